What follows belongs to an exercise in optimizing a design on an open flow for small area, a short achievable clock period and few clock cycles per item; a production flow would make more cautious choices. At most, simulation tests tie the RTL to the original design; equivalence was not proved. Order is by start time. A run may have started before the one above it ended, and the first run may already hold edits. Some runs may be left out. An edit can pass the tests and still lose a function that they never use. For run 2, only the layout was checked, not whether the RTL still works. Power and IR drop assume default switching activity.

## run.sh

```bash
#!/bin/bash
# synth_recipe.tcl (not shown) runs the flow's synth.tcl, then flattens the netlist and writes it again
# the make line also repeats each setting of config.mk as NAME=value (left out here)
make -C /OpenROAD-flow-scripts/flow DESIGN_CONFIG=/design/flow/config.mk WORK_HOME=/design/flow/orfs CLKGATE_MAP_FILE= SYNTH_SCRIPT=/design/flow/synth_recipe.tcl finish
```

## constraint.sdc

```tcl
create_clock -name core_clock -period 14.0 [get_ports {i_clk}]
set_input_delay 2.8000 -clock core_clock [delete_from_list [all_inputs] [get_ports {i_clk}]]
set_output_delay 2.8000 -clock core_clock [all_outputs]
set_load 0.01 [all_outputs]
```

## config.mk

```make
export PLATFORM = sky130hd
export DESIGN_NAME = depth_to_point_unprojection
export DESIGN_NICKNAME = depth_to_point_unprojection
export VERILOG_FILES = /design/flow/design.v
export SDC_FILE = /design/flow/constraint.sdc
export NUM_CORES = 4
export LEC_CHECK = 0
export CAP_MARGIN = 20
export CORE_MARGIN = 2
export CORE_UTILIZATION = 40
export PLACE_DENSITY = 0.6
export SLEW_MARGIN = 20
```

## design.v

```verilog
package dpu_pkg;
    localparam logic [2:0] REG_WIDTH  = 3'd0;
    localparam logic [2:0] REG_HEIGHT = 3'd1;
    localparam logic [2:0] REG_CSTR   = 3'd2;
    localparam logic [2:0] REG_RSTR   = 3'd3;
    localparam logic [2:0] REG_NEAR   = 3'd4;
    localparam logic [2:0] REG_FAR    = 3'd5;
    localparam logic [2:0] REG_IFX    = 3'd6;
    localparam logic [2:0] REG_IFY    = 3'd7;
    localparam logic [24:0] ONE_Q24 = 25'h1000000;
    typedef struct packed {
        logic [23:0] depth;
        logic [18:0] off_x;    
        logic [18:0] off_y;    
    } t_job;
endpackage
import dpu_pkg::*;
module dpu_front #(
    parameter int MAX_DIM    = 4096,
    parameter int MAX_STRIDE = 64
) (
    input  logic        i_clk,
    input  logic        i_rst_n,
    input  logic        i_valid,
    input  logic        i_stall_q,
    input  logic [24:0] i_depth_code,
    input  logic [12:0] i_image_width,
    input  logic [12:0] i_image_height,
    input  logic [6:0]  i_column_stride,
    input  logic [6:0]  i_row_stride,
    output logic        o_stall,
    output logic        o_push,
    output dpu_pkg::t_job        o_job
);
    localparam int DW = $clog2(MAX_DIM + 1);
    localparam int SW = $clog2(MAX_STRIDE + 1);
    logic [DW-1:0] r_col, r_row, n_col, n_row, w, h;
    logic [SW-1:0] r_cph, r_rph, n_cph, n_rph, cs, rs;
    logic          acc, keep;
    always_comb begin
        w  = (i_image_width == '0) ? DW'(1) :
             ({19'b0, i_image_width} > 32'(MAX_DIM)) ? DW'(MAX_DIM) : DW'(i_image_width);
        h  = (i_image_height == '0) ? DW'(1) :
             ({19'b0, i_image_height} > 32'(MAX_DIM)) ? DW'(MAX_DIM) : DW'(i_image_height);
        cs = (i_column_stride == '0) ? SW'(1) :
             ({25'b0, i_column_stride} > 32'(MAX_STRIDE)) ? SW'(MAX_STRIDE) :
             SW'(i_column_stride);
        rs = (i_row_stride == '0) ? SW'(1) :
             ({25'b0, i_row_stride} > 32'(MAX_STRIDE)) ? SW'(MAX_STRIDE) :
             SW'(i_row_stride);
    end
    assign o_stall = i_stall_q;
    assign acc     = i_valid && !i_stall_q;
    assign keep    = (r_cph == '0) && (r_rph == '0) && (i_depth_code < ONE_Q24);
    assign o_push  = acc && keep;
    assign o_job.depth = i_depth_code[23:0];
    assign o_job.off_x = 19'({1'b0, r_col, 1'b0}) - 19'(w);
    assign o_job.off_y = 19'({1'b0, r_row, 1'b0}) - 19'(h);
    always_comb begin
        n_col = r_col; n_row = r_row; n_cph = r_cph; n_rph = r_rph;
        if ({1'b0, r_col} + 1'b1 >= {1'b0, w}) begin
            n_col = '0;
            n_cph = '0;
            if ({1'b0, r_row} + 1'b1 >= {1'b0, h}) begin
                n_row = '0;
                n_rph = '0;
            end else begin
                n_row = r_row + 1'b1;
                n_rph = ({1'b0, r_rph} + 1'b1 >= {1'b0, rs}) ? '0 : r_rph + 1'b1;
            end
        end else begin
            n_col = r_col + 1'b1;
            n_cph = ({1'b0, r_cph} + 1'b1 >= {1'b0, cs}) ? '0 : r_cph + 1'b1;
        end
    end
    always_ff @(posedge i_clk) begin
        if (!i_rst_n) begin
            r_col <= '0; r_row <= '0; r_cph <= '0; r_rph <= '0;
        end else if (acc) begin
            r_col <= n_col; r_row <= n_row; r_cph <= n_cph; r_rph <= n_rph;
        end
    end
endmodule
import dpu_pkg::*;
module dpu_queue (
    input  logic i_clk,
    input  logic i_rst_n,
    input  logic i_push,
    input  dpu_pkg::t_job i_job,
    output logic o_full,
    output logic o_valid,
    input  logic i_pop,
    output dpu_pkg::t_job o_job
);
    logic [61:0] r_mem [2];    
    logic       r_wp, r_rp;
    logic [1:0] r_cnt;
    assign o_full  = r_cnt == 2'd2;
    assign o_valid = r_cnt != 2'd0;
    assign o_job   = r_mem[r_rp];
    always_ff @(posedge i_clk) begin
        if (i_push) r_mem[r_wp] <= i_job;
        if (!i_rst_n) begin
            r_wp <= 1'b0; r_rp <= 1'b0; r_cnt <= 2'd0;
        end else begin
            if (i_push) r_wp <= ~r_wp;
            if (i_pop)  r_rp <= ~r_rp;
            r_cnt <= r_cnt + {1'b0, i_push} - {1'b0, i_pop};
        end
    end
endmodule
module dpu_div (
    input  logic        i_clk,
    input  logic        i_rst_n,
    input  logic        i_start,
    input  logic [63:0] i_nf,
    input  logic [57:0] i_den,
    output logic        o_done,
    output logic [63:0] o_quo
);
    logic [6:0]  r_cnt;
    logic        r_busy;
    logic [58:0] r_rem;
    logic [63:0] r_q, r_lo;
    logic [57:0] r_den;
    logic [59:0] sh;
    logic [58:0] dif;
    assign sh  = {r_rem, r_lo[63]};
    assign dif = 59'(sh) - {1'b0, r_den};
    assign o_quo = r_q;
    always_ff @(posedge i_clk) begin
        o_done <= 1'b0;
        if (!i_rst_n) begin
            r_busy <= 1'b0;
            o_done <= 1'b0;
        end else if (i_start) begin
            r_rem <= {35'b0, i_nf[63:40]};
            r_lo  <= {i_nf[39:0], 24'b0};
            r_den <= i_den;
            r_q   <= '0;
            if (i_den == '0) begin
                o_done <= 1'b1;       
            end else if ({35'b0, i_nf[63:40]} >= {1'b0, i_den}) begin
                r_q <= '1;
                o_done <= 1'b1;
            end else begin
                r_busy <= 1'b1;
                r_cnt  <= 7'd64;
            end
        end else if (r_busy) begin
            if (sh >= {2'b0, r_den}) begin
                r_rem <= dif;
                r_q   <= {r_q[62:0], 1'b1};
            end else begin
                r_rem <= sh[58:0];
                r_q   <= {r_q[62:0], 1'b0};
            end
            r_lo  <= {r_lo[62:0], 1'b0};
            r_cnt <= r_cnt - 1'b1;
            if (r_cnt == 7'd1) begin
                r_busy <= 1'b0;
                o_done <= 1'b1;
            end
        end
    end
endmodule
import dpu_pkg::*;
module dpu_back (
    input  logic        i_clk,
    input  logic        i_rst_n,
    input  logic        i_valid,
    input  dpu_pkg::t_job        i_job,
    output logic        o_pop,
    input  logic [31:0] i_near,
    input  logic [31:0] i_far,
    input  logic [31:0] i_ifx,
    input  logic [31:0] i_ify,
    output logic        o_valid,
    input  logic        i_stall,
    output logic [31:0] o_x,
    output logic [31:0] o_y,
    output logic [31:0] o_z
);
    typedef enum logic [3:0] {
        S_IDLE, S_M1, S_M2, S_DEN, S_DIV, S_AX, S_PX, S_AY, S_PY, S_OUT
    } t_state;
    t_state      r_st;
    dpu_pkg::t_job        r_job;
    logic [63:0] r_p, r_q;
    logic [57:0] r_den;
    logic [57:0] den_sum;
    logic [63:0] r_z;
    logic [49:0] r_a;       
    logic [81:0] r_acc;
    logic [2:0]  r_part;
    logic        r_neg;
    logic        div_start, div_done;
    logic [63:0] div_q;
    logic [17:0] mag;
    logic        offneg;
    logic [18:0] off;
    logic [31:0] inv;
    logic [31:0] apart;
    logic [31:0] zpart;
    logic [63:0] pp;
    logic [81:0] addend;
    logic        addovf;
    logic [82:0] addsum;
    logic [48:0] val;
    logic [31:0] sat;
    assign o_pop     = (r_st == S_IDLE) && i_valid;
    assign div_start = (r_st == S_DEN);
    assign den_sum   = r_den + 58'(r_q);
    dpu_div u_div (
        .i_clk(i_clk), .i_rst_n(i_rst_n), .i_start(div_start),
        .i_nf(r_p), .i_den(den_sum), .o_done(div_done), .o_quo(div_q)
    );
    assign off    = (r_st == S_AX || r_st == S_PX) ? r_job.off_x : r_job.off_y;
    assign inv    = (r_st == S_AX || r_st == S_PX) ? i_ifx : i_ify;
    assign offneg = off[18];
    assign mag    = offneg ? 18'(-off) : off[17:0];
    assign apart  = r_part[1] ? 32'(r_a[49:32]) : r_a[31:0];
    assign zpart  = r_part[0] ? r_z[63:32] : r_z[31:0];
    assign pp     = 64'(apart) * 64'(zpart);
    always_comb begin
        case (r_part)
            3'd1, 3'd2: begin
                addend = {pp[49:0], 32'b0};
                addovf = pp[63:50] != '0;
            end
            3'd3: begin
                addend = {pp[17:0], 64'b0};
                addovf = pp[63:18] != '0;
            end
            default: begin
                addend = 82'(pp);
                addovf = 1'b0;
            end
        endcase
    end
    assign addsum = {1'b0, r_acc} + {1'b0, addend};
    assign val    = (r_acc[81:33] != '0 && r_acc[81:64] != '0) ? '1 : r_acc[81:33];
    function automatic logic [31:0] f_sat(input logic [63:0] m, input logic neg);
        if (neg) f_sat = (m >= 64'h80000000) ? 32'h80000000 : 32'd0 - m[31:0];
        else     f_sat = (m > 64'h7FFFFFFF) ? 32'h7FFFFFFF : m[31:0];
    endfunction
    assign sat = f_sat({15'b0, val}, r_neg);
    always_ff @(posedge i_clk) begin
        if (!i_rst_n) begin
            r_st    <= S_IDLE;
            o_valid <= 1'b0;
        end else begin
            case (r_st)
                S_IDLE: if (i_valid) begin
                    r_job <= i_job;
                    r_st  <= S_M1;
                end
                S_M1: begin
                    r_p <= 64'(i_near) * 64'(i_far);
                    r_q <= 64'(i_far) * 64'(25'(ONE_Q24 - {1'b0, r_job.depth}));
                    r_st <= S_M2;
                end
                S_M2: begin
                    r_den <= 58'(r_q);
                    r_q   <= 64'(i_near) * 64'(r_job.depth);
                    r_st  <= S_DEN;
                end
                S_DEN: begin
                    r_den <= den_sum;
                    r_st  <= S_DIV;
                end
                S_DIV: if (div_done) begin
                    r_z  <= div_q;
                    r_st <= S_AX;
                end
                S_AX, S_AY: begin
                    r_a    <= 50'(mag) * 50'(inv);
                    r_neg  <= (r_st == S_AY) ? !offneg : offneg;
                    r_acc  <= '0;
                    r_part <= 3'd0;
                    r_st   <= (r_st == S_AX) ? S_PX : S_PY;
                end
                S_PX, S_PY: begin
                    if (r_part != 3'd4) begin
                        r_acc  <= (addovf || addsum[82]) ? '1 : addsum[81:0];
                        r_part <= r_part + 3'd1;
                    end else begin
                        if (r_st == S_PX) begin
                            o_x  <= sat;
                            r_st <= S_AY;
                        end else begin
                            o_y     <= sat;
                            o_z     <= f_sat(r_z, 1'b1);
                            o_valid <= 1'b1;
                            r_st    <= S_OUT;
                        end
                    end
                end
                S_OUT: if (!i_stall) begin
                    o_valid <= 1'b0;
                    r_st    <= S_IDLE;
                end
                default: r_st <= S_IDLE;
            endcase
        end
    end
endmodule
import dpu_pkg::*;
module depth_to_point_unprojection #(
    parameter int MAX_DIM    = 4096,
    parameter int MAX_STRIDE = 64
) (
    input  logic        i_clk,
    input  logic        i_rst_n,
    input  logic        i_valid,
    output logic        o_stall,
    input  logic [24:0] i_depth_code,
    output logic        o_valid,
    input  logic        i_stall,
    output logic [31:0] o_point_x,
    output logic [31:0] o_point_y,
    output logic [31:0] o_point_z,
    input  logic        i_cfg_we,
    input  logic [2:0]  i_cfg_index,
    input  logic [31:0] i_cfg_data
);
    logic [12:0] r_w, r_h;
    logic [6:0]  r_cs, r_rs;
    logic [31:0] r_near, r_far, r_ifx, r_ify;
    logic        push, qfull, qvalid, pop;
    dpu_pkg::t_job        fjob, bjob;
    always_ff @(posedge i_clk) begin
        if (!i_rst_n) begin
            r_w <= 13'd1200; r_h <= 13'd900; r_cs <= 7'd10; r_rs <= 7'd10;
            r_near <= 32'd655; r_far <= 32'd3276800;
            r_ifx <= 32'd2966000; r_ify <= 32'd2966000;
        end else if (i_cfg_we) begin
            case (i_cfg_index)
                REG_WIDTH:  r_w    <= i_cfg_data[12:0];
                REG_HEIGHT: r_h    <= i_cfg_data[12:0];
                REG_CSTR:   r_cs   <= i_cfg_data[6:0];
                REG_RSTR:   r_rs   <= i_cfg_data[6:0];
                REG_NEAR:   r_near <= i_cfg_data;
                REG_FAR:    r_far  <= i_cfg_data;
                REG_IFX:    r_ifx  <= i_cfg_data;
                REG_IFY:    r_ify  <= i_cfg_data;
                default: ;
            endcase
        end
    end
    dpu_front #(.MAX_DIM(MAX_DIM), .MAX_STRIDE(MAX_STRIDE)) u_front (
        .i_clk(i_clk), .i_rst_n(i_rst_n), .i_valid(i_valid), .i_stall_q(qfull),
        .i_depth_code(i_depth_code), .i_image_width(r_w), .i_image_height(r_h),
        .i_column_stride(r_cs), .i_row_stride(r_rs),
        .o_stall(o_stall), .o_push(push), .o_job(fjob)
    );
    dpu_queue u_queue (
        .i_clk(i_clk), .i_rst_n(i_rst_n), .i_push(push), .i_job(fjob),
        .o_full(qfull), .o_valid(qvalid), .i_pop(pop), .o_job(bjob)
    );
    dpu_back u_back (
        .i_clk(i_clk), .i_rst_n(i_rst_n), .i_valid(qvalid), .i_job(bjob), .o_pop(pop),
        .i_near(r_near), .i_far(r_far), .i_ifx(r_ifx), .i_ify(r_ify),
        .o_valid(o_valid), .i_stall(i_stall),
        .o_x(o_point_x), .o_y(o_point_y), .o_z(o_point_z)
    );
endmodule
```

==> results of run 1 <==
through the flow:
| step | setup slack (ns) | hold WS [ns] | area [sq um] | utilization [%] | cells |
|---|---|---|---|---|---|
| CTS | 0.572 | 0.422 | 203000 | 43.0 | 26721 |
| floorplan | 2.36 | 0.400 | 189000 | - | 20795 |
| finish | 0.975 | 0.422 | 203000 | 43.1 | 26737 |
| global route | 0.263 | 0.438 | 203000 | 43.1 | 26725 |
| detailed placement | 0.561 | 0.418 | 198000 | 42.1 | 26471 |
| global placement | 0.756 | 0.404 | 198000 | 42.1 | 26470 |
layout by cell type, fill, tap and decap left out, types with 88 or more instances in the layout:
| cell type | instances |
|---|---|
| nand2_1 | 4020 |
| inv_1 | 3765 |
| fa_1 | 3622 |
| ha_1 | 1329 |
| nor2_1 | 1078 |
| edfxtp_1 | 865 |
| and2_1 | 786 |
| a21oi_1 | 715 |
| o21ai_0 | 421 |
| buf_4 | 372 |
| xnor2_1 | 290 |
| a21o_1 | 285 |
| xor2_1 | 217 |
| nand3_1 | 177 |
| clkdlybuf4s50_1 | 161 |
| dfxtp_1 | 154 |
| mux2_2 | 143 |
| clkbuf_16 | 143 |
| nor3_1 | 132 |
| nand4_1 | 109 |
| o21bai_1 | 107 |
| conb_1 | 96 |
| and3_1 | 88 |
Yosys cell counts, drive strengths merged, types with 19 or more instances:
| cell | number |
|---|---|
| a21o | 286 |
| nand2 | 4022 |
| and2 | 789 |
| o31ai | 36 |
| mux2 | 144 |
| o21a | 65 |
| a31oi | 75 |
| buf | 76 |
| nor2b | 93 |
| o211ai | 42 |
| nand4 | 111 |
| edfxtp | 865 |
| o22ai | 51 |
| a31o | 19 |
| or3 | 47 |
| a21oi | 720 |
| o311ai | 30 |
| or4 | 26 |
| and4 | 25 |
| fa | 3622 |
| nand2b | 82 |
| xnor2 | 311 |
| nor4 | 56 |
| mux2i | 106 |
| nor2 | 1085 |
| or2 | 26 |
| and3 | 93 |
| a211oi | 69 |
| o21ai | 471 |
| nand3 | 179 |
| xor2 | 230 |
| nand3b | 22 |
| nor3 | 139 |
| ha | 1329 |
| dfxtp | 219 |
| a21boi | 27 |
| o21bai | 107 |
| clkbuf | 1007 |
| inv | 3768 |
path summary, 6_finish.rpt:
| path | startpoint | endpoint | slack [ns] | cells after the start |
|---|---|---|---|---|
| worst min-delay path | u_back.u_div.r_q[63] | u_back.r_z[63] | 0.42 | 0 |
| worst min register to register | u_back.u_div.r_q[63] | u_back.r_z[63] | 0.42 | 0 |
| worst max register to register | u_back.r_part[1] | u_back.r_acc[25] | 0.98 | 43 |
| worst max-delay path | u_back.r_part[1] | u_back.r_acc[25] | 0.98 | 43 |
routing by layer:
| layer | GRT usage, % | vias to the layer above | part of all wire (%) |
|---|---|---|---|
| li1 | - | 63258 | - |
| met1 | 33.2 | 73707 | 41 |
| met2 | 40.6 | 5316 | 46 |
| met3 | 4.07 | 1282 | 7.1 |
| met4 | 11.6 | 6 | 5.5 |
| met5 | 0.170 | - | 0.025 |
final cells by class:
| cell class | count | area (sq um) |
|---|---|---|
| antenna | 13 | 32.5 |
| fill | 46083 | 268000 |
| sequential | 1084 | 30400 |
| clock buffer | 168 | 3710 |
| clock inverter | 82 | 832 |
| inverter | 3769 | 14200 |
| multi-input combinational | 14859 | 141000 |
| tap | 6223 | 7790 |
| timing repair buffer | 539 | 4500 |
logic make-up (layout without fill, tap and decap cells):
group	count (synthesis)	in the layout	share of synthesized area, %
AOI/OAI and AO/OA	2179	2179	7.25
xor gates and xnor gates	541	541	2.51
adders and majority gates	4951	4951	47.2
buffers and inverters	4852	4558	9.72
DFF	1084	1084	16.1
muxes	250	250	1.42
other	2	109	0.00398
and+or+nand+nor	6842	6842	15.8
state kept, by name, summed over array words and instances (netlist names), 40 cells and up:
register,count
u_queue.r_mem,108
u_back.r_acc,82
u_back.r_p,64
u_back.r_z,64
u_back.u_div.r_q,64
u_back.u_div.r_rem,59
u_back.r_den,58
u_back.u_div.r_den,58
u_back.r_q,57
u_back.r_job,54
u_back.r_a,50
u_back.u_div.r_lo,40
==> results by group, run 1 <==
Placement
  • HPWL Detailed: 467000 um
  • Port bufs: around 160
  • Routability Congestion: between 0.9 and 1

Worst setup path
  • Crit path required time: around 15 ns
  • Family with the most delay on the worst path: adder cells
  • Critical Path AT: 13.61 ns
  • Startpoint types: flip-flop
  • Slowest cell on the critical path: nor2b_2
  • CP bufs+invs: 12
  • Critical Path Fanout Max: 42
  • Slowest stage delay, CP: 0.70 ns
  • Crit Path Class: reg -> reg
  • Worst setup EP type: flip-flop
  • CP dominant cell by count: fa_1

Cells and area
  • P&R area growth vs syn: 7.30%
  • Fraction of layout cells with a size suffix above 1: under 10%
  • Final #Nets: ~25000

Floorplan
  • I/O pin cnt: roughly 160
  • Starting Density: 40.1%
  • Die height: 691 um
  • Die area: about 480000 sq um
  • Core ar.: about 470000 sq um
  • Row count: 252
  • Die span in x: roughly 690 um

Synthesis
  • Top_reg_cell synth: edfxtp_1
  • Async S/R FF share, synth: 0%
  • Synthesized area: around 190000 sq um
  • Largest cells by area after synthesis: fa_1, edfxtp_1, ha_1
  • Synth top area share: a little under two fifths
  • Synth warn: 5
  • Sequential element share of the synthesized area: approximately 16%
  • Synthesis-stage register bit count: 1084
  • Number of synthesized flops with an enable pin: 865
  • Synth Instances: a little over 20000
  • Average size of a mapped cell: 9.13 sq um
  • Top cell type by total area after synthesis: fa_1
  • Synth cell types: about 110

STA
  • Slew HR: 20.6%
  • Max Freq: between 70 and 80 MHz
  • Setup Skew: about 0.08 ns
  • Worst Tran Pin Value: roughly 1.2 ns
  • Final Setup Violations: 0
  • Crit path time final: 13.02 ns
  • Setup_tns: 0 ns
  • Final Hold Fails: 0
  • RSZ-0062 raised after global routing: false
  • Max-slew violations: 0
  • Fin crit share: between 90% and 100%

Clock tree
  • Max Buffers Root-to-Sink: 4
  • Cts bufs inserted: roughly 140
  • Sink Count: approximately 1100
  • CTS tree: built
  • CTS clk-pin slew, worst paths: about 0.070 ns
  • Clk Latency, worst-skew pair: 0.87 ns
  • Post-CTS Setup Bufs: 0
  • PostCTS Resize Cnt: 0
  • Root Buffer: clkbuf_16
  • H-tree levels: 4
  • Cts hold-fix bufs: 0

Global route
  • Total grt overflow: 0
  • Number of antenna violations at the first check in global routing: 20
  • Vias in the first global route: 150631
  • Largest net degree at the start of global routing: slightly below 90
  • First-pass GRT wire length: ~900000 um
  • GRT Util Overall: about a quarter

Outcome
  • Status: complete, no violations

Worst hold path
  • Worst min-delay path class: reg -> reg

Detailed routing
  • Routed Wire Length: 599000 um
  • Antenna Violating Nets Remaining: 0
  • # DRC: 0
  • Drt first pass iters: 6
  • Average wire per standard cell: about 22 um
  • Iteration-0 DRC Markers: around 11000
  • Vias post-DR: 143569
  • Vias/cell: about 5.4

Flow run
  • Number of max-cap violations: 0
Testbench counts, summed over its fixed seeds: cycles 192,383, points 2,345.
Power of run 1 is not shown: the default activity estimate is doubtful for this run.
==> run 2, diff against run 1 <==
==> design.v (replaced) <==
package dpu_pkg;
    localparam logic [2:0] REG_WIDTH  = 3'd0;
    localparam logic [2:0] REG_HEIGHT = 3'd1;
    localparam logic [2:0] REG_CSTR   = 3'd2;
    localparam logic [2:0] REG_RSTR   = 3'd3;
    localparam logic [2:0] REG_NEAR   = 3'd4;
    localparam logic [2:0] REG_FAR    = 3'd5;
    localparam logic [2:0] REG_IFX    = 3'd6;
    localparam logic [2:0] REG_IFY    = 3'd7;
    localparam int JOB_W = 52;
endpackage
import dpu_pkg::*;
module dpu_front (
    input  logic        i_clk,
    input  logic        i_rst_n,
    input  logic        i_valid,
    input  logic        i_stall_q,
    input  logic [24:0] i_depth_code,
    input  logic [12:0] i_image_width,
    input  logic [12:0] i_image_height,
    input  logic [6:0]  i_column_stride,
    input  logic [6:0]  i_row_stride,
    output logic        o_stall,
    output logic        o_push,
    output logic [JOB_W-1:0] o_job
);
    logic [12:0] r_col, r_row, n_col, n_row, w, h;
    logic [6:0]  r_cph, r_rph, n_cph, n_rph, cs, rs;
    logic        acc, keep;
    logic [13:0] c2, r2;
    logic [12:0] ax, ay;
    logic        nx, ny;
    always_comb begin
        w  = (i_image_width == '0) ? 13'd1 : (i_image_width > 13'd4096) ? 13'd4096 : i_image_width;
        h  = (i_image_height == '0) ? 13'd1 : (i_image_height > 13'd4096) ? 13'd4096 : i_image_height;
        cs = (i_column_stride == '0) ? 7'd1 : (i_column_stride > 7'd64) ? 7'd64 : i_column_stride;
        rs = (i_row_stride == '0) ? 7'd1 : (i_row_stride > 7'd64) ? 7'd64 : i_row_stride;
    end
    assign c2 = {r_col, 1'b0};
    assign r2 = {r_row, 1'b0};
    assign nx = c2 < {1'b0, w};
    assign ny = !(r2 < {1'b0, h});
    assign ax = nx ? 13'(w - c2[12:0]) : 13'(c2 - {1'b0, w});
    assign ay = ny ? 13'(r2 - {1'b0, h}) : 13'(h - r2[12:0]);
    assign o_stall = i_stall_q;
    assign acc     = i_valid && !i_stall_q;
    assign keep    = (r_cph == '0) && (r_rph == '0) && !i_depth_code[24];
    assign o_push  = acc && keep;
    assign o_job   = {ny, ay, nx, ax, i_depth_code[23:0]};
    always_comb begin
        n_col = r_col; n_row = r_row; n_cph = r_cph; n_rph = r_rph;
        if ({1'b0, r_col} + 1'b1 >= {1'b0, w}) begin
            n_col = '0;
            n_cph = '0;
            if ({1'b0, r_row} + 1'b1 >= {1'b0, h}) begin
                n_row = '0;
                n_rph = '0;
            end else begin
                n_row = r_row + 1'b1;
                n_rph = ({1'b0, r_rph} + 1'b1 >= {1'b0, rs}) ? '0 : r_rph + 1'b1;
            end
        end else begin
            n_col = r_col + 1'b1;
            n_cph = ({1'b0, r_cph} + 1'b1 >= {1'b0, cs}) ? '0 : r_cph + 1'b1;
        end
    end
    always_ff @(posedge i_clk) begin
        if (!i_rst_n) begin
            r_col <= '0; r_row <= '0; r_cph <= '0; r_rph <= '0;
        end else if (acc) begin
            r_col <= n_col; r_row <= n_row; r_cph <= n_cph; r_rph <= n_rph;
        end
    end
endmodule
import dpu_pkg::*;
module dpu_queue (
    input  logic i_clk,
    input  logic i_rst_n,
    input  logic i_push,
    input  logic [JOB_W-1:0] i_job,
    output logic o_full,
    output logic o_valid,
    input  logic i_pop,
    output logic [JOB_W-1:0] o_job
);
    logic [JOB_W-1:0] r_mem [2];
    logic       r_wp, r_rp;
    logic [1:0] r_cnt;
    assign o_full  = r_cnt[1];
    assign o_valid = r_cnt != 2'd0;
    assign o_job   = r_mem[r_rp];
    always_ff @(posedge i_clk) begin
        if (i_push) r_mem[r_wp] <= i_job;
        if (!i_rst_n) begin
            r_wp <= 1'b0; r_rp <= 1'b0; r_cnt <= 2'd0;
        end else begin
            if (i_push) r_wp <= ~r_wp;
            if (i_pop)  r_rp <= ~r_rp;
            r_cnt <= r_cnt + {1'b0, i_push} - {1'b0, i_pop};
        end
    end
endmodule
import dpu_pkg::*;
module dpu_div (
    input  logic        i_clk,
    input  logic        i_rst_n,
    input  logic        i_cfg_we,
    input  logic [31:0] i_near,
    input  logic [31:0] i_far,
    input  logic        i_valid,
    output logic        o_take,
    input  logic [31:0] i_mdh,
    input  logic [23:0] i_mdl,
    input  logic [44:0] i_ax,
    input  logic [44:0] i_ay,
    input  logic        i_nx,
    input  logic        i_ny,
    output logic        o_valid,
    input  logic        i_stall,
    output logic [31:0] o_x,
    output logic [31:0] o_y,
    output logic [31:0] o_z
);
    typedef enum logic [2:0] {S_IDLE, S_NF, S_NFT, S_DIV, S_TAIL} t_state;
    t_state      r_st;
    logic        r_nfok;
    logic [63:0] r_nf;
    logic [4:0]  r_cnt;
    logic [55:0] r_r, r_d;
    logic [31:0] r_z;
    logic [44:0] r_ax, r_ay;
    logic [63:0] r_accx, r_accy;
    logic        r_ovx, r_ovy;
    logic [1:0]  r_q;
    logic        r_hv;
    logic        r_nx, r_ny;
    logic        mode32, fz, free, load, nfstart, outw;
    logic [23:0] nfv;
    logic [3:0]  half;
    logic [56:0] t1, t2;
    logic [57:0] s1, s2;
    logic        g1, g2;
    logic [55:0] r1, r2;
    logic [66:0] hx, hy;
    assign mode32  = (i_near[31:24] != '0) || (i_far[31:24] != '0);
    assign fz      = i_far == '0;
    assign nfv     = i_near[23:0] | i_far[23:0];
    always_comb begin
        half = 4'd1;
        for (int i = 0; i < 24; i++) if (nfv[i]) half = 4'(i / 2 + 1);
    end
    assign outw    = (r_st == S_TAIL) && !o_valid;
    assign free    = (r_st == S_IDLE) || outw;
    assign load    = free && r_nfok && i_valid;
    assign nfstart = (r_st == S_IDLE) && !r_nfok && !i_cfg_we;
    assign o_take  = load;
    assign t1 = {r_r, r_z[31]};
    assign s1 = {1'b0, t1} - {2'b0, r_d};
    assign g1 = !s1[57];
    assign r1 = g1 ? s1[55:0] : t1[55:0];
    assign t2 = {r1, r_z[30]};
    assign s2 = {1'b0, t2} - {2'b0, r_d};
    assign g2 = !s2[57];
    assign r2 = g2 ? s2[55:0] : t2[55:0];
    assign hx = {1'b0, r_accx, 2'b0} + (r_q[1] ? {21'b0, r_ax, 1'b0} : 67'd0)
                                     + (r_q[0] ? {22'b0, r_ax} : 67'd0);
    assign hy = {1'b0, r_accy, 2'b0} + (r_q[1] ? {21'b0, r_ay, 1'b0} : 67'd0)
                                     + (r_q[0] ? {22'b0, r_ay} : 67'd0);
    function automatic logic [31:0] f_sat(input logic ov, input logic [30:0] m, input logic neg);
        if (ov) f_sat = neg ? 32'h80000000 : 32'h7FFFFFFF;
        else    f_sat = neg ? 32'd0 - {1'b0, m} : {1'b0, m};
    endfunction
    always_ff @(posedge i_clk) begin
        if (!i_rst_n) begin
            r_st    <= S_IDLE;
            r_nfok  <= 1'b0;
            o_valid <= 1'b0;
        end else begin
            if (o_valid && !i_stall) o_valid <= 1'b0;
            if (i_cfg_we) r_nfok <= 1'b0;
            case (r_st)
                S_NF:   r_st <= i_cfg_we ? S_IDLE : (r_cnt == '0) ? S_NFT : S_NF;
                S_NFT: begin
                    r_st <= S_IDLE;
                    if (!i_cfg_we) r_nfok <= 1'b1;
                end
                S_DIV:  if (r_cnt == '0) r_st <= S_TAIL;
                S_TAIL: if (!o_valid) begin
                    o_valid <= 1'b1;
                    r_st    <= S_IDLE;
                end
                default: r_st <= S_IDLE;
            endcase
            if (load) r_st <= S_DIV;
            else if (nfstart) r_st <= S_NF;
        end
    end
    always_ff @(posedge i_clk) begin
        if (load) begin
            r_cnt  <= mode32 ? 5'd15 : 5'(half - 4'd1);
            r_r    <= mode32 ? r_nf[63:8] : r_nf[55:0];
            r_z    <= mode32 ? {r_nf[7:0], 24'b0} : 32'd0;
            r_d    <= {i_mdh + i_far, i_mdl};
            r_ax   <= i_ax;
            r_ay   <= i_ay;
            r_nx   <= i_nx;
            r_ny   <= i_ny;
        end else if (nfstart) begin
            r_cnt  <= mode32 ? 5'd15 : 5'(5'd27 - {1'b0, half});
            r_z    <= i_far;
            r_ax   <= {13'b0, i_near};
        end else if (r_st == S_NF) begin
            r_cnt  <= r_cnt - 5'd1;
            r_q    <= r_z[31:30];
            r_z    <= {r_z[29:0], 2'b0};
        end else if (r_st == S_DIV) begin
            r_cnt  <= r_cnt - 5'd1;
            r_r    <= r2;
            r_q    <= {g1 && !fz, g2 && !fz};
            r_z    <= {r_z[29:0], g1 && !fz, g2 && !fz};
        end
        if (load || nfstart) r_hv <= 1'b0;
        else if (r_st == S_DIV || r_st == S_NF) r_hv <= 1'b1;
        if (load || nfstart) begin
            r_accx <= '0;
            r_accy <= '0;
            r_ovx  <= 1'b0;
            r_ovy  <= 1'b0;
        end else if (r_hv && (r_st == S_DIV || r_st == S_NF)) begin
            r_accx <= hx[63:0];
            r_accy <= hy[63:0];
            r_ovx  <= r_ovx || (hx[66:64] != '0);
            r_ovy  <= r_ovy || (hy[66:64] != '0);
        end
        if (r_st == S_NFT) r_nf <= hx[63:0];
        if (outw) begin
            o_x <= f_sat(r_ovx || (hx[66:64] != '0), hx[63:33], r_nx);
            o_y <= f_sat(r_ovy || (hy[66:64] != '0), hy[63:33], r_ny);
            o_z <= f_sat(r_z[31], r_z[30:0], 1'b1);
        end
    end
endmodule
import dpu_pkg::*;
module dpu_pre (
    input  logic        i_clk,
    input  logic        i_rst_n,
    input  logic        i_valid,
    input  logic [JOB_W-1:0] i_job,
    output logic        o_pop,
    input  logic [32:0] i_m,        
    input  logic [31:0] i_ifx,
    input  logic [31:0] i_ify,
    output logic        o_done,
    input  logic        i_take,
    output logic [31:0] o_mdh,      
    output logic [23:0] o_mdl,
    output logic [44:0] o_ax,
    output logic [44:0] o_ay,
    output logic        o_nx,
    output logic        o_ny
);
    logic        r_busy, r_done;
    logic [2:0]  r_cnt;
    logic [35:0] r_dh;           
    logic [23:0] r_dl;           
    logic [31:0] r_xh, r_yh;
    logic [13:0] r_xl, r_yl;      
    logic        last;
    logic [35:0] m36, ds;
    logic [33:0] xs, ys;
    assign last   = r_cnt == 3'd7;
    assign o_pop  = i_valid && (!r_busy || (r_done && i_take));
    assign o_done = r_done;
    assign o_mdh  = r_dh[31:0];
    assign o_mdl  = r_dl;
    assign o_ax   = {r_xh[30:0], r_xl};
    assign o_ay   = {r_yh[30:0], r_yl};
    assign m36 = {{3{i_m[32]}}, i_m};
    assign ds  = r_dh + (r_dl[0] ? m36 : 36'd0) + (r_dl[1] ? {m36[34:0], 1'b0} : 36'd0)
                      + (r_dl[2] ? {m36[33:0], 2'b0} : 36'd0);
    assign xs  = {2'b0, r_xh} + (r_xl[0] ? {2'b0, i_ifx} : 34'd0)
                              + (r_xl[1] ? {1'b0, i_ifx, 1'b0} : 34'd0);
    assign ys  = {2'b0, r_yh} + (r_yl[0] ? {2'b0, i_ify} : 34'd0)
                              + (r_yl[1] ? {1'b0, i_ify, 1'b0} : 34'd0);
    always_ff @(posedge i_clk) begin
        if (!i_rst_n) begin
            r_busy <= 1'b0;
            r_done <= 1'b0;
        end else if (o_pop) begin
            r_busy <= 1'b1;
            r_done <= 1'b0;
        end else if (r_done && i_take) begin
            r_busy <= 1'b0;
            r_done <= 1'b0;
        end else if (r_busy && last) begin
            r_done <= 1'b1;
        end
    end
    always_ff @(posedge i_clk) begin
        if (o_pop) begin
            r_cnt <= 3'd0;
            r_dh  <= '0;
            r_dl  <= i_job[23:0];
            r_xh  <= '0;
            r_xl  <= {1'b0, i_job[36:24]};
            o_nx  <= i_job[37];
            r_yh  <= '0;
            r_yl  <= {1'b0, i_job[50:38]};
            o_ny  <= i_job[51];
        end else if (r_busy && !r_done) begin
            r_cnt <= r_cnt + 3'd1;
            r_dh  <= {{3{ds[35]}}, ds[35:3]};
            r_dl  <= {ds[2:0], r_dl[23:3]};
            if (!last) begin
                r_xh <= xs[33:2];
                r_xl <= {xs[1:0], r_xl[13:2]};
                r_yh <= ys[33:2];
                r_yl <= {ys[1:0], r_yl[13:2]};
            end
        end
    end
endmodule
import dpu_pkg::*;
module depth_to_point_unprojection (
    input  logic        i_clk,
    input  logic        i_rst_n,
    input  logic        i_valid,
    output logic        o_stall,
    input  logic [24:0] i_depth_code,
    output logic        o_valid,
    input  logic        i_stall,
    output logic [31:0] o_point_x,
    output logic [31:0] o_point_y,
    output logic [31:0] o_point_z,
    input  logic        i_cfg_we,
    input  logic [2:0]  i_cfg_index,
    input  logic [31:0] i_cfg_data
);
    logic [12:0] r_w, r_h;
    logic [6:0]  r_cs, r_rs;
    logic [31:0] r_near, r_far, r_ifx, r_ify;
    logic [32:0] r_m;
    logic        push, qfull, qvalid, pop, adone, take, anx, any;
    logic [JOB_W-1:0] fjob, qjob;
    logic [31:0] amdh;
    logic [23:0] amdl;
    logic [44:0] aax, aay;
    always_ff @(posedge i_clk) begin
        if (!i_rst_n) begin
            r_w <= 13'd1200; r_h <= 13'd900; r_cs <= 7'd10; r_rs <= 7'd10;
            r_near <= 32'd655; r_far <= 32'd3276800;
            r_ifx <= 32'd2966000; r_ify <= 32'd2966000;
        end else if (i_cfg_we) begin
            case (i_cfg_index)
                REG_WIDTH:  r_w    <= i_cfg_data[12:0];
                REG_HEIGHT: r_h    <= i_cfg_data[12:0];
                REG_CSTR:   r_cs   <= i_cfg_data[6:0];
                REG_RSTR:   r_rs   <= i_cfg_data[6:0];
                REG_NEAR:   r_near <= i_cfg_data;
                REG_FAR:    r_far  <= i_cfg_data;
                REG_IFX:    r_ifx  <= i_cfg_data;
                REG_IFY:    r_ify  <= i_cfg_data;
                default: ;
            endcase
        end
    end
    always_ff @(posedge i_clk) r_m <= {1'b0, r_near} - {1'b0, r_far};
    dpu_front u_front (
        .i_clk(i_clk), .i_rst_n(i_rst_n), .i_valid(i_valid), .i_stall_q(qfull),
        .i_depth_code(i_depth_code), .i_image_width(r_w), .i_image_height(r_h),
        .i_column_stride(r_cs), .i_row_stride(r_rs),
        .o_stall(o_stall), .o_push(push), .o_job(fjob)
    );
    dpu_queue u_queue (
        .i_clk(i_clk), .i_rst_n(i_rst_n), .i_push(push), .i_job(fjob),
        .o_full(qfull), .o_valid(qvalid), .i_pop(pop), .o_job(qjob)
    );
    dpu_pre u_pre (
        .i_clk(i_clk), .i_rst_n(i_rst_n), .i_valid(qvalid), .i_job(qjob), .o_pop(pop),
        .i_m(r_m), .i_ifx(r_ifx), .i_ify(r_ify),
        .o_done(adone), .i_take(take), .o_mdh(amdh), .o_mdl(amdl), .o_ax(aax), .o_ay(aay),
        .o_nx(anx), .o_ny(any)
    );
    dpu_div u_div (
        .i_clk(i_clk), .i_rst_n(i_rst_n), .i_cfg_we(i_cfg_we),
        .i_near(r_near), .i_far(r_far),
        .i_valid(adone), .o_take(take), .i_mdh(amdh), .i_mdl(amdl), .i_ax(aax), .i_ay(aay),
        .i_nx(anx), .i_ny(any),
        .o_valid(o_valid), .i_stall(i_stall),
        .o_x(o_point_x), .o_y(o_point_y), .o_z(o_point_z)
    );
endmodule
==> results by group, run 2 <==
STA
  • Final Setup Violations: 0
  • Crit path time final: 9.50 ns
  • Setup Skew: approximately 0.042 ns
  • RSZ-0062 raised after global routing: false
  • Max-slew violations: 0
  • Hold_ws: around 0.44 ns
  • Final Hold Fails: 0
  • Setup_tns: 0 ns
  • Fin crit share: approximately two thirds
  • Max Freq: approximately 110 MHz
  • Slew HR: roughly 18%
  • Worst Tran Pin Value: between 1 and 1.5 ns

Floorplan
  • I/O pin cnt: 163
  • Die height: 430 um
  • Starting Density: about two fifths
  • Core ar.: between 150000 and 200000 sq um
  • Die span in x: about 430 um
  • Row count: between 150 and 200
  • Die area: roughly 190000 sq um

Worst setup path
  • Family with the most delay on the worst path: compound AO/OA/AOI/OAI gates
  • CP bufs+invs: 4
  • Critical Path AT: ~10 ns
  • Crit Path Class: reg -> reg
  • Startpoint types: flip-flop
  • Crit path required time: ~15 ns
  • Critical Path Fanout Max: 50
  • Worst setup EP type: flip-flop
  • Slowest cell on the critical path: a2111oi_1
  • Slowest stage delay, CP: just over 0.8 ns

Synthesis
  • Synth Instances: around 8400
  • Number of synthesized flops with an enable pin: ~560
  • Synthesis-stage register bit count: about 1000
  • Synth top area share: between 20% and 30%
  • Synth cell types: slightly above 90
  • Post-synth top cells: nand2_1, inv_1, a21oi_1
  • Most common cell in the synthesized netlist: nand2_1
  • Async S/R FF share, synth: 0%
  • Top cell type by total area after synthesis: edfxtp_1
  • Synth warn: 5
  • Average size of a mapped cell: roughly 8.6 sq um
  • Synthesized area: 72700 sq um
  • Top_reg_cell synth: edfxtp_1
  • Sequential element share of the synthesized area: between 30% and 40%
  • Largest cells by area after synthesis: edfxtp_1, dfxtp_1, ha_1

Cells and area
  • Max reg flops: 104
  • Seq. cell area: about 27000 sq um
  • Multi-input logic area: ~42000 sq um
  • Largest Register: u_queue.r_mem
  • Filler instances: 17536
  • Fraction of layout cells with a size suffix above 1: under 10%
  • Commonest non-fill, non-tap cells in the layout: nand2_1, inv_1, a21oi_1
  • Commonest non-fill, non-tap cell in the layout: nand2_1
  • P&R area growth vs syn: 11.7%
  • Final #Nets: 9218

Global route
  • First-pass GRT wire length: around 340000 um
  • Number of antenna violations at the first check in global routing: 15
  • Total grt overflow: 0
  • GRT Util Overall: about a quarter
  • Vias in the first global route: 57682
  • Largest net degree at the start of global routing: roughly 110

Power
  • Pleak: approximately 0.034 uW
  • Sw frac: between 30% and 40%
  • Power density over cell area: about 160 nW/um^2
  • Reg power frac: slightly above 30%
  • Switch Pwr: between 5000 and 6000 uW
  • Maximum vdd drop: approximately 140 uV
  • Cell-internal power: 7830 uW
  • Clock Power Share: between 20% and 30%
  • Combinational power share: about 42%

Clock tree
  • H-tree levels: 4
  • PostCTS Resize Cnt: 0
  • Sink Count: 1045
  • Root Buffer: clkbuf_16
  • Cts hold-fix bufs: 0
  • CTS tree: built
  • Cts bufs inserted: between 100 and 150
  • Post-CTS Setup Bufs: 0
  • Clk Latency, worst-skew pair: a little under 0.8 ns
  • CTS clk-pin slew, worst paths: about 0.06 ns
  • Max Buffers Root-to-Sink: 3

Detailed routing
  • Routed Wire Length: 220000 um
  • Routed length on met1: 97100 um
  • Met3 routed wirelength: between 10000 and 15000 um
  • Average wire per standard cell: just over 20 um
  • DR top layer: met5
  • Antenna Violating Nets Remaining: 0
  • Drt first pass iters: 6
  • Vias/cell: between 5 and 6
  • Routed length on met2: between 100000 and 150000 um
  • Iteration-0 DRC Markers: 4390
  • # DRC: 0
  • Vias post-DR: ~60000

Placement
  • Port bufs: approximately 160
  • HPWL Detailed: roughly 170000 um
  • Routability Congestion: 0.918

Worst hold path
  • Worst min-delay path class: reg -> reg

Outcome
  • Status: complete, no violations

Flow run
  • Number of max-cap violations: 0
run 2: cell type report:
class	instances	area share, %
well taps	2370	3.65
clock buffers	172	4.42
inverters	814	3.79
multi-input cells	6191	51.6
flip-flops and latches	1045	32.7
repair buffers	246	2.79
clock inverters	68	1.08
diodes	2	0.00617
run 2: cells by family (layout without fill, tap and decap cells):
group,count (synthesis),in the layout,share of synthesized area [%]
xor+xnor,422,422,5.11
compound gates,2005,2005,17.6
simple gates,2888,2888,17.7
fa+ha+maj,725,725,14.8
buf+inv,1178,1300,6.12
mux,151,151,2.10
other cells,0,2,0
flops,1045,1045,36.5
run 2: worst paths after layout:
kind,endpoint,from,slack [ns],cells past startpoint
max,u_div.r_r[22],u_div.r_d[1],4.50,28
min,u_div.r_ay[27],u_pre.r_yh[13],0.44,0
max reg2reg,u_div.r_r[22],u_div.r_d[1],4.50,28
min reg2reg,u_div.r_ay[27],u_pre.r_yh[13],0.44,0
run 2: through the flow:
step	area, sq um	setup WS, ns	total power, uW	util [%]	instances
floorplan	72700	2.83	7910	-	8414
global placement	76600	4.58	9250	42.5	10665
detailed placement	76700	4.30	9370	42.5	10666
CTS	81100	4.20	12900	44.9	10906
global route	81100	3.76	13800	44.9	10906
finish	81100	4.50	12900	44.9	10908
run 2: power groups by stage:
| stage | Sequential (uW) | Combinational (uW) | Clock [uW] |
|---|---|---|---|
| after floorplan | 3920 | 3990 | 0 |
| after global placement | 4060 | 5180 | 0 |
| after detailed placement | 4070 | 5300 | 0 |
| after CTS | 4010 | 5340 | 3600 |
| after global routing | 4040 | 6020 | 3720 |
| final | 4000 | 5350 | 3540 |
run 2: per-layer routing:
| layer | vias to the layer above | track usage [%] |
|---|---|---|
| met5 | - | 0 |
| met4 | 14 | 9.07 |
| met3 | 358 | 3.65 |
| met2 | 1621 | 37.8 |
| met1 | 28872 | 31.2 |
| li1 | 29044 | - |
==> run 3, diff against run 2 <==
==> design.v (replaced) <==
package dpu_pkg;
    localparam logic [2:0] REG_WIDTH  = 3'd0;
    localparam logic [2:0] REG_HEIGHT = 3'd1;
    localparam logic [2:0] REG_CSTR   = 3'd2;
    localparam logic [2:0] REG_RSTR   = 3'd3;
    localparam logic [2:0] REG_NEAR   = 3'd4;
    localparam logic [2:0] REG_FAR    = 3'd5;
    localparam logic [2:0] REG_IFX    = 3'd6;
    localparam logic [2:0] REG_IFY    = 3'd7;
    localparam int JOB_W = 52;
endpackage
import dpu_pkg::*;
module dpu_front (
    input  logic        i_clk,
    input  logic        i_rst_n,
    input  logic        i_valid,
    input  logic        i_stall_q,
    input  logic [24:0] i_depth_code,
    input  logic [12:0] i_image_width,
    input  logic [12:0] i_image_height,
    input  logic [6:0]  i_column_stride,
    input  logic [6:0]  i_row_stride,
    output logic        o_stall,
    output logic        o_push,
    output logic [JOB_W-1:0] o_job
);
    logic [12:0] r_col, r_row, n_col, n_row, w, h;
    logic [6:0]  r_cph, r_rph, n_cph, n_rph, cs, rs;
    logic        acc, keep;
    logic [14:0] dx, dy;
    logic [12:0] ax, ay;
    always_comb begin
        w  = (i_image_width == '0) ? 13'd1 : (i_image_width > 13'd4096) ? 13'd4096 : i_image_width;
        h  = (i_image_height == '0) ? 13'd1 : (i_image_height > 13'd4096) ? 13'd4096 : i_image_height;
        cs = (i_column_stride == '0) ? 7'd1 : (i_column_stride > 7'd64) ? 7'd64 : i_column_stride;
        rs = (i_row_stride == '0) ? 7'd1 : (i_row_stride > 7'd64) ? 7'd64 : i_row_stride;
    end
    assign dx = {1'b0, r_col, 1'b0} - {2'b0, w};
    assign dy = {1'b0, r_row, 1'b0} - {2'b0, h};
    assign ax = dx[12:0] ^ {13{dx[14]}};
    assign ay = dy[12:0] ^ {13{dy[14]}};
    assign o_stall = i_stall_q;
    assign acc     = i_valid && !i_stall_q;
    assign keep    = (r_cph == '0) && (r_rph == '0) && !i_depth_code[24];
    assign o_push  = acc && keep;
    assign o_job   = {dy[14], ay, dx[14], ax, i_depth_code[23:0]};
    always_comb begin
        n_col = r_col; n_row = r_row; n_cph = r_cph; n_rph = r_rph;
        if ({1'b0, r_col} + 1'b1 >= {1'b0, w}) begin
            n_col = '0;
            n_cph = '0;
            if ({1'b0, r_row} + 1'b1 >= {1'b0, h}) begin
                n_row = '0;
                n_rph = '0;
            end else begin
                n_row = r_row + 1'b1;
                n_rph = ({1'b0, r_rph} + 1'b1 >= {1'b0, rs}) ? '0 : r_rph + 1'b1;
            end
        end else begin
            n_col = r_col + 1'b1;
            n_cph = ({1'b0, r_cph} + 1'b1 >= {1'b0, cs}) ? '0 : r_cph + 1'b1;
        end
    end
    always_ff @(posedge i_clk) begin
        if (!i_rst_n) begin
            r_col <= '0; r_row <= '0; r_cph <= '0; r_rph <= '0;
        end else if (acc) begin
            r_col <= n_col; r_row <= n_row; r_cph <= n_cph; r_rph <= n_rph;
        end
    end
endmodule
import dpu_pkg::*;
module dpu_queue (
    input  logic i_clk,
    input  logic i_rst_n,
    input  logic i_push,
    input  logic [JOB_W-1:0] i_job,
    output logic o_full,
    output logic o_valid,
    input  logic i_pop,
    output logic [JOB_W-1:0] o_job
);
    logic r_v;
    assign o_full = r_v && !i_pop;
    assign o_valid = r_v;
    always_ff @(posedge i_clk) begin
        if (i_push) o_job <= i_job;
        if (!i_rst_n) r_v <= 1'b0;
        else if (i_push) r_v <= 1'b1;
        else if (i_pop) r_v <= 1'b0;
    end
endmodule
import dpu_pkg::*;
module dpu_div (
    input  logic        i_clk,
    input  logic        i_rst_n,
    input  logic        i_cfg_we,
    input  logic [31:0] i_near,
    input  logic [31:0] i_far,
    output logic [5:0]  o_br,
    output logic [3:0]  o_half,
    output logic        o_mode32,
    output logic        o_nfok,
    input  logic        i_valid,
    output logic        o_take,
    input  logic [55:0] i_d,
    input  logic [4:0]  i_skh,
    input  logic [44:0] i_ax,
    input  logic [44:0] i_ay,
    input  logic        i_nx,
    input  logic        i_ny,
    output logic        o_valid,
    input  logic        i_stall,
    output logic [31:0] o_x,
    output logic [31:0] o_y,
    output logic [31:0] o_z
);
    logic        r_div;          
    logic        r_tail;         
    logic        r_out;          
    logic        r_axl;          
    logic        r_hv;           
    logic        r_first;        
    logic        r_nfm, r_nft;   
    logic        r_nfok;
    logic [63:0] r_nf;
    logic [4:0]  r_cnt;
    logic [4:0]  r_len, r_lenp;  
    logic [55:0] r_r, r_d;
    logic [57:0] r_d3;
    logic [31:0] r_z;
    logic [44:0] r_ax, r_ay;
    logic [66:0] r_accx, r_accy;
    logic        r_ovx, r_ovy;
    logic [1:0]  r_q;
    logic        r_nx, r_ny, r_nxp, r_nyp;
    logic        mode32, fz, last, hold, step, load, nfstart, q1, q0;
    logic [23:0] nfv;
    logic [3:0]  half;
    logic [4:0]  len;
    logic [1:0]  fb;
    logic [31:0] zm;
    logic [57:0] t;
    logic [58:0] s1, s2, s3;
    logic        g1, g2, g3;
    logic [55:0] rn;
    logic [66:0] ax0, ay0;
    logic [66:0] hx, hy;
    assign mode32  = (i_near[31:24] != '0) || (i_far[31:24] != '0);
    assign fz      = i_far == '0;
    assign nfv     = i_near[23:0] | i_far[23:0];
    always_comb begin
        half = 4'd1;
        for (int i = 0; i < 24; i++) if (nfv[i]) half = 4'(i / 2 + 1);
        o_br = 6'd0;
        for (int i = 0; i < 48; i++) if (r_nf[i]) o_br = 6'(i + 1);
    end
    assign o_half   = half;
    assign o_mode32 = mode32;
    assign o_nfok   = r_nfok;
    assign len      = mode32 ? 5'd16 : 5'({1'b0, half} - i_skh);
    assign last    = r_div && (r_cnt == '0);
    assign hold    = last && (o_valid || r_tail || r_out);    
    assign step    = r_div && !hold;
    assign load    = (!r_div || step && last) && !r_axl && r_nfok && i_valid;
    assign nfstart = !r_div && !r_tail && !r_out && !r_axl && !r_nfm && !r_nft
                     && !r_nfok && !i_cfg_we;
    assign o_take  = load;
    always_comb begin
        fb = 2'b00;
        if (mode32) begin
            case (r_cnt)
                5'd15: fb = r_nf[7:6];
                5'd14: fb = r_nf[5:4];
                5'd13: fb = r_nf[3:2];
                5'd12: fb = r_nf[1:0];
                default: fb = 2'b00;
            endcase
        end
    end
    assign t  = {r_r, fb};
    assign s1 = {1'b0, t} - {3'b0, r_d};
    assign s2 = {1'b0, t} - {2'b0, r_d, 1'b0};
    assign s3 = {1'b0, t} - {1'b0, r_d3};
    assign g1 = !s1[58];
    assign g2 = !s2[58];
    assign g3 = !s3[58];
    assign rn = g3 ? s3[55:0] : g2 ? s2[55:0] : g1 ? s1[55:0] : t[55:0];
    assign q1 = g2 && !fz;
    assign q0 = (g3 || g1 && !g2) && !fz;
    always_comb begin
        for (int i = 0; i < 32; i++) zm[i] = r_z[i] && (5'(i / 2) < r_lenp);
    end
    assign ax0 = r_first ? 67'd0 : r_accx;
    assign ay0 = r_first ? 67'd0 : r_accy;
    assign hx = {ax0[64:0], 2'b0} + (r_q[1] ? {21'b0, r_ax, 1'b0} : 67'd0)
                                  + (r_q[0] ? {22'b0, r_ax} : 67'd0);
    assign hy = {ay0[64:0], 2'b0} + (r_q[1] ? {21'b0, r_ay, 1'b0} : 67'd0)
                                  + (r_q[0] ? {22'b0, r_ay} : 67'd0);
    function automatic logic [31:0] f_sat(input logic ov, input logic [30:0] m, input logic neg);
        if (ov) f_sat = neg ? 32'h80000000 : 32'h7FFFFFFF;
        else    f_sat = neg ? 32'd0 - {1'b0, m} : {1'b0, m};
    endfunction
    always_ff @(posedge i_clk) begin
        if (!i_rst_n) begin
            r_div   <= 1'b0;
            r_tail  <= 1'b0;
            r_out   <= 1'b0;
            r_axl   <= 1'b0;
            r_hv    <= 1'b0;
            r_nfm   <= 1'b0;
            r_nft   <= 1'b0;
            r_nfok  <= 1'b0;
            o_valid <= 1'b0;
        end else begin
            if (o_valid && !i_stall) o_valid <= 1'b0;
            if (r_out) o_valid <= 1'b1;
            r_tail <= step && last;
            r_out  <= r_tail;
            r_axl  <= load;
            r_hv   <= r_nfm || step;
            if (load) r_div <= 1'b1;
            else if (step && last) r_div <= 1'b0;
            r_nfm <= i_cfg_we ? 1'b0 : nfstart ? 1'b1 : (r_nfm && r_cnt == '0) ? 1'b0 : r_nfm;
            r_nft <= !i_cfg_we && r_nfm && r_cnt == '0;
            if (i_cfg_we) r_nfok <= 1'b0;
            else if (r_nft) r_nfok <= 1'b1;
        end
    end
    always_ff @(posedge i_clk) begin
        if (load) begin
            r_cnt  <= len - 5'd1;
            r_r    <= mode32 ? r_nf[63:8] : r_nf[55:0] << {i_skh, 1'b0};
            r_d    <= i_d;
            r_d3   <= {2'b0, i_d} + {1'b0, i_d, 1'b0};
        end else if (nfstart) begin
            r_cnt  <= mode32 ? 5'd15 : 5'(5'd27 - {1'b0, half});
        end else if (r_nfm) begin
            r_cnt  <= r_cnt - 5'd1;
        end else if (step) begin
            r_cnt  <= r_cnt - 5'd1;
            r_r    <= rn;
        end
        if (nfstart) r_z <= i_far;
        else if (r_nfm) r_z <= {r_z[29:0], 2'b0};
        else if (step) r_z <= {r_z[29:0], q1, q0};
        if (load) r_len <= len;
        if (step && last) r_lenp <= r_len;
        if (r_nfm) r_q <= r_z[31:30];
        else if (step) r_q <= {q1, q0};
        if (r_axl) r_first <= 1'b1;
        else if (r_hv) r_first <= 1'b0;
        if (r_tail) begin
            o_z <= zm[31] ? 32'h80000000 : 32'd0 - zm;
        end
        if (r_axl) begin
            r_ax   <= i_ax;
            r_ay   <= i_ay;
            r_nxp  <= i_nx;
            r_nyp  <= i_ny;
        end else if (nfstart) begin
            r_ax   <= {13'b0, i_near};
        end
        if (r_tail) begin
            r_nx   <= r_nxp;
            r_ny   <= r_nyp;
        end
        if (nfstart) begin
            r_accx <= '0;
            r_ovx  <= 1'b0;
        end else if (r_hv) begin
            r_accx <= hx;
            r_accy <= hy;
            r_ovx  <= !r_first && (r_ovx || r_accx[66:64] != '0);
            r_ovy  <= !r_first && (r_ovy || r_accy[66:64] != '0);
        end
        if (r_nft) r_nf <= hx[63:0];
        if (r_out) begin
            o_x <= f_sat(r_ovx || r_accx[66:64] != '0, r_accx[63:33], r_nx);
            o_y <= f_sat(r_ovy || r_accy[66:64] != '0, r_accy[63:33], r_ny);
        end
    end
endmodule
import dpu_pkg::*;
module dpu_pre (
    input  logic        i_clk,
    input  logic        i_rst_n,
    input  logic        i_valid,
    input  logic [JOB_W-1:0] i_job,
    output logic        o_pop,
    input  logic [32:0] i_m,        
    input  logic [34:0] i_m3,       
    input  logic [31:0] i_far,
    input  logic [31:0] i_ifx,
    input  logic [31:0] i_ify,
    input  logic [5:0]  i_br,       
    input  logic [3:0]  i_half,     
    input  logic        i_mode32,
    input  logic        i_nfok,     
    output logic        o_done,
    input  logic        i_take,     
    output logic [55:0] o_d,
    output logic [4:0]  o_skh,      
    output logic [44:0] o_ax,
    output logic [44:0] o_ay,
    output logic        o_nx,
    output logic        o_ny
);
    logic        r_busy, r_done, r_taken;
    logic [2:0]  r_cnt;
    logic [39:0] r_dh;           
    logic [23:0] r_dl;           
    logic [31:0] r_xh, r_yh;
    logic [14:0] r_xl, r_yl;     
    logic        r_cy;
    logic        fstep, lstep;
    logic [39:0] m1, m2, m3, p0, p1, p2, ds;
    logic [34:0] xs, ys;
    logic [5:0]  bd, sk, skm;
    assign fstep  = r_cnt == 3'd4;
    assign lstep  = r_cnt == 3'd5;
    assign o_pop  = i_valid && (!r_busy || r_taken);
    assign o_done = r_done;
    assign o_d    = {r_dh[31:0], r_dl};
    assign o_ax   = {r_xh[29:0], r_xl};
    assign o_ay   = {r_yh[29:0], r_yl};
    assign o_ny   = !r_cy;
    assign m1 = {{7{i_m[32]}}, i_m};
    assign m2 = {{6{i_m[32]}}, i_m, 1'b0};
    assign m3 = {{5{i_m3[34]}}, i_m3};
    always_comb begin
        case (r_dl[1:0])
            2'd0: p0 = '0;
            2'd1: p0 = m1;
            2'd2: p0 = m2;
            default: p0 = m3;
        endcase
        case (r_dl[3:2])
            2'd0: p1 = '0;
            2'd1: p1 = m1;
            2'd2: p1 = m2;
            default: p1 = m3;
        endcase
        case (r_dl[5:4])
            2'd0: p2 = '0;
            2'd1: p2 = m1;
            2'd2: p2 = m2;
            default: p2 = m3;
        endcase
        if (fstep) begin
            p0 = {8'b0, i_far};
            p1 = '0;
            p2 = '0;
        end
    end
    assign ds  = r_dh + p0 + {p1[37:0], 2'b0} + {p2[35:0], 4'b0};
    assign xs  = {3'b0, r_xh} + (r_xl[0] ? {3'b0, i_ifx} : 35'd0)
                              + (r_xl[1] ? {2'b0, i_ifx, 1'b0} : 35'd0)
                              + (r_xl[2] ? {1'b0, i_ifx, 2'b0} : 35'd0);
    assign ys  = {3'b0, r_yh} + (r_yl[0] ? {3'b0, i_ify} : 35'd0)
                              + (r_yl[1] ? {2'b0, i_ify, 1'b0} : 35'd0)
                              + (r_yl[2] ? {1'b0, i_ify, 2'b0} : 35'd0);
    always_comb begin
        bd = 6'd0;
        for (int i = 0; i < 56; i++) if (o_d[i]) bd = 6'(i + 1);
    end
    assign skm = {1'b0, i_half, 1'b0} - 6'd2;
    assign sk  = (i_mode32 || bd <= i_br + 6'd1) ? 6'd0 : bd - i_br - 6'd1;
    always_ff @(posedge i_clk) begin
        if (!i_rst_n) begin
            r_busy  <= 1'b0;
            r_done  <= 1'b0;
            r_taken <= 1'b0;
        end else if (o_pop) begin
            r_busy  <= 1'b1;
            r_done  <= 1'b0;
            r_taken <= 1'b0;
        end else if (r_taken) begin
            r_busy  <= 1'b0;
            r_taken <= 1'b0;
        end else if (r_done && i_take) begin
            r_done  <= 1'b0;
            r_taken <= 1'b1;
        end else if (r_busy && !r_done && lstep && i_nfok) begin
            r_done  <= 1'b1;
        end
    end
    always_ff @(posedge i_clk) begin
        if (o_pop) begin
            r_cnt <= 3'd0;
            r_dh  <= '0;
            r_dl  <= i_job[23:0];
            r_xh  <= i_job[37] ? i_ifx : 32'd0;
            r_xl  <= {2'b0, i_job[36:24]};
            o_nx  <= i_job[37];
            r_yh  <= i_job[51] ? i_ify : 32'd0;
            r_yl  <= {2'b0, i_job[50:38]};
            r_cy  <= i_job[51];
        end else if (r_busy && !r_done && !r_taken && (!lstep || i_nfok)) begin
            r_cnt <= r_cnt + 3'd1;
            if (lstep) begin
                o_skh <= (sk > skm) ? skm[5:1] : sk[5:1];
            end else if (fstep) begin
                r_dh <= ds;
            end else begin
                r_dh <= {{6{ds[39]}}, ds[39:6]};
                r_dl <= {ds[5:0], r_dl[23:6]};
            end
            if (!lstep) begin
                r_xh <= xs[34:3];
                r_xl <= {xs[2:0], r_xl[14:3]};
                r_yh <= ys[34:3];
                r_yl <= {ys[2:0], r_yl[14:3]};
            end
        end
    end
endmodule
import dpu_pkg::*;
module depth_to_point_unprojection (
    input  logic        i_clk,
    input  logic        i_rst_n,
    input  logic        i_valid,
    output logic        o_stall,
    input  logic [24:0] i_depth_code,
    output logic        o_valid,
    input  logic        i_stall,
    output logic [31:0] o_point_x,
    output logic [31:0] o_point_y,
    output logic [31:0] o_point_z,
    input  logic        i_cfg_we,
    input  logic [2:0]  i_cfg_index,
    input  logic [31:0] i_cfg_data
);
    logic [12:0] r_w, r_h;
    logic [6:0]  r_cs, r_rs;
    logic [31:0] r_near, r_far, r_ifx, r_ify;
    logic [32:0] r_m;
    logic [34:0] r_m3;
    logic [5:0]  br;
    logic [3:0]  half;
    logic [4:0]  askh;
    logic        mode32, nfok;
    logic        push, qfull, qvalid, pop, adone, take, anx, any;
    logic [JOB_W-1:0] fjob, qjob;
    logic [55:0] ad;
    logic [44:0] aax, aay;
    always_ff @(posedge i_clk) begin
        if (!i_rst_n) begin
            r_w <= 13'd1200; r_h <= 13'd900; r_cs <= 7'd10; r_rs <= 7'd10;
            r_near <= 32'd655; r_far <= 32'd3276800;
            r_ifx <= 32'd2966000; r_ify <= 32'd2966000;
        end else if (i_cfg_we) begin
            case (i_cfg_index)
                REG_WIDTH:  r_w    <= i_cfg_data[12:0];
                REG_HEIGHT: r_h    <= i_cfg_data[12:0];
                REG_CSTR:   r_cs   <= i_cfg_data[6:0];
                REG_RSTR:   r_rs   <= i_cfg_data[6:0];
                REG_NEAR:   r_near <= i_cfg_data;
                REG_FAR:    r_far  <= i_cfg_data;
                REG_IFX:    r_ifx  <= i_cfg_data;
                REG_IFY:    r_ify  <= i_cfg_data;
                default: ;
            endcase
        end
    end
    always_ff @(posedge i_clk) begin
        r_m  <= {1'b0, r_near} - {1'b0, r_far};
        r_m3 <= {{2{r_m[32]}}, r_m} + {r_m[32], r_m, 1'b0};
    end
    dpu_front u_front (
        .i_clk(i_clk), .i_rst_n(i_rst_n), .i_valid(i_valid), .i_stall_q(qfull),
        .i_depth_code(i_depth_code), .i_image_width(r_w), .i_image_height(r_h),
        .i_column_stride(r_cs), .i_row_stride(r_rs),
        .o_stall(o_stall), .o_push(push), .o_job(fjob)
    );
    dpu_queue u_queue (
        .i_clk(i_clk), .i_rst_n(i_rst_n), .i_push(push), .i_job(fjob),
        .o_full(qfull), .o_valid(qvalid), .i_pop(pop), .o_job(qjob)
    );
    dpu_pre u_pre (
        .i_clk(i_clk), .i_rst_n(i_rst_n), .i_valid(qvalid), .i_job(qjob), .o_pop(pop),
        .i_m(r_m), .i_m3(r_m3), .i_far(r_far), .i_ifx(r_ifx), .i_ify(r_ify),
        .i_br(br), .i_half(half), .i_mode32(mode32), .i_nfok(nfok),
        .o_done(adone), .i_take(take), .o_d(ad), .o_skh(askh), .o_ax(aax), .o_ay(aay),
        .o_nx(anx), .o_ny(any)
    );
    dpu_div u_div (
        .i_clk(i_clk), .i_rst_n(i_rst_n), .i_cfg_we(i_cfg_we),
        .i_near(r_near), .i_far(r_far),
        .o_br(br), .o_half(half), .o_mode32(mode32), .o_nfok(nfok),
        .i_valid(adone), .o_take(take), .i_d(ad), .i_skh(askh), .i_ax(aax), .i_ay(aay),
        .i_nx(anx), .i_ny(any),
        .o_valid(o_valid), .i_stall(i_stall),
        .o_x(o_point_x), .o_y(o_point_y), .o_z(o_point_z)
    );
endmodule
==> results by group, run 3 <==
Outcome
  • Status: complete, no violations

Detailed routing
  • Average wire per standard cell: 22.0 um
  • Vias/cell: approximately 5.8
  • Drt first pass iters: 8
  • # DRC: 0
  • Vias post-DR: ~73000
  • Routed Wire Length: between 200000 and 300000 um
  • Antenna Violating Nets Remaining: 0
  • Iteration-0 DRC Markers: 6626

Worst setup path
  • CP bufs+invs: 3
  • Crit Path Class: reg -> reg
  • Slowest stage delay, CP: roughly 1 ns
  • Family with the most delay on the worst path: compound AO/OA/AOI/OAI gates
  • Worst setup EP type: flip-flop
  • Startpoint types: flip-flop
  • Crit path required time: 14.69 ns
  • CP startpoint: u_pre.r_dl[1]
  • Reg2Reg Setup Slack: about 6.4 ns
  • CP Depth: 25
  • Worst reg2reg startpoint: u_pre.r_dl[1]
  • Critical Path Fanout Max: 37
  • Worst r2r path cells: 25
  • Slowest cell on the critical path: clkinv_1
  • RR Endpoint: u_pre.r_dh[38]
  • Critical path endpoint: u_pre.r_dh[38]
  • Critical Path AT: 8.33 ns

Placement
  • Routability Congestion: just under 1
  • Port bufs: 162
  • HPWL Detailed: around 210000 um

Clock tree
  • Sink Count: 1118
  • CTS tree: built
  • Post-CTS Setup Bufs: 0
  • Cts hold-fix bufs: 0
  • H-tree levels: 4
  • Max Buffers Root-to-Sink: 3
  • CTS clk-pin slew, worst paths: 0.06 ns
  • Cts bufs inserted: 133
  • Root Buffer: clkbuf_16
  • PostCTS Resize Cnt: 0
  • Clk Latency, worst-skew pair: slightly above 0.8 ns

STA
  • RSZ-0062 raised after global routing: false
  • Crit path time final: between 7 and 8 ns
  • Hold_ws: 0.416 ns
  • Fin crit share: ~55%
  • Setup_tns: 0 ns
  • Slew HR: 17.4%
  • Final Hold Fails: 0
  • Max-slew violations: 0
  • Setup Skew: 0.0357 ns
  • Worst Tran Pin Value: ~1.2 ns
  • Max Freq: 131 MHz
  • Final Setup Violations: 0

Synthesis
  • Number of synthesized flops with an enable pin: about 700
  • Synth cell types: about 110
  • Sequential element share of the synthesized area: between 30 and 40%
  • Average size of a mapped cell: approximately 8.8 sq um
  • Synth warn: 5
  • Synthesized area: between 80000 and 90000 sq um
  • Top cell type by total area after synthesis: edfxtp_1
  • Synthesis-stage register bit count: roughly 1100
  • Synth top area share: about a quarter
  • Async S/R FF share, synth: 0%
  • Largest cells by area after synthesis: edfxtp_1, dfxtp_1, ha_1
  • Top_reg_cell synth: edfxtp_1
  • Most common cell in the synthesized netlist: nand2_1
  • Post-synth top cells: nand2_1, a21oi_1, inv_1
  • Synth Instances: approximately 9800

Global route
  • Total grt overflow: 0
  • First-pass GRT wire length: 422000 um
  • Vias in the first global route: 69127
  • Largest net degree at the start of global routing: 96
  • GRT Util Overall: between 20% and 30%
  • Number of antenna violations at the first check in global routing: 30

Worst hold path
  • Worst min-delay path class: reg -> reg

Floorplan
  • I/O pin cnt: around 160
  • Starting Density: between 40% and 50%
  • Core ar.: 214000 sq um
  • Die height: between 400 and 500 um
  • Die area: 218000 sq um
  • Die span in x: between 400 and 500 um
  • Row count: 170

Cells and area
  • Commonest non-fill, non-tap cells in the layout: nand2_1, a21oi_1, inv_1
  • Commonest non-fill, non-tap cell in the layout: nand2_1
  • Fraction of layout cells with a size suffix above 1: 4.75%
  • Final #Nets: ~11000
  • P&R area growth vs syn: 10.5%
  • Largest regs: u_div.r_accx x67, u_div.r_accy x67, u_div.r_nf x64
  • Filler instances: between 20000 and 25000

Power
  • Pleak: between 0.03 and 0.04 uW
  • Maximum vdd drop: ~150 uV
  • Total Power: between 10000 and 15000 uW
  • Power density over cell area: around 140 nW/um^2

Flow run
  • Number of max-cap violations: 0
## run 3: cell count changes after synthesis, moves of 112 or more
cell and delta:
a221o_1 +112, edfxtp_1 +154, ha_1 +144, o21ai_0 +219, a21oi_1 +181, nor2_1 +129
a21boi_0 -140
## run 3: cell families after synthesis
kind of cell	after synthesis	share of synthesized area, %
XOR/XNOR	554	5.65
multiplexers	163	2.23
AND/OR/NAND/NOR	3138	16.3
flip-flops	1118	34.4
AO/OA/AOI/OAI	2644	19.9
adder cells (fa/ha/maj)	936	16.2
buffers and inverters	1217	5.37
## run 3: report_power, final
part	total (uW)	switching (uW)	leakage (uW)	internal, uW
sequential	4240	392	0.00984	3850
combinational	5170	3140	0.0275	2040
clock	3720	1530	0.00227	2190
## run 3: metrics by stage
step                      cells  worst slack (ns)  utilization [%]  area (sq um)
after floorplan            9770              5.13                -         85900
after global placement    12429              6.85             42.2         90200
after detailed placement  12429              6.68             42.2         90200
after CTS                 12675              6.69             44.3         94800
after global routing      12679              5.84             44.3         94900
final                     12685              6.36             44.4         94900
## run 3: worst min-delay path by stage
stage | startpoint | end | slack, ns | depth (start not counted)
5_1_grt | u_div.r_nxp | u_div.r_nx | 0.42 | 0
2_1_floorplan | u_div.r_len[0] | u_div.r_lenp[0] | 0.40 | 0
6_report | u_div.r_nxp | u_div.r_nx | 0.42 | 0
3_3_place_gp | u_div.r_len[3] | u_div.r_lenp[3] | 0.40 | 0
4_1_cts | u_div.r_nxp | u_div.r_nx | 0.42 | 0
3_5_place_dp | u_div.r_nxp | u_div.r_nx | 0.40 | 0
## run 3: metal layers
layer	vias up	global-route usage, %	part of all wire, %
li1	34536	-	-
met1	35387	35.6	46
met2	2608	38.0	43
met3	437	3.94	7.0
met4	36	8.44	3.5
met5	-	0	0.087
## run 3: final cells by class
| class | instances | area [sq um] | share of cell area [%] |
|---|---|---|---|
| well taps | 2838 | 3550 | 3.74 |
| clock buffers | 155 | 3510 | 3.70 |
| inverters | 783 | 2950 | 3.11 |
| flip-flops and latches | 1118 | 29500 | 31.1 |
| repair buffers | 257 | 2340 | 2.47 |
| clock inverters | 91 | 1150 | 1.21 |
| diodes | 8 | 20.0 | 0.0211 |
| multi-input cells | 7435 | 51900 | 54.6 |
Testbench counts for the RTL of run 3, summed over its fixed seeds: cycles 24,040, points 2,345.
==> run 4, diff against run 3 <==
--- a/design.v
+++ b/design.v
@@ -123,5 +123,9 @@
     logic        r_first;        
     logic        r_nfm, r_nft;   
-    logic        r_nfok;
+    logic        r_nfok, r_nfok0;
+    logic        r_cfgd;         
+    logic        r_mode32, r_fz;
+    logic [3:0]  r_half;
+    logic [1:0]  r_fb;           
     logic [63:0] r_nf;
     logic [4:0]  r_cnt;
@@ -139,5 +143,4 @@
     logic [3:0]  half;
     logic [4:0]  len;
-    logic [1:0]  fb;
     logic [31:0] zm;
     logic [57:0] t;
@@ -147,17 +150,22 @@
     logic [66:0] ax0, ay0;
     logic [66:0] hx, hy;
-    assign mode32  = (i_near[31:24] != '0) || (i_far[31:24] != '0);
-    assign fz      = i_far == '0;
     assign nfv     = i_near[23:0] | i_far[23:0];
     always_comb begin
         half = 4'd1;
         for (int i = 0; i < 24; i++) if (nfv[i]) half = 4'(i / 2 + 1);
-        o_br = 6'd0;
-        for (int i = 0; i < 48; i++) if (r_nf[i]) o_br = 6'(i + 1);
     end
-    assign o_half   = half;
-    assign o_mode32 = mode32;
+    always_ff @(posedge i_clk) begin
+        r_mode32 <= (i_near[31:24] != '0) || (i_far[31:24] != '0);
+        r_fz     <= i_far == '0;
+        r_half   <= half;
+        o_br     <= 6'd0;
+        for (int i = 0; i < 48; i++) if (r_nf[i]) o_br <= 6'(i + 1);
+    end
+    assign mode32   = r_mode32;
+    assign fz       = r_fz;
+    assign o_half   = r_half;
+    assign o_mode32 = r_mode32;
     assign o_nfok   = r_nfok;
-    assign len      = mode32 ? 5'd16 : 5'({1'b0, half} - i_skh);
+    assign len      = mode32 ? 5'd16 : 5'({1'b0, r_half} - i_skh);
     assign last    = r_div && (r_cnt == '0);
     assign hold    = last && (o_valid || r_tail || r_out);    
@@ -165,19 +173,7 @@
     assign load    = (!r_div || step && last) && !r_axl && r_nfok && i_valid;
     assign nfstart = !r_div && !r_tail && !r_out && !r_axl && !r_nfm && !r_nft
-                     && !r_nfok && !i_cfg_we;
+                     && !r_nfok && !r_nfok0 && !i_cfg_we && !r_cfgd;
     assign o_take  = load;
-    always_comb begin
-        fb = 2'b00;
-        if (mode32) begin
-            case (r_cnt)
-                5'd15: fb = r_nf[7:6];
-                5'd14: fb = r_nf[5:4];
-                5'd13: fb = r_nf[3:2];
-                5'd12: fb = r_nf[1:0];
-                default: fb = 2'b00;
-            endcase
-        end
-    end
-    assign t  = {r_r, fb};
+    assign t  = {r_r, r_fb};
     assign s1 = {1'b0, t} - {3'b0, r_d};
     assign s2 = {1'b0, t} - {2'b0, r_d, 1'b0};
@@ -212,4 +208,5 @@
             r_nft   <= 1'b0;
             r_nfok  <= 1'b0;
+            r_nfok0 <= 1'b0;
             o_valid <= 1'b0;
         end else begin
@@ -224,6 +221,7 @@
             r_nfm <= i_cfg_we ? 1'b0 : nfstart ? 1'b1 : (r_nfm && r_cnt == '0) ? 1'b0 : r_nfm;
             r_nft <= !i_cfg_we && r_nfm && r_cnt == '0;
+            r_nfok0 <= !i_cfg_we && r_nft;
             if (i_cfg_we) r_nfok <= 1'b0;
-            else if (r_nft) r_nfok <= 1'b1;
+            else if (r_nfok0) r_nfok <= 1'b1;
         end
     end
@@ -235,5 +233,5 @@
             r_d3   <= {2'b0, i_d} + {1'b0, i_d, 1'b0};
         end else if (nfstart) begin
-            r_cnt  <= mode32 ? 5'd15 : 5'(5'd27 - {1'b0, half});
+            r_cnt  <= mode32 ? 5'd15 : 5'(5'd27 - {1'b0, r_half});
         end else if (r_nfm) begin
             r_cnt  <= r_cnt - 5'd1;
@@ -246,4 +244,14 @@
         else if (step) r_z <= {r_z[29:0], q1, q0};
         if (load) r_len <= len;
+        r_cfgd <= i_cfg_we || !i_rst_n;
+        if (load) r_fb <= mode32 ? r_nf[7:6] : 2'b00;
+        else if (step) begin
+            case (r_cnt)
+                5'd15: r_fb <= mode32 ? r_nf[5:4] : 2'b00;
+                5'd14: r_fb <= mode32 ? r_nf[3:2] : 2'b00;
+                5'd13: r_fb <= mode32 ? r_nf[1:0] : 2'b00;
+                default: r_fb <= 2'b00;
+            endcase
+        end
         if (step && last) r_lenp <= r_len;
         if (r_nfm) r_q <= r_z[31:30];
==> results by group, run 4 <==
Outcome
  • Status: complete, no violations

Cells and area
  • Final core occ: around 44%
  • Commonest non-fill, non-tap cell in the layout: nand2_1
  • Seq. cell area: between 20000 and 30000 sq um
  • Multi-input logic area: 53200 sq um
  • Commonest non-fill, non-tap cells in the layout: nand2_1, inv_1, edfxtp_1
  • Fraction of layout cells with a size suffix above 1: between 4 and 5%
  • Largest regs: u_div.r_accx x67, u_div.r_accy x67, u_div.r_nf x64
  • Filler instances: 21032
  • Final #Nets: 10887
  • P&R area growth vs syn: 9.95%

Floorplan
  • Row count: roughly 170
  • Die area: 223000 sq um
  • Die height: between 400 and 500 um
  • Starting Density: just over 40%
  • I/O pin cnt: about 160
  • Die span in x: about 470 um
  • Core ar.: around 220000 sq um

Clock tree
  • Cts bufs inserted: approximately 130
  • Cts hold-fix bufs: 0
  • PostCTS Resize Cnt: 0
  • Root Buffer: clkbuf_16
  • Sink Count: approximately 1100
  • H-tree levels: 4
  • Max Buffers Root-to-Sink: 3
  • CTS tree: built
  • CTS clk-pin slew, worst paths: around 0.06 ns
  • Clk Latency, worst-skew pair: ~0.80 ns
  • Post-CTS Setup Bufs: 0

Synthesis
  • Most common cell in the synthesized netlist: nand2_1
  • Synth warn: 5
  • Async S/R FF share, synth: 0%
  • Sequential element share of the synthesized area: around 34%
  • Top_reg_cell synth: edfxtp_1
  • Synthesized area: around 88000 sq um
  • Largest cells by area after synthesis: edfxtp_1, dfxtp_1, ha_1
  • Post-synth top cells: nand2_1, inv_1, edfxtp_1
  • Synth Instances: between 9000 and 10000
  • Number of synthesized flops with an enable pin: about 720
  • Synth top area share: ~24%
  • Synthesis-stage register bit count: about 1100
  • Synth cell types: 100
  • Average size of a mapped cell: about 8.8 sq um
  • Top cell type by total area after synthesis: edfxtp_1

STA
  • Setup_tns: 0 ns
  • Final worst slack: around 6.8 ns
  • RSZ-0062 raised after global routing: false
  • Hold_ws: ~0.42 ns
  • Crit path time final: 7.22 ns
  • Max-slew violations: 0
  • Worst Tran Pin Value: 1.22 ns
  • Setup Skew: slightly above 0.03 ns
  • Fin crit share: around 50%
  • Slew HR: approximately a fifth
  • Max Freq: about 140 MHz
  • Final Hold Fails: 0
  • Final Setup Violations: 0

Placement
  • Routability Congestion: 0.951
  • HPWL Detailed: between 200000 and 250000 um
  • Pre-CTS WS: 6.80 ns
  • Port bufs: between 150 and 200

Worst hold path
  • Worst min-delay path class: reg -> reg
  • Hold Path Cell Cnt: 0

Detailed routing
  • Drt first pass iters: 6
  • # DRC: 0
  • Vias/cell: 5.73
  • Routed Wire Length: around 280000 um
  • Iteration-0 DRC Markers: 6192
  • Vias post-DR: ~74000
  • Antenna Violating Nets Remaining: 0
  • Average wire per standard cell: 22.0 um

Global route
  • Largest net degree at the start of global routing: 90
  • First-pass GRT wire length: about 430000 um
  • Number of antenna violations at the first check in global routing: 13
  • Total grt overflow: 0
  • Vias in the first global route: around 72000
  • GRT Util Overall: about a quarter

Worst setup path
  • Worst r2r path cells: 21
  • Critical Path AT: ~7.9 ns
  • Crit path required time: between 10 and 15 ns
  • Startpoint types: flip-flop
  • Worst setup EP type: flip-flop
  • Critical Path Fanout Max: 37
  • Crit Path Class: reg -> reg

Power
  • Power density over cell area: ~130 nW/um^2
  • Pleak: 0.0400 uW
  • Total Power: around 12000 uW
  • Maximum vdd drop: 123 uV

Flow run
  • Number of max-cap violations: 0
==> run 4: layout make-up <==
class	count	share of cell area, %
Multi-Input combinational cell	7589	55.2
Sequential cell	1134	31.0
Clock buffer	179	3.86
Tap cell	2854	3.70
Inverter	770	3.01
Timing Repair Buffer	259	2.44
Clock inverter	67	0.793
Antenna cell	3	0.00779
==> run 4: worst paths after layout <==
path,endpoint,slack [ns],start
worst max-delay path,u_pre.r_dh[36],6.78,u_pre.r_dl[2]
worst min-delay path,u_div.r_ny,0.42,u_div.r_nyp
worst max register to register,u_pre.r_dh[36],6.78,u_pre.r_dl[2]
worst min register to register,u_div.r_ny,0.42,u_div.r_nyp
==> run 4: where the power goes <==
| group | switching, uW | internal [uW] | total [uW] |
|---|---|---|---|
| combinational | 2690 | 1890 | 4570 |
| clock | 1490 | 2130 | 3620 |
| sequential | 369 | 3890 | 4260 |
==> run 4: through the flow <==
step / instances / cell area, sq um
2_1_floorplan: 9942 / 87700
3_3_place_gp: 12606 / 91900
3_5_place_dp: 12606 / 91900
4_1_cts: 12852 / 96400
5_1_grt: 12853 / 96400
6_report: 12855 / 96400
==> run 4: logic make-up after synthesis <==
group	count (synthesis)	share of synthesized area (%)
simple gates	3284	17.0
flops	1134	34.1
buf+inv	1219	5.40
compound gates	2640	19.8
mux	173	2.32
xor+xnor	557	5.56
fa+ha+maj	935	15.9
==> run 4: layer usage <==
metal  GRT usage, %  share of wire [%]  up-vias
met2           40.2                 46     2297
met5              0              0.024        -
met4           10.8                4.7       10
met1           33.4                 44    35667
met3           3.14                5.7      482
li1               -                  -    35162
==> run 4: critical path: stages (launching register included) <==
cell,delay (ns)
edfxtp_1,0.52
ha_1,0.26
buf_4,0.24
inv_1,0.83
o211ai_1,0.26
fa_1,0.56
inv_1,0.05
fa_1,0.45
ha_1,0.38
o21a_1,0.19
a2111oi_0,0.15
o31ai_1,0.58
or3b_2,0.53
and3_1,0.19
nor3_1,0.38
o211ai_1,0.17
a21boi_0,0.35
a221oi_1,0.17
xnor2_1,0.21
a31oi_1,0.34
o21ai_0,0.16
a21oi_1,0.15
Testbench counts for the RTL of run 4, summed over its fixed seeds: cycles 24,072, points 2,345.
==> run 5, diff against run 4 <==
--- a/design.v
+++ b/design.v
@@ -99,4 +99,6 @@
     input  logic [31:0] i_far,
     output logic [5:0]  o_br,
+    output logic [5:0]  o_bn,
+    output logic [5:0]  o_bf,
     output logic [3:0]  o_half,
     output logic        o_mode32,
@@ -161,4 +163,8 @@
         o_br     <= 6'd0;
         for (int i = 0; i < 48; i++) if (r_nf[i]) o_br <= 6'(i + 1);
+        o_bn     <= 6'd0;
+        for (int i = 0; i < 32; i++) if (i_near[i]) o_bn <= 6'(i + 1);
+        o_bf     <= 6'd0;
+        for (int i = 0; i < 32; i++) if (i_far[i]) o_bf <= 6'(i + 1);
     end
     assign mode32   = r_mode32;
@@ -302,4 +308,6 @@
     input  logic [31:0] i_ifx,
     input  logic [31:0] i_ify,
+    input  logic [5:0]  i_bn,       
+    input  logic [5:0]  i_bf,       
     input  logic [5:0]  i_br,       
     input  logic [3:0]  i_half,     
@@ -317,24 +325,26 @@
     logic        r_busy, r_done, r_taken;
     logic [2:0]  r_cnt;
-    logic [39:0] r_dh;           
+    logic [37:0] r_dh;           
     logic [23:0] r_dl;           
     logic [31:0] r_xh, r_yh;
-    logic [14:0] r_xl, r_yl;     
+    logic [13:0] r_xl, r_yl;     
     logic        r_cy;
-    logic        fstep, lstep;
-    logic [39:0] m1, m2, m3, p0, p1, p2, ds;
-    logic [34:0] xs, ys;
-    logic [5:0]  bd, sk, skm;
-    assign fstep  = r_cnt == 3'd4;
-    assign lstep  = r_cnt == 3'd5;
-    assign o_pop  = i_valid && (!r_busy || r_taken);
+    logic        fstep;
+    logic [37:0] m1, m2, m3, p0, p1, ds;
+    logic [31:0] dhf;
+    logic [33:0] xs, ys;
+    logic [23:0] jd;
+    logic [4:0]  bd, lo, r_bd, r_lo;
+    logic [5:0]  e1, e2, eb, sk, skm;
+    assign fstep  = r_cnt == 3'd6;
+    assign o_pop  = i_valid && i_nfok && (!r_busy || r_taken);
     assign o_done = r_done;
     assign o_d    = {r_dh[31:0], r_dl};
-    assign o_ax   = {r_xh[29:0], r_xl};
-    assign o_ay   = {r_yh[29:0], r_yl};
+    assign o_ax   = {r_xh[30:0], r_xl};
+    assign o_ay   = {r_yh[30:0], r_yl};
     assign o_ny   = !r_cy;
-    assign m1 = {{7{i_m[32]}}, i_m};
-    assign m2 = {{6{i_m[32]}}, i_m, 1'b0};
-    assign m3 = {{5{i_m3[34]}}, i_m3};
+    assign m1 = {{5{i_m[32]}}, i_m};
+    assign m2 = {{4{i_m[32]}}, i_m, 1'b0};
+    assign m3 = {{3{i_m3[34]}}, i_m3};
     always_comb begin
         case (r_dl[1:0])
@@ -350,29 +360,23 @@
             default: p1 = m3;
         endcase
-        case (r_dl[5:4])
-            2'd0: p2 = '0;
-            2'd1: p2 = m1;
-            2'd2: p2 = m2;
-            default: p2 = m3;
-        endcase
-        if (fstep) begin
-            p0 = {8'b0, i_far};
-            p1 = '0;
-            p2 = '0;
-        end
     end
-    assign ds  = r_dh + p0 + {p1[37:0], 2'b0} + {p2[35:0], 4'b0};
-    assign xs  = {3'b0, r_xh} + (r_xl[0] ? {3'b0, i_ifx} : 35'd0)
-                              + (r_xl[1] ? {2'b0, i_ifx, 1'b0} : 35'd0)
-                              + (r_xl[2] ? {1'b0, i_ifx, 2'b0} : 35'd0);
-    assign ys  = {3'b0, r_yh} + (r_yl[0] ? {3'b0, i_ify} : 35'd0)
-                              + (r_yl[1] ? {2'b0, i_ify, 1'b0} : 35'd0)
-                              + (r_yl[2] ? {1'b0, i_ify, 2'b0} : 35'd0);
+    assign ds  = r_dh + p0 + {p1[35:0], 2'b0};
+    assign dhf = r_dh[31:0] + i_far;
+    assign xs  = {2'b0, r_xh} + (r_xl[0] ? {2'b0, i_ifx} : 34'd0)
+                              + (r_xl[1] ? {1'b0, i_ifx, 1'b0} : 34'd0);
+    assign ys  = {2'b0, r_yh} + (r_yl[0] ? {2'b0, i_ify} : 34'd0)
+                              + (r_yl[1] ? {1'b0, i_ify, 1'b0} : 34'd0);
+    assign jd = i_job[23:0];
     always_comb begin
-        bd = 6'd0;
-        for (int i = 0; i < 56; i++) if (o_d[i]) bd = 6'(i + 1);
-    end
+        bd = 5'd0;
+        for (int i = 0; i < 24; i++) if (jd[i]) bd = 5'(i + 1);
+        lo = 5'd24;
+        for (int i = 0; i < 24; i++) if (!jd[i]) lo = 5'(23 - i);
+    end
+    assign e1 = (i_bf == '0 || r_lo == 5'd24) ? 6'd0 : i_bf + {1'b0, 5'd23 - r_lo};
+    assign e2 = (i_bn == '0 || r_bd == '0) ? 6'd0 : i_bn + {1'b0, r_bd} - 6'd1;
+    assign eb = (e1 > e2) ? e1 : e2;
     assign skm = {1'b0, i_half, 1'b0} - 6'd2;
-    assign sk  = (i_mode32 || bd <= i_br + 6'd1) ? 6'd0 : bd - i_br - 6'd1;
+    assign sk  = (i_mode32 || eb <= i_br + 6'd1) ? 6'd0 : eb - i_br - 6'd1;
     always_ff @(posedge i_clk) begin
         if (!i_rst_n) begin
@@ -390,5 +394,5 @@
             r_done  <= 1'b0;
             r_taken <= 1'b1;
-        end else if (r_busy && !r_done && lstep && i_nfok) begin
+        end else if (r_busy && !r_done && fstep) begin
             r_done  <= 1'b1;
         end
@@ -398,27 +402,26 @@
             r_cnt <= 3'd0;
             r_dh  <= '0;
-            r_dl  <= i_job[23:0];
+            r_dl  <= jd;
+            r_bd  <= bd;
+            r_lo  <= lo;
             r_xh  <= i_job[37] ? i_ifx : 32'd0;
-            r_xl  <= {2'b0, i_job[36:24]};
+            r_xl  <= {1'b0, i_job[36:24]};
             o_nx  <= i_job[37];
             r_yh  <= i_job[51] ? i_ify : 32'd0;
-            r_yl  <= {2'b0, i_job[50:38]};
+            r_yl  <= {1'b0, i_job[50:38]};
             r_cy  <= i_job[51];
-        end else if (r_busy && !r_done && !r_taken && (!lstep || i_nfok)) begin
+        end else if (r_busy && !r_done && !r_taken) begin
             r_cnt <= r_cnt + 3'd1;
-            if (lstep) begin
-                o_skh <= (sk > skm) ? skm[5:1] : sk[5:1];
-            end else if (fstep) begin
-                r_dh <= ds;
+            if (r_cnt == 3'd0) o_skh <= (sk > skm) ? skm[5:1] : sk[5:1];
+            if (fstep) begin
+                r_dh[31:0] <= dhf;
             end else begin
-                r_dh <= {{6{ds[39]}}, ds[39:6]};
-                r_dl <= {ds[5:0], r_dl[23:6]};
-            end
-            if (!lstep) begin
-                r_xh <= xs[34:3];
-                r_xl <= {xs[2:0], r_xl[14:3]};
-                r_yh <= ys[34:3];
-                r_yl <= {ys[2:0], r_yl[14:3]};
+                r_dh <= {{4{ds[37]}}, ds[37:4]};
+                r_dl <= {ds[3:0], r_dl[23:4]};
             end
+            r_xh <= xs[33:2];
+            r_xl <= {xs[1:0], r_xl[13:2]};
+            r_yh <= ys[33:2];
+            r_yl <= {ys[1:0], r_yl[13:2]};
         end
     end
@@ -445,5 +448,5 @@
     logic [32:0] r_m;
     logic [34:0] r_m3;
-    logic [5:0]  br;
+    logic [5:0]  br, bn, bf;
     logic [3:0]  half;
     logic [4:0]  askh;
@@ -489,5 +492,5 @@
         .i_clk(i_clk), .i_rst_n(i_rst_n), .i_valid(qvalid), .i_job(qjob), .o_pop(pop),
         .i_m(r_m), .i_m3(r_m3), .i_far(r_far), .i_ifx(r_ifx), .i_ify(r_ify),
-        .i_br(br), .i_half(half), .i_mode32(mode32), .i_nfok(nfok),
+        .i_bn(bn), .i_bf(bf), .i_br(br), .i_half(half), .i_mode32(mode32), .i_nfok(nfok),
         .o_done(adone), .i_take(take), .o_d(ad), .o_skh(askh), .o_ax(aax), .o_ay(aay),
         .o_nx(anx), .o_ny(any)
@@ -496,5 +499,5 @@
         .i_clk(i_clk), .i_rst_n(i_rst_n), .i_cfg_we(i_cfg_we),
         .i_near(r_near), .i_far(r_far),
-        .o_br(br), .o_half(half), .o_mode32(mode32), .o_nfok(nfok),
+        .o_br(br), .o_bn(bn), .o_bf(bf), .o_half(half), .o_mode32(mode32), .o_nfok(nfok),
         .i_valid(adone), .o_take(take), .i_d(ad), .i_skh(askh), .i_ax(aax), .i_ay(aay),
         .i_nx(anx), .i_ny(any),
==> results by group, run 5 <==
Synthesis
  • Synth Instances: 9848
  • Async S/R FF share, synth: 0%
  • Sequential element share of the synthesized area: between 30% and 40%
  • Post-synth top cells: nand2_1, inv_1, edfxtp_1
  • Top cell type by total area after synthesis: edfxtp_1
  • Synthesis-stage register bit count: around 1100
  • Average size of a mapped cell: 8.74 sq um
  • Synth top area share: about a quarter
  • Synth cell types: between 100 and 150
  • Synth warn: 5
  • Top_reg_cell synth: edfxtp_1
  • Largest cells by area after synthesis: edfxtp_1, dfxtp_1, ha_1
  • Most common cell in the synthesized netlist: nand2_1
  • Synthesized area: approximately 86000 sq um
  • Number of synthesized flops with an enable pin: 725

Detailed routing
  • # DRC: 0
  • Iteration-0 DRC Markers: about 7100
  • Vias post-DR: approximately 73000
  • Routed Wire Length: about 280000 um
  • Antenna Violating Nets Remaining: 0
  • Vias/cell: between 5 and 6
  • Average wire per standard cell: between 20 and 25 um
  • Drt first pass iters: 8

Clock tree
  • Cts bufs inserted: 140
  • H-tree levels: 4
  • PostCTS Resize Cnt: 0
  • Max Buffers Root-to-Sink: 3
  • CTS clk-pin slew, worst paths: 0.06 ns
  • Clk Latency, worst-skew pair: approximately 0.84 ns
  • Cts hold-fix bufs: 0
  • Post-CTS Setup Bufs: 0
  • Sink Count: around 1100
  • CTS tree: built
  • Root Buffer: clkbuf_16

Cells and area
  • Largest regs: u_div.r_accx x67, u_div.r_accy x67, u_div.r_nf x64
  • Fraction of layout cells with a size suffix above 1: 4.79%
  • Commonest non-fill, non-tap cell in the layout: nand2_1
  • P&R area growth vs syn: 10.9%
  • Finished layout cell area: between 90000 and 100000 sq um
  • Final #Nets: 10787
  • Commonest non-fill, non-tap cells in the layout: nand2_1, inv_1, edfxtp_1

STA
  • Worst Tran Pin Value: 1.29 ns
  • Final Setup Violations: 0
  • RSZ-0062 raised after global routing: false
  • Setup Skew: around 0.047 ns
  • Slew HR: roughly 14%
  • Setup_tns: 0 ns
  • Max Freq: between 150 and 200 MHz
  • Fin crit share: 45.5%
  • Max-slew violations: 0
  • Final Hold Fails: 0
  • Crit path time final: roughly 6.4 ns

Worst setup path
  • Worst setup EP type: flip-flop
  • Worst r2r path cells: 21
  • Crit path required time: roughly 15 ns
  • Startpoint types: flip-flop
  • Critical Path AT: between 6 and 7 ns
  • Critical Path Fanout Max: 55
  • Crit Path Class: reg -> reg

Global route
  • First-pass GRT wire length: about 420000 um
  • Total grt overflow: 0
  • Largest net degree at the start of global routing: slightly above 90
  • GRT Util Overall: between 20 and 25%
  • Number of antenna violations at the first check in global routing: 17
  • Vias in the first global route: 69266

Power
  • Switch Pwr: between 3000 and 4000 uW
  • Sw frac: between 30% and 40%
  • Combinational power share: about 22%
  • Power density over cell area: approximately 110 nW/um^2
  • Clock Power Share: 37.5%
  • Reg power frac: roughly 40%
  • Pleak: 0.0398 uW
  • Total Power: 10200 uW
  • Maximum vdd drop: around 90 uV
  • Cell-internal power: about 7000 uW

Outcome
  • Status: complete, no violations

Floorplan
  • Row count: 170
  • Die span in x: about 470 um
  • I/O pin cnt: about 160
  • Core ar.: 214000 sq um
  • Die area: ~220000 sq um
  • Starting Density: roughly two fifths
  • Die height: around 470 um

Worst hold path
  • Worst min-delay path class: reg -> reg
  • Hold Path Cell Cnt: 0

Placement
  • HPWL Detailed: between 200000 and 250000 um
  • Area post-placement: between 90000 and 100000 sq um
  • Port bufs: 162
  • Routability Congestion: approximately 0.99

Flow run
  • Number of max-cap violations: 0
## run 5: cells by family after synthesis
group / synth area share (%)
XOR/XNOR: 5.78
AO/OA/AOI/OAI: 20.0
adder cells (fa/ha/maj): 14.4
flip-flops: 35.1
buffers and inverters: 5.29
multiplexers: 2.15
AND/OR/NAND/NOR: 17.2
## run 5: final cells by class
class | instances | area [sq um]
Antenna cell | 5 | 12.5
Clock buffer | 192 | 3980
Clock inverter | 65 | 865
Fill cell | 20888 | 119000
Inverter | 799 | 3010
Multi-Input combinational cell | 7506 | 51500
Sequential cell | 1148 | 30300
Tap cell | 2838 | 3550
Timing Repair Buffer | 255 | 2340
## run 5: worst paths after layout
| check | start | endpoint | slack (ns) |
|---|---|---|---|
| min | u_div.r_nyp | u_div.r_ny | 0.42 |
| max reg2reg | u_div.r_q[0] | u_div.r_nf[50] | 7.63 |
| min reg2reg | u_div.r_nyp | u_div.r_ny | 0.42 |
| max | u_div.r_q[0] | u_div.r_nf[50] | 7.63 |
## run 5: stage by stage
step,hold WS (ns),instances,setup WS [ns],util [%]
final,0.419,12808,7.63,44.5
after global routing,0.431,12806,7.28,44.5
after CTS,0.419,12802,7.70,44.5
after detailed placement,0.406,12545,7.76,42.2
after global placement,0.407,12544,7.67,42.2
after floorplan,0.329,9848,5.53,-
## run 5: routing by layer
layer,routed length (um),track usage [%]
met1,126000,34.8
met2,121000,38.1
met3,18800,4.04
met4,12200,9.99
met5,81,0
## run 5: power groups by stage
stage                     clock network, uW  logic [uW]  registers [uW]
after global routing                   4030        2550            4120
after detailed placement                  0        2250            4160
after global placement                    0        2220            4160
after floorplan                           0        1730            3990
final                                  3840        2280            4110
after CTS                              3910        2270            4090
## run 5: critical path, cell delays in order (launching register included)
cell and delay, ns:
edfxtp_1 0.33, buf_4 0.35, buf_4 0.60, nand2_1 0.16, fa_1 0.49, inv_1 0.07
ha_1 0.17, inv_1 0.06, fa_1 0.40, nor2b_1 0.13, o21ai_0 0.13, a21boi_1 0.35
o41ai_1 0.17, a31o_2 0.24, a21oi_1 0.29, o21bai_1 0.16, a211oi_1 0.28, o21ai_1 0.19
a2111oi_2 0.93, o21ai_0 0.21, xor2_1 0.22, nor2_1 0.06
Testbench counts for the RTL of run 5, summed over its fixed seeds: cycles 25,065, points 2,345.
==> run 6, diff against run 5 <==
--- a/design.v
+++ b/design.v
@@ -336,5 +336,5 @@
     logic [23:0] jd;
     logic [4:0]  bd, lo, r_bd, r_lo;
-    logic [5:0]  e1, e2, eb, sk, skm;
+    logic [5:0]  e1, e2, eb, sk, skm, r_eb;
     assign fstep  = r_cnt == 3'd6;
     assign o_pop  = i_valid && i_nfok && (!r_busy || r_taken);
@@ -378,5 +378,5 @@
     assign eb = (e1 > e2) ? e1 : e2;
     assign skm = {1'b0, i_half, 1'b0} - 6'd2;
-    assign sk  = (i_mode32 || eb <= i_br + 6'd1) ? 6'd0 : eb - i_br - 6'd1;
+    assign sk  = (i_mode32 || r_eb <= i_br + 6'd1) ? 6'd0 : r_eb - i_br - 6'd1;
     always_ff @(posedge i_clk) begin
         if (!i_rst_n) begin
@@ -413,5 +413,6 @@
         end else if (r_busy && !r_done && !r_taken) begin
             r_cnt <= r_cnt + 3'd1;
-            if (r_cnt == 3'd0) o_skh <= (sk > skm) ? skm[5:1] : sk[5:1];
+            if (r_cnt == 3'd0) r_eb <= eb;
+            if (r_cnt == 3'd1) o_skh <= (sk > skm) ? skm[5:1] : sk[5:1];
             if (fstep) begin
                 r_dh[31:0] <= dhf;
--- a/config.mk
+++ b/config.mk
@@ -8,5 +8,5 @@
 export CAP_MARGIN = 20
 export CORE_MARGIN = 2
-export CORE_UTILIZATION = 40
-export PLACE_DENSITY = 0.6
+export CORE_UTILIZATION = 60
+export PLACE_DENSITY = 0.75
 export SLEW_MARGIN = 20
==> results by group, run 6 <==
STA
  • Final Setup Violations: 0
  • Worst Tran Pin Value: 1.19 ns
  • Final worst slack: 7.91 ns
  • Final Hold Fails: 0
  • Slew HR: 20.5%
  • RSZ-0062 raised after global routing: false
  • Max Freq: about 160 MHz
  • Max-slew violations: 0
  • Fin crit share: 43.5%
  • Setup Skew: roughly 0.033 ns
  • Crit path time final: slightly above 6 ns
  • Setup_tns: 0 ns

Cells and area
  • Fraction of layout cells with a size suffix above 1: under 10%
  • Final Non-Filler Cells: between 10000 and 15000
  • Largest regs: u_div.r_accx x67, u_div.r_accy x67, u_div.r_nf x64
  • P&R area growth vs syn: 8.83%
  • Commonest non-fill, non-tap cells in the layout: nand2_1, inv_1, edfxtp_1
  • Final #Nets: ~11000
  • Filler instances: between 10000 and 15000
  • Commonest non-fill, non-tap cell in the layout: nand2_1

Synthesis
  • Post-synth top cells: nand2_1, inv_1, edfxtp_1
  • Synthesized area: approximately 86000 sq um
  • Top_reg_cell synth: edfxtp_1
  • Sequential element share of the synthesized area: about a third
  • Average size of a mapped cell: 8.74 sq um
  • Number of synthesized flops with an enable pin: 731
  • Top cell type by total area after synthesis: edfxtp_1
  • Synth warn: 5
  • Synth top area share: about a quarter
  • Largest cells by area after synthesis: edfxtp_1, dfxtp_1, ha_1
  • Synthesis-stage register bit count: around 1200
  • Most common cell in the synthesized netlist: nand2_1
  • Async S/R FF share, synth: 0%
  • Synth cell types: 98
  • Synth Instances: 9880

Power
  • Power density over cell area: ~110 nW/um^2
  • Total Power: 10300 uW
  • Pleak: 0.0395 uW
  • Maximum vdd drop: 116 uV

Placement
  • Cells after DPL: ~12000
  • Pre-CTS WS: 7.98 ns
  • Routability Congestion: ~1
  • HPWL Detailed: ~200000 um
  • Port bufs: roughly 160

Detailed routing
  • Drt first pass iters: 10
  • Routed Wire Length: about 270000 um
  • Average wire per standard cell: 22.4 um
  • # DRC: 0
  • Vias post-DR: 74891
  • Antenna Violating Nets Remaining: 0
  • Vias/cell: around 6.3
  • Iteration-0 DRC Markers: around 8800

Floorplan
  • Starting Density: about three fifths
  • I/O pin cnt: ~160
  • Die height: 383 um
  • Core ar.: roughly 140000 sq um
  • Row count: roughly 140
  • Die area: roughly 150000 sq um
  • Die span in x: around 380 um

Clock tree
  • Clk Latency, worst-skew pair: about 0.80 ns
  • Sink Count: approximately 1200
  • Post-CTS Setup Bufs: 0
  • PostCTS Resize Cnt: 0
  • CTS tree: built
  • H-tree levels: 4
  • Root Buffer: clkbuf_16
  • Max Buffers Root-to-Sink: 3
  • Cts bufs inserted: between 100 and 150
  • CTS clk-pin slew, worst paths: around 0.060 ns
  • Cts hold-fix bufs: 0

Outcome
  • Status: complete, no violations

Global route
  • First-pass GRT wire length: 406000 um
  • Vias in the first global route: about 70000
  • Met1 usage: 49.6%
  • Largest net degree at the start of global routing: between 100 and 150
  • Gr busiest metal: met2
  • M3 GR Usage: under 10%
  • GRT Util Overall: 35.4%
  • GRT met2 Usage: roughly 53%
  • Number of antenna violations at the first check in global routing: 8
  • Total grt overflow: 0

Worst hold path
  • Worst min-delay path class: reg -> reg

Worst setup path
  • Crit path required time: ~15 ns
  • Crit Path Class: reg -> reg
  • Worst setup EP type: flip-flop
  • Critical Path AT: 6.60 ns
  • Startpoint types: flip-flop
  • Critical Path Fanout Max: 88

Flow run
  • Number of max-cap violations: 0
[run 6: changes by cell type after synthesis, sizes merged, moves of 17 or more]
cell | before | now
nor2 | 617 | 588
o31ai | 31 | 52
o211ai | 100 | 65
o21bai | 60 | 87
a21oi | 669 | 636
nand3 | 229 | 251
o21a | 124 | 95
xnor2 | 355 | 385
nand2 | 1438 | 1508
nand2b | 187 | 113
nor3 | 191 | 174
o21ai | 618 | 680
[run 6: cell families (layout without fill, tap and decap cells)]
logic type / after synthesis / in the layout / share of synthesized area (%)
and+or+nand+nor: 3222 / 3222 / 16.9
AOI/OAI and AO/OA: 2688 / 2688 / 20.1
buffers and inverters: 1210 / 1281 / 5.30
DFF: 1154 / 1154 / 35.2
adders and majority gates: 873 / 873 / 14.4
xor gates and xnor gates: 583 / 583 / 5.92
muxes: 150 / 150 / 2.13
other: 0 / 1 / 0
[run 6: routing by layer]
| metal | wire [um] | up-vias |
|---|---|---|
| li1 | - | 35035 |
| met4 | 13300 | 6 |
| met2 | 114000 | 3486 |
| met1 | 112000 | 35709 |
| met3 | 25400 | 655 |
| met5 | 46 | - |
[run 6: final cells by class]
type	count	area, sq um	area share, %
inverter	806	3040	3.23
sequential	1154	30400	32.4
clock inverter	75	872	0.928
clock buffer	165	3610	3.85
multi-input combinational	7516	51400	54.7
antenna	1	2.50	0.00266
timing repair buffer	235	2170	2.31
tap	1903	2380	2.53
[run 6: per-stage QoR]
stage	cell area [sq um]	hold slack, ns	utilization [%]
detailed placement	89400	0.406	62.5
CTS	93900	0.420	65.6
finish	93900	0.418	65.6
floorplan	86300	0.329	-
global route	93900	0.427	65.6
global placement	89400	0.404	62.5
[run 6: path summary, 6_finish.rpt]
check	depth (start not counted)	startpoint	slack (ns)	to
worst min-delay path	0	u_div.r_nxp	0.42	u_div.r_nx
worst max register to register	18	u_div.r_q[1]	7.91	u_div.r_nf[61]
worst max-delay path	18	u_div.r_q[1]	7.91	u_div.r_nf[61]
worst min register to register	0	u_div.r_nxp	0.42	u_div.r_nx
[run 6: power breakdown]
part           switching [uW]  internal [uW]  total [uW]
Sequential                306           3840        4150
Clock                    1510           2110        3620
Combinational            1500           1080        2580
Total                    3320           7030       10300
[run 6: critical path: stages, from the launching register on]
cell,delay [ns]
edfxtp_1,0.37
buf_4,0.71
nand2_1,0.22
fa_1,0.60
inv_1,0.05
ha_1,0.22
nor3_1,0.32
inv_1,0.14
o22ai_1,0.21
a211oi_1,0.10
a311o_1,0.39
a21oi_1,0.28
o31ai_1,0.21
a21oi_1,0.44
o2111ai_1,0.26
a311oi_2,0.82
nor4b_1,0.16
xnor2_1,0.22
nor2_1,0.07
Testbench counts for the RTL of run 6, summed over its fixed seeds: cycles 25,065, points 2,345.
==> run 7, diff against run 6 <==
--- a/design.v
+++ b/design.v
@@ -124,4 +124,5 @@
     logic        r_hv;           
     logic        r_first;        
+    logic        r_firstn;       
     logic        r_nfm, r_nft;   
     logic        r_nfok, r_nfok0;
@@ -140,4 +141,5 @@
     logic        r_ovx, r_ovy;
     logic [1:0]  r_q;
+    logic [1:0]  r_qn;           
     logic        r_nx, r_ny, r_nxp, r_nyp;
     logic        mode32, fz, last, hold, step, load, nfstart, q1, q0;
@@ -195,9 +197,9 @@
     end
     assign ax0 = r_first ? 67'd0 : r_accx;
-    assign ay0 = r_first ? 67'd0 : r_accy;
+    assign ay0 = !r_firstn ? 67'd0 : r_accy;
     assign hx = {ax0[64:0], 2'b0} + (r_q[1] ? {21'b0, r_ax, 1'b0} : 67'd0)
                                   + (r_q[0] ? {22'b0, r_ax} : 67'd0);
-    assign hy = {ay0[64:0], 2'b0} + (r_q[1] ? {21'b0, r_ay, 1'b0} : 67'd0)
-                                  + (r_q[0] ? {22'b0, r_ay} : 67'd0);
+    assign hy = {ay0[64:0], 2'b0} + (!r_qn[1] ? {21'b0, r_ay, 1'b0} : 67'd0)
+                                  + (!r_qn[0] ? {22'b0, r_ay} : 67'd0);
     function automatic logic [31:0] f_sat(input logic ov, input logic [30:0] m, input logic neg);
         if (ov) f_sat = neg ? 32'h80000000 : 32'h7FFFFFFF;
@@ -263,6 +265,10 @@
         if (r_nfm) r_q <= r_z[31:30];
         else if (step) r_q <= {q1, q0};
+        if (r_nfm) r_qn <= ~r_z[31:30];
+        else if (step) r_qn <= ~{q1, q0};
         if (r_axl) r_first <= 1'b1;
         else if (r_hv) r_first <= 1'b0;
+        if (r_axl) r_firstn <= 1'b0;
+        else if (r_hv) r_firstn <= 1'b1;
         if (r_tail) begin
             o_z <= zm[31] ? 32'h80000000 : 32'd0 - zm;
@@ -287,5 +293,5 @@
             r_accy <= hy;
             r_ovx  <= !r_first && (r_ovx || r_accx[66:64] != '0);
-            r_ovy  <= !r_first && (r_ovy || r_accy[66:64] != '0);
+            r_ovy  <= r_firstn && (r_ovy || r_accy[66:64] != '0);
         end
         if (r_nft) r_nf <= hx[63:0];
@@ -327,4 +333,5 @@
     logic [37:0] r_dh;           
     logic [23:0] r_dl;           
+    logic [2:0]  r_s0, r_s1, r_s0n, r_s1n;    
     logic [31:0] r_xh, r_yh;
     logic [13:0] r_xl, r_yl;     
@@ -348,17 +355,17 @@
     assign m3 = {{3{i_m3[34]}}, i_m3};
     always_comb begin
-        case (r_dl[1:0])
-            2'd0: p0 = '0;
-            2'd1: p0 = m1;
-            2'd2: p0 = m2;
-            default: p0 = m3;
-        endcase
-        case (r_dl[3:2])
-            2'd0: p1 = '0;
-            2'd1: p1 = m1;
-            2'd2: p1 = m2;
-            default: p1 = m3;
-        endcase
+        for (int i = 0; i < 38; i++) begin
+            if (i < 19) begin
+                p0[i] = (r_s0[0] & m1[i]) | (r_s0[1] & m2[i]) | (r_s0[2] & m3[i]);
+                p1[i] = (r_s1[0] & m1[i]) | (r_s1[1] & m2[i]) | (r_s1[2] & m3[i]);
+            end else begin
+                p0[i] = (!r_s0n[0] & m1[i]) | (!r_s0n[1] & m2[i]) | (!r_s0n[2] & m3[i]);
+                p1[i] = (!r_s1n[0] & m1[i]) | (!r_s1n[1] & m2[i]) | (!r_s1n[2] & m3[i]);
+            end
+        end
     end
+    function automatic logic [2:0] f_sel(input logic [1:0] dg);
+        f_sel = {dg == 2'd3, dg == 2'd2, dg == 2'd1};
+    endfunction
     assign ds  = r_dh + p0 + {p1[35:0], 2'b0};
     assign dhf = r_dh[31:0] + i_far;
@@ -403,4 +410,8 @@
             r_dh  <= '0;
             r_dl  <= jd;
+            r_s0  <= f_sel(jd[1:0]);
+            r_s1  <= f_sel(jd[3:2]);
+            r_s0n <= ~f_sel(jd[1:0]);
+            r_s1n <= ~f_sel(jd[3:2]);
             r_bd  <= bd;
             r_lo  <= lo;
@@ -420,4 +431,8 @@
                 r_dh <= {{4{ds[37]}}, ds[37:4]};
                 r_dl <= {ds[3:0], r_dl[23:4]};
+                r_s0  <= f_sel(r_dl[5:4]);
+                r_s1  <= f_sel(r_dl[7:6]);
+                r_s0n <= ~f_sel(r_dl[5:4]);
+                r_s1n <= ~f_sel(r_dl[7:6]);
             end
             r_xh <= xs[33:2];
==> results by group, run 7 <==
Outcome
  • Status: complete, no violations

Worst hold path
  • Worst min-delay path class: reg -> reg
  • Hold Path Cell Cnt: 0
  • Min-Delay Startpoint: u_div.r_nyp
  • Hold EP: u_div.r_ny

Floorplan
  • Die height: roughly 390 um
  • I/O pin cnt: approximately 160
  • Die span in x: roughly 390 um
  • Core ar.: 145000 sq um
  • Row count: 140
  • Starting Density: 60.3%
  • Die area: about 150000 sq um

STA
  • Fin crit share: 44.2%
  • Setup Skew: 0.0567 ns
  • Slew HR: around 22%
  • Max-slew violations: 0
  • RSZ-0062 raised after global routing: false
  • Setup_tns: 0 ns
  • Crit path time final: 6.19 ns
  • Final Setup Violations: 0
  • Worst Tran Pin Value: between 1 and 1.5 ns
  • Hold_ws: about 0.42 ns
  • Final worst slack: ~7.8 ns
  • Final Hold Fails: 0
  • Max Freq: around 160 MHz

Power
  • Power density over cell area: about 110 nW/um^2
  • Sw frac: between 30 and 40%
  • Pleak: slightly above 0.04 uW
  • Switch Pwr: around 3400 uW
  • Reg power frac: ~40%
  • Clock Power Share: about a third
  • Cell-internal power: about 7100 uW
  • Maximum vdd drop: between 100 and 150 uV
  • Combinational power share: 26.1%

Worst setup path
  • Worst setup EP type: flip-flop
  • Slowest cell on the critical path: o311ai_0
  • CP dominant cell by count: o311ai_0
  • Critical Path Fanout Max: around 50
  • Crit Path Class: reg -> reg
  • RR Endpoint: u_div.r_z[0]
  • Crit path cell chain: ha_1, fa_1, nor2b_1, o31a_1, o211ai_1, o311ai_0, o311ai_0, o21a_1, o211a_1, nor2_4, buf_4, a21oi_1, nor3_1, mux2_2
  • Worst r2r path cells: 14
  • Slowest stage delay, CP: between 0.8 and 0.9 ns
  • Reg2Reg Setup Slack: just under 8 ns
  • Crit path required time: 14.66 ns
  • CP startpoint: u_div.r_d3[0]
  • Worst reg2reg startpoint: u_div.r_d3[0]
  • Critical Path AT: approximately 6.9 ns
  • Startpoint types: flip-flop

Cells and area
  • Final Non-Filler Cells: between 10000 and 15000
  • Commonest non-fill, non-tap cell in the layout: nand2_1
  • Final #Nets: 10900
  • Commonest non-fill, non-tap cells in the layout: nand2_1, inv_1, edfxtp_1
  • P&R area growth vs syn: 8.83%
  • Largest regs: u_div.r_accx x67, u_div.r_accy x67, u_div.r_nf x64
  • Fraction of layout cells with a size suffix above 1: under 10%

Synthesis
  • Most common cell in the synthesized netlist: nand2_1
  • Synth top area share: around a quarter
  • Synth Instances: ~10000
  • Sequential element share of the synthesized area: a little over a third
  • Synth warn: 5
  • Synthesized area: just under 90000 sq um
  • Top cell type by total area after synthesis: edfxtp_1
  • Top_reg_cell synth: edfxtp_1
  • Synth cell types: 89
  • Async S/R FF share, synth: 0%
  • Post-synth top cells: nand2_1, inv_1, edfxtp_1
  • Number of synthesized flops with an enable pin: 745
  • Synthesis-stage register bit count: about 1200
  • Largest cells by area after synthesis: edfxtp_1, dfxtp_1, ha_1
  • Average size of a mapped cell: ~8.8 sq um

Detailed routing
  • Iteration-0 DRC Markers: between 8000 and 9000
  • Average wire per standard cell: 22.9 um
  • Drt first pass iters: 10
  • Antenna Violating Nets Remaining: 0
  • Vias/cell: roughly 6.3
  • # DRC: 0
  • Routed Wire Length: between 200000 and 300000 um
  • Vias post-DR: 75270

Clock tree
  • H-tree levels: 4
  • Sink Count: 1169
  • Clk Latency, worst-skew pair: 0.82 ns
  • Cts hold-fix bufs: 0
  • CTS tree: built
  • Post-CTS Setup Bufs: 0
  • Max Buffers Root-to-Sink: 3
  • CTS clk-pin slew, worst paths: 0.06 ns
  • PostCTS Resize Cnt: 0
  • Cts bufs inserted: around 130
  • Root Buffer: clkbuf_16

Placement
  • Pre-CTS WS: 7.93 ns
  • Routability Congestion: between 1 and 1.5
  • HPWL Detailed: ~210000 um
  • Cells after DPL: around 12000
  • Port bufs: roughly 160

Flow run
  • Number of max-cap violations: 0

Global route
  • First-pass GRT wire length: 416000 um
  • GRT Util Overall: a little over a third
  • Largest net degree at the start of global routing: roughly 150
  • Total grt overflow: 0
  • Number of antenna violations at the first check in global routing: 13
  • Vias in the first global route: between 60000 and 70000
[run 7: worst max path at each step]
| stage | end | slack (ns) | cells after the start |
|---|---|---|---|
| after floorplan | u_div.r_accx[27] | 6.79 | 6 |
| after global placement | u_div.r_z[30] | 8.07 | 6 |
| after detailed placement | u_div.r_z[0] | 7.93 | 14 |
| after CTS | u_div.r_z[0] | 7.95 | 14 |
| after global routing | u_div.r_z[0] | 7.41 | 14 |
| final | u_div.r_z[0] | 7.81 | 14 |
[run 7: metrics by stage]
| stage | utilization (%) | total power [uW] | cell area [sq um] |
|---|---|---|---|
| floorplan | - | 6110 | 87500 |
| global placement | 62.4 | 6810 | 90700 |
| detailed placement | 62.4 | 6870 | 90700 |
| CTS | 65.6 | 10500 | 95200 |
| global route | 65.6 | 11000 | 95300 |
| finish | 65.6 | 10500 | 95300 |
[run 7: cell type report]
| class | instances | area [sq um] |
|---|---|---|
| antenna | 5 | 12.5 |
| tap | 1917 | 2400 |
| inverter | 855 | 3220 |
| sequential | 1169 | 30900 |
| multi-input combinational | 7570 | 52000 |
| clock inverter | 76 | 923 |
| timing repair buffer | 233 | 2160 |
| fill | 12100 | 50000 |
| clock buffer | 172 | 3660 |
[run 7: per-layer routing]
layer	vias to the layer above	routed length, um	track usage [%]
met5	-	65	0
met4	8	12800	15.8
met3	545	24400	5.88
met2	3312	117000	53.7
met1	36018	120000	52.0
li1	35387	-	-
[run 7: worst max-delay path: cells and delay by family (launching register included)]
kind | cells | cell delay (ns)
compound gates | 7 | 2.51
simple gates | 3 | 1.51
fa+ha+maj | 2 | 0.70
buf+inv | 1 | 0.67
flops | 1 | 0.42
mux | 1 | 0.25
[run 7: cell families (layout without fill, tap and decap cells)]
| kind of cell | Yosys count | in the layout | synth area share (%) |
|---|---|---|---|
| xor gates and xnor gates | 586 | 586 | 5.86 |
| muxes | 181 | 181 | 2.32 |
| AOI/OAI and AO/OA | 2621 | 2621 | 19.4 |
| and+or+nand+nor | 3310 | 3310 | 17.5 |
| buffers and inverters | 1257 | 1336 | 5.42 |
| DFF | 1169 | 1169 | 35.3 |
| other | 0 | 5 | 0 |
| adders and majority gates | 872 | 872 | 14.2 |
[run 7: power by group through the flow]
stage	Sequential, uW	Clock (uW)	Combinational, uW
2_1_floorplan	4050	0	2060
3_3_place_gp	4190	0	2620
3_5_place_dp	4200	0	2680
4_1_cts	4120	3700	2700
5_1_grt	4140	3830	3040
6_report	4140	3660	2750
Testbench counts for the RTL of run 7, summed over its fixed seeds: cycles 25,065, points 2,345.
==> run 8, diff against run 7 <==
==> flow/run.sh (new file) <==
#!/bin/bash
# Standard layout, with ORFS's timing repair asked to keep 8.5 ns of setup
# slack (the clock and constraints are unchanged), so it sizes the critical
# paths instead of stopping at 0 slack.
set -e
echo "export SETUP_SLACK_MARGIN = 8.5" >> config.mk
bash standard.sh > standard_flow.log 2>&1
==> standard.sh (new file) <==
#!/bin/bash
# synth_recipe.tcl (not shown) runs the flow's synth.tcl, then flattens the netlist and writes it again
# the make line also repeats each setting of config.mk as NAME=value (left out here)
make -C /OpenROAD-flow-scripts/flow DESIGN_CONFIG=/design/flow/config.mk WORK_HOME=/design/flow/orfs CLKGATE_MAP_FILE= SYNTH_SCRIPT=/design/flow/synth_recipe.tcl "${@:-finish}"
--- a/config.mk
+++ b/config.mk
@@ -11,2 +11,3 @@
 export PLACE_DENSITY = 0.75
 export SLEW_MARGIN = 20
+export SETUP_SLACK_MARGIN = 8.5
removed: run.sh
==> results by group, run 8 <==
Clock tree
  • CTS clk-pin slew, worst paths: ~0.060 ns
  • Clk Latency, worst-skew pair: about 0.80 ns
  • Sink Count: ~1200
  • Root Buffer: clkbuf_16
  • H-tree levels: 4
  • Cts hold-fix bufs: 0
  • Max Buffers Root-to-Sink: 3
  • Cts bufs inserted: 135
  • CTS tree: built

Detailed routing
  • Drt first pass iters: 8
  • Average wire per standard cell: between 20 and 25 um
  • Vias post-DR: ~76000
  • # DRC: 0
  • Vias/cell: roughly 6.3
  • Routed Wire Length: about 270000 um
  • Iteration-0 DRC Markers: 8483
  • Antenna Violating Nets Remaining: 0

STA
  • Slew HR: between 20% and 30%
  • Final Setup Violations: 0
  • Max Freq: between 150 and 200 MHz
  • Setup Skew: 0.0363 ns
  • RSZ-0062 raised after global routing: true
  • Final Hold Fails: 0
  • Fin crit share: between 30% and 40%
  • Setup_tns: 0 ns
  • Worst Tran Pin Value: between 1 and 1.5 ns
  • Max-slew violations: 0
  • Crit path time final: around 5.4 ns
  • Final worst slack: approximately 8.6 ns

Global route
  • Number of antenna violations at the first check in global routing: 15
  • Largest net degree at the start of global routing: between 90 and 100
  • Vias in the first global route: 70982
  • Total grt overflow: 0
  • First-pass GRT wire length: between 400000 and 500000 um
  • GRT Util Overall: between 30% and 40%

Synthesis
  • Number of synthesized flops with an enable pin: approximately 750
  • Synthesized area: ~88000 sq um
  • Synth Instances: 9996
  • Post-synth top cells: nand2_1, inv_1, edfxtp_1
  • Synth warn: 5
  • Top cell type by total area after synthesis: edfxtp_1
  • Synthesis-stage register bit count: around 1200
  • Most common cell in the synthesized netlist: nand2_1
  • Average size of a mapped cell: just under 9 sq um
  • Largest cells by area after synthesis: edfxtp_1, dfxtp_1, ha_1
  • Synth top area share: roughly 26%
  • Async S/R FF share, synth: 0%
  • Top_reg_cell synth: edfxtp_1
  • Synth cell types: 89
  • Sequential element share of the synthesized area: about a third

Placement
  • Routability Congestion: just over 1
  • HPWL Detailed: between 200000 and 250000 um
  • Port bufs: about 160
  • Pre-CTS WS: about 8 ns

Floorplan
  • Die span in x: between 300 and 400 um
  • Core ar.: 145000 sq um
  • Row count: 140
  • Die area: 149000 sq um
  • Die height: around 390 um
  • Starting Density: between 60% and 70%
  • I/O pin cnt: around 160

Worst setup path
  • Crit path cell chain: nand2b_1, nand3_4, nand2_1, inv_1, clkdlybuf4s50_1
  • CP bufs+invs: 2
  • Slowest stage delay, CP: a little under 0.5 ns
  • Startpoint types: flip-flop
  • Slowest cell on the critical path: clkdlybuf4s50_1
  • Crit path required time: roughly 11 ns
  • Critical Path Fanout Max: 5
  • Crit Path Class: reg -> out
  • Worst r2r path cells: 17
  • Critical Path AT: between 2 and 3 ns
  • Worst reg2reg startpoint: u_div.r_fb[0]
  • CP startpoint: u_pre.r_taken
  • Reg2Reg Setup Slack: slightly below 9 ns
  • Family with the most delay on the worst path: simple AND/OR/NAND/NOR gates
  • Worst setup EP type: output port
  • CP Depth: 5

Worst hold path
  • Hold Path Cell Cnt: 0
  • Min-Delay Startpoint: u_div.r_nyp
  • Worst min-delay path class: reg -> reg

Cells and area
  • Final core occ: between 60% and 70%
  • P&R area growth vs syn: 9.21%
  • Commonest non-fill, non-tap cell in the layout: nand2_1
  • Commonest non-fill, non-tap cells in the layout: nand2_1, inv_1, edfxtp_1
  • Largest regs: u_div.r_accx x67, u_div.r_accy x67, u_div.r_nf x64
  • Fraction of layout cells with a size suffix above 1: around 4.7%
  • Final #Nets: 10918

Power
  • Power density over cell area: between 100 and 150 nW/um^2
  • Maximum vdd drop: roughly 100 uV
  • Pleak: a little over 0.04 uW

Outcome
  • Status: complete, no violations

Flow run
  • Number of max-cap violations: 0
## run 8: changes by cell type in the layout (fill, tap and decap cells not counted), sizes merged
cell | before | now
buf | 72 | 87
clkbuf | 172 | 174
clkinv | 45 | 42
clkinvlp | 10 | 7
diode | 5 | 7
inv | 865 | 869
nand3 | 273 | 274
nor2 | 668 | 669
## run 8: layer usage
layer | vias up | part of all wire, % | GRT usage [%]
met4 | 18 | 5.8 | 18.6
li1 | 35404 | - | -
met2 | 3703 | 42 | 52.6
met5 | - | 0.047 | 0
met1 | 36231 | 42 | 50.3
met3 | 645 | 10 | 7.28
## run 8: area by class of cell
class,count,area (sq um)
Tap cell,1917,2400
Inverter,855,3220
Multi-Input combinational cell,7572,52200
Clock buffer,174,3770
Antenna cell,7,17.5
Clock inverter,74,807
Timing Repair Buffer,248,2340
Sequential cell,1169,30900
Fill cell,11834,49600
## run 8: path summary, 6_finish.rpt
kind / end
worst min register to register: u_div.r_ny
worst min-delay path: u_div.r_ny
worst max register to register: u_div.r_r[55]
worst max-delay path: o_stall
## run 8: repair_timing
action                                  CTS  global route
endpoints found under the setup margin   34            96
gates resized for setup                   7            23
setup buffers                             1            14
cloned                                    1             1
pin swaps                                 2             1
## run 8: metrics by stage
stage | std cells | total power (uW) | instance area [sq um] | hold slack [ns]
floorplan | 9996 | 6110 | 87500 | 0.329
global placement | 11741 | 6750 | 90700 | 0.405
detailed placement | 11743 | 6830 | 90700 | 0.405
CTS | 11993 | 10500 | 95300 | 0.409
global route | 12009 | 11000 | 95600 | 0.434
finish | 12016 | 10500 | 95600 | 0.418
## run 8: cells by family (layout without fill, tap and decap cells)
group / count (synthesis) / count (layout) / share of synthesized area (%)
simple gates: 3310 / 3312 / 17.5
compound gates: 2621 / 2621 / 19.4
buf+inv: 1257 / 1351 / 5.42
flops: 1169 / 1169 / 35.3
fa+ha+maj: 872 / 872 / 14.2
xor+xnor: 586 / 586 / 5.86
mux: 181 / 181 / 2.32
other cells: 0 / 7 / 0
## run 8: power by group
| part | switching, uW | internal [uW] | leakage (uW) |
|---|---|---|---|
| registers | 235 | 3870 | 0.0102 |
| clock network | 1560 | 2130 | 0.00224 |
| logic | 1610 | 1140 | 0.0281 |
==> run 9, diff against run 8 <==
==> flow/run.sh (replaced) <==
#!/bin/bash
# Standard layout, with ORFS's timing repair asked to keep 9.7 ns of setup
# slack (the clock and constraints are unchanged), so it sizes the critical
# paths instead of stopping at 0 slack.
set -e
echo "export SETUP_SLACK_MARGIN = 9.7" >> config.mk
bash standard.sh > standard_flow.log 2>&1
--- a/config.mk
+++ b/config.mk
@@ -11,3 +11,3 @@
 export PLACE_DENSITY = 0.75
 export SLEW_MARGIN = 20
-export SETUP_SLACK_MARGIN = 8.5
+export SETUP_SLACK_MARGIN = 9.7
==> results by group, run 9 <==
Outcome
  • Status: complete, no violations

Worst setup path
  • Worst setup EP type: flip-flop
  • RR Endpoint: u_div.r_accy[61]
  • Reg2Reg Setup Slack: ~9.4 ns
  • Crit path required time: between 10 and 15 ns
  • Crit Path Class: reg -> reg
  • Critical path endpoint: u_div.r_accy[61]
  • CP startpoint: u_div.r_qn[1]
  • Worst r2r path cells: 22
  • Worst reg2reg startpoint: u_div.r_qn[1]
  • Critical Path AT: between 5 and 6 ns
  • Startpoint types: flip-flop
  • Critical Path Fanout Max: 11

Flow run
  • Number of max-cap violations: 0

Floorplan
  • Die area: around 150000 sq um
  • Starting Density: 60.3%
  • Row count: 140
  • Die span in x: 386 um
  • Core ar.: approximately 150000 sq um
  • Die height: between 300 and 400 um
  • I/O pin cnt: about 160

STA
  • Final Hold Fails: 0
  • Slew HR: a little over a fifth
  • RSZ-0062 raised after global routing: true
  • Fin crit share: about 33%
  • Max Freq: 217 MHz
  • Setup_tns: 0 ns
  • Worst Tran Pin Value: roughly 1.2 ns
  • Final Setup Violations: 0
  • Setup Skew: 0.0429 ns
  • Crit path time final: between 4 and 5 ns
  • Max-slew violations: 0

Clock tree
  • Cts hold-fix bufs: 0
  • Root Buffer: clkbuf_16
  • Clk Latency, worst-skew pair: ~0.8 ns
  • Sink Count: roughly 1200
  • Cts bufs inserted: 134
  • CTS tree: built
  • H-tree levels: 4
  • Max Buffers Root-to-Sink: 3
  • CTS clk-pin slew, worst paths: roughly 0.070 ns

Global route
  • Total grt overflow: 0
  • Largest net degree at the start of global routing: roughly 110
  • Vias in the first global route: 73023
  • Number of antenna violations at the first check in global routing: 14
  • First-pass GRT wire length: around 430000 um
  • GRT Util Overall: 37.2%

Cells and area
  • Commonest non-fill, non-tap cell in the layout: nand2_1
  • Largest regs: u_div.r_accx x67, u_div.r_accy x67, u_div.r_nf x64
  • Final #Nets: between 10000 and 15000
  • Commonest non-fill, non-tap cells in the layout: nand2_1, inv_1, edfxtp_1
  • P&R area growth vs syn: 16.1%
  • Final core occ: a little over two thirds
  • Fraction of layout cells with a size suffix above 1: ~11%

Detailed routing
  • Average wire per standard cell: ~24 um
  • Antenna Violating Nets Remaining: 0
  • Routed Wire Length: just under 300000 um
  • Drt first pass iters: 12
  • Vias post-DR: approximately 79000
  • # DRC: 0
  • Vias/cell: around 6.4
  • Iteration-0 DRC Markers: 9286

Power
  • Maximum vdd drop: 98.8 uV
  • Combinational power share: between 20% and 30%
  • Power density over cell area: about 110 nW/um^2
  • Pleak: about 0.043 uW
  • Sw frac: roughly a third
  • Clock Power Share: about a third
  • Reg power frac: between 30% and 40%
  • Switch Pwr: 3600 uW
  • Cell-internal power: 7360 uW

Synthesis
  • Synth cell types: a little under 90
  • Sequential element share of the synthesized area: about a third
  • Top cell type by total area after synthesis: edfxtp_1
  • Number of synthesized flops with an enable pin: 745
  • Top_reg_cell synth: edfxtp_1
  • Synthesized area: 87500 sq um
  • Synth top area share: roughly 26%
  • Synth warn: 5
  • Largest cells by area after synthesis: edfxtp_1, dfxtp_1, ha_1
  • Most common cell in the synthesized netlist: nand2_1
  • Average size of a mapped cell: 8.76 sq um
  • Async S/R FF share, synth: 0%
  • Synthesis-stage register bit count: between 1000 and 1500
  • Post-synth top cells: nand2_1, inv_1, edfxtp_1
  • Synth Instances: 9996

Placement
  • Routability Congestion: 1.02
  • HPWL Detailed: 204000 um
  • Port bufs: roughly 160

Worst hold path
  • Worst min-delay path class: reg -> reg
run 9: cell count changes in the layout (fill, tap and decap cells not counted), moves of 37 or more:
cell             previous run  this run
buf_4                      77       273
clkdlybuf4s50_1           161        62
ha_1                      671       596
dlygate4sd2_1               0        68
ha_4                        0        60
o21ai_0                   601       545
a21oi_1                   642       599
buf_6                       4        43
a21oi_2                     0        37
run 9: layer usage:
metal	track usage (%)	vias up	wire (um)
li1	-	35996	-
met1	52.6	37745	120000
met2	54.9	4342	124000
met3	7.06	863	31200
met4	17.5	4	16000
met5	0	-	23
run 9: worst min path at each step:
stage                        start               to  slack [ns]  cells after the start
detailed placement      u_pre.o_nx      u_div.r_nxp        0.40                      0
global route        u_div.r_len[2]  u_div.r_lenp[2]        0.42                      0
global placement        u_pre.o_nx      u_div.r_nxp        0.40                      0
finish              u_div.r_len[2]  u_div.r_lenp[2]        0.41                      0
CTS                 u_div.r_len[2]  u_div.r_lenp[2]        0.41                      0
floorplan                r_far[31]    u_div.o_bf[5]        0.33                      0
run 9: cell type report:
class | instances | area (sq um)
fill | 11031 | 43600
clock inverter | 66 | 840
inverter | 855 | 3220
antenna | 3 | 7.51
tap | 1917 | 2400
multi-input combinational | 7571 | 54800
sequential | 1169 | 30900
clock buffer | 177 | 3810
timing repair buffer | 542 | 5610
run 9: power by group through the flow:
stage	Combinational [uW]	Sequential [uW]	Clock (uW)
after CTS	2830	4130	3770
after detailed placement	2680	4200	0
after global routing	3340	4150	3890
after global placement	2610	4200	0
after floorplan	2070	4050	0
final	3060	4150	3750
run 9: stage by stage:
| stage | total power, uW | worst slack (ns) | area [sq um] | hold WS, ns | instances |
|---|---|---|---|---|---|
| finish | 11000 | 9.40 | 102000 | 0.407 | 12300 |
| global route | 11400 | 9.17 | 102000 | 0.419 | 12299 |
| CTS | 10700 | 9.42 | 99000 | 0.411 | 12157 |
| detailed placement | 6880 | 8.34 | 90800 | 0.405 | 11746 |
| global placement | 6810 | 8.34 | 90800 | 0.401 | 11746 |
| floorplan | 6120 | 9.07 | 87700 | 0.329 | 9996 |
run 9: cells by family (layout without fill, tap and decap cells):
family	Yosys count	count (layout)	share of synthesized area, %
other	0	3	0
AO/OA/AOI/OAI	2621	2622	19.4
flip-flops	1169	1169	35.3
adder cells (fa/ha/maj)	872	872	14.2
AND/OR/NAND/NOR	3310	3310	17.5
multiplexers	181	181	2.32
XOR/XNOR	586	586	5.86
buffers and inverters	1257	1640	5.42
run 9: critical path, stage by stage (launching register included):
cell,delay (ns)
edfxtp_1,0.37
buf_6,0.16
buf_12,0.13
buf_16,0.14
nand2b_4,0.15
fa_1,0.57
inv_1,0.08
ha_4,0.24
a21o_1,0.17
a21o_1,0.20
a21oi_2,0.13
nor2b_1,0.08
o31ai_1,0.27
o211ai_1,0.24
a221oi_4,0.37
o21ai_4,0.11
a221oi_4,0.32
o21ai_4,0.12
buf_12,0.15
buf_6,0.11
nand2_4,0.04
xor2_1,0.14
nor2_1,0.06
run 9: timing repair:
item	CTS	global route
cloned	23	14
setup buffers	145	126
setup endpoints to repair	514	405
pin swaps	161	226
gates resized for setup	511	320
==> run 10, diff against run 9 <==
==> flow/run.sh (replaced) <==
#!/bin/bash
# Standard layout, with ORFS's timing repair asked to keep 10.3 ns of setup
# slack (the clock and constraints are unchanged), so it sizes the critical
# paths instead of stopping at 0 slack.
set -e
echo "export SETUP_SLACK_MARGIN = 10.3" >> config.mk
bash standard.sh > standard_flow.log 2>&1
--- a/config.mk
+++ b/config.mk
@@ -11,3 +11,3 @@
 export PLACE_DENSITY = 0.75
 export SLEW_MARGIN = 20
-export SETUP_SLACK_MARGIN = 9.7
+export SETUP_SLACK_MARGIN = 10.3
==> results by group, run 10 <==
Outcome
  • Status: complete, but fails checks
  • Failing Checks: max-slew violations

STA
  • Fin crit share: between 30% and 40%
  • Crit path time final: a little under 5 ns
  • Hold_ws: 0.405 ns
  • Max-slew violations: 2
  • Final Hold Fails: 0
  • Final Setup Violations: 0
  • Max Freq: slightly above 200 MHz
  • RSZ-0062 raised after global routing: true
  • Worst Tran Pin Value: between 1.5 and 2 ns
  • Setup_tns: 0 ns
  • Slew HR: -30.1%
  • Setup Skew: 0.0511 ns

Floorplan
  • I/O pin cnt: between 150 and 200
  • Core ar.: about 150000 sq um
  • Row count: 140
  • Die area: roughly 150000 sq um
  • Die height: between 300 and 400 um
  • Die span in x: just under 400 um
  • Starting Density: 60.3%

Clock tree
  • H-tree levels: 4
  • Max Buffers Root-to-Sink: 3
  • Sink Count: roughly 1200
  • CTS tree: built
  • CTS clk-pin slew, worst paths: 0.07 ns
  • Clk Latency, worst-skew pair: 0.82 ns
  • Cts bufs inserted: 130
  • Root Buffer: clkbuf_16

Worst setup path
  • Worst setup EP type: flip-flop
  • CP Depth: 19
  • Crit path cell chain: buf_6, buf_6, buf_16, buf_6, nand2_1, fa_1, inv_1, ha_1, a21o_1, a21oi_1, o21ai_0, a21boi_1, a41o_2, a2111oi_4, nor2_2, buf_6, nand4_1, xor2_1, nor2_1
  • Family with the most delay on the worst path: compound AO/OA/AOI/OAI gates
  • CP bufs+invs: 6
  • Critical Path AT: 5.39 ns
  • Crit Path Class: reg -> reg
  • Reg2Reg Setup Slack: roughly 9 ns
  • Worst r2r path cells: 19
  • Slowest stage delay, CP: 0.58 ns
  • Startpoint types: flip-flop
  • Slowest cell on the critical path: fa_1
  • Critical Path Fanout Max: 7
  • CP dominant cell by count: buf_6
  • Crit path required time: 14.54 ns

Global route
  • GRT Util Overall: approximately two fifths
  • Vias in the first global route: 76559
  • Number of antenna violations at the first check in global routing: 24
  • First-pass GRT wire length: around 450000 um
  • Total grt overflow: 0
  • Largest net degree at the start of global routing: 134

Synthesis
  • Most common cell in the synthesized netlist: nand2_1
  • Synth warn: 5
  • Sequential element share of the synthesized area: 35.3%
  • Synth top area share: around a quarter
  • Post-synth top cells: nand2_1, inv_1, edfxtp_1
  • Synth Instances: roughly 10000
  • Number of synthesized flops with an enable pin: roughly 750
  • Synthesis-stage register bit count: 1169
  • Synth cell types: 89
  • Top cell type by total area after synthesis: edfxtp_1
  • Largest cells by area after synthesis: edfxtp_1, dfxtp_1, ha_1
  • Top_reg_cell synth: edfxtp_1
  • Synthesized area: 87500 sq um
  • Async S/R FF share, synth: 0%
  • Average size of a mapped cell: between 8 and 9 sq um

Flow run
  • Number of max-cap violations: 1

Power
  • Sw frac: between 30% and 40%
  • Power density over cell area: 102 nW/um^2
  • Pleak: between 0.04 and 0.05 uW
  • Reg power frac: between 30% and 40%
  • Maximum vdd drop: around 130 uV
  • Clock Power Share: between 30% and 40%
  • Cell-internal power: around 7500 uW
  • Combinational power share: between 30 and 40%
  • Switch Pwr: 3630 uW

Cells and area
  • Final #Nets: approximately 12000
  • Final Non-Filler Cells: between 10000 and 15000
  • P&R area growth vs syn: 23.7%
  • Fraction of layout cells with a size suffix above 1: a little under 20%
  • Largest regs: u_div.r_accx x67, u_div.r_accy x67, u_div.r_nf x64
  • Filler instances: 9754
  • Final core occ: 74.6%
  • Commonest non-fill, non-tap cells in the layout: nand2_1, inv_1, edfxtp_1
  • Finished layout cell area: around 110000 sq um
  • Commonest non-fill, non-tap cell in the layout: nand2_1

Detailed routing
  • # DRC: 0
  • Routed Wire Length: between 300000 and 400000 um
  • Antenna Violating Nets Remaining: 0
  • Iteration-0 DRC Markers: between 10000 and 15000
  • Drt first pass iters: 10
  • Vias/cell: about 6.5
  • Average wire per standard cell: around 25 um
  • Vias post-DR: between 80000 and 90000

Placement
  • Cells after DPL: 11747
  • Area post-placement: roughly 92000 sq um
  • Port bufs: 162
  • HPWL Detailed: 200000 um
  • Routability Congestion: around 1.0

Worst hold path
  • Hold Path Cell Cnt: 0
  • Worst min-delay path class: reg -> reg
==> run 10: cell counts after synthesis <==
Identical to the previous run, type by type.
==> run 10: per-stage QoR <==
stage          power [uW]  setup slack [ns]
2_1_floorplan        6190              9.08
3_3_place_gp         6770              8.05
3_5_place_dp         6840              7.96
4_1_cts             10600              9.35
5_1_grt             11500              9.09
6_report            11100              9.15
==> run 10: cells by family (layout without fill, tap and decap cells) <==
group,Yosys count,count (layout),share of synthesized area [%]
flops,1169,1169,35.3
mux,181,181,2.32
xor+xnor,586,586,5.86
compound gates,2621,2622,19.4
buf+inv,1257,1996,5.42
other cells,0,7,0
fa+ha+maj,872,872,14.2
simple gates,3310,3317,17.5
==> run 10: power by group through the flow <==
stage	clock network [uW]	registers (uW)	logic [uW]
floorplan	0	4050	2130
global placement	0	4160	2610
detailed placement	0	4170	2670
CTS	3520	4090	3030
global route	3640	4120	3760
finish	3510	4110	3470
==> run 10: worst paths after layout <==
kind | end | start
worst min-delay path | r_m3[0] | r_m[0]
worst min register to register | r_m3[0] | r_m[0]
worst max register to register | u_div.r_nf[54] | u_div.r_q[1]
worst max-delay path | u_div.r_nf[54] | u_div.r_q[1]
==> run 10: layer usage <==
layer	share of wire, %	wire length [um]	up-vias	track usage [%]
li1	-	-	36774	-
met1	37	116000	39109	49.4
met2	45	141000	5026	61.4
met3	10	31600	1374	7.23
met4	8.2	25800	30	25.1
met5	0.063	198	-	0
==> run 10: cell type report <==
type	instances	area [sq um]	share of cell area (%)
diodes	7	17.5	0.0162
clock buffers	175	3530	3.26
repair buffers	904	9370	8.65
well taps	1917	2400	2.21
flip-flops and latches	1169	30900	28.6
inverters	855	3230	2.99
clock inverters	62	704	0.650
multi-input cells	7578	58100	53.7
==> run 10: timing repair <==
item                                    4_1_cts  5_1_grt
cloned                                       54       12
setup buffers                               416      192
hold buffers                                  0        0
gates resized for setup                    1325      570
pin swaps                                   442      429
endpoints found under the setup margin     1145      571
hold endpoints to repair                      0        0
==> run 10: worst reg2reg max path: stages (launching register included) <==
cell and delay (ns):
edfxtp_1 0.48, buf_6 0.17, buf_6 0.14, buf_16 0.15
buf_6 0.15, nand2_1 0.12, fa_1 0.58, inv_1 0.05
ha_1 0.40, a21o_1 0.21, a21oi_1 0.36, o21ai_0 0.29
a21boi_1 0.22, a41o_2 0.29, a2111oi_4 0.39, nor2_2 0.06
buf_6 0.15, nand4_1 0.10, xor2_1 0.23, nor2_1 0.06

-- afterwards: timing with drivers on the ports --
Ports are ideal in the flow. The routed layouts listed here were re-timed in OpenROAD.
Step 1 assumes that a clkbuf_16 drives the clock port and a buf_2 every other input.
Step 2 also shifts input and output timing later by t, the mid clock arrival at the registers, as if the neighbouring blocks saw the same clock.
Three values: ideal, step 1, step 2; two values: the first two.
run | t, ns | setup WS [ns] | worst data-port slew with drivers (ns)
run 1 | 0.952 | 0.975 / 0.975 / 0.975 | 0.13
run 2 | 0.857 | 4.499 / 4.499 / 4.499 | 0.12
run 3 | 0.873 | 6.361 / 6.361 / 6.361 | 0.15
run 4 | 0.876 | 6.784 / 6.784 / 6.784 | 0.09
run 5 | 0.895 | 7.635 / 7.635 / 7.635 | 0.14
run 6 | 0.867 | 7.908 / 7.908 / 7.908 | 0.08
run 7 | 0.876 | 7.813 / 7.813 / 7.664 | 0.17
run 8 | 0.861 | 8.591 / 8.510 / 8.026 | 0.06
run 9 | 0.873 | 9.402 / 9.402 / 8.960 | 0.09
run 10 | 0.883 | 9.152 / 9.152 / 9.152 | 0.10
The setup slack of run 8, which loses most, moves by -0.081 ns with the drivers and by -0.565 ns with both steps.
